This design comes from an exercise in tuning for small area, a short achievable clock period and few clock cycles per item on the open sky130 flow, not from production work. The RTL was checked by simulation tests, not by an equivalence proof against the original design. Order is by start time. A run may have started before the one above it ended, and the first run may already hold edits. Not every run is shown, and edits may drop behaviour that the tests do not exercise.

File: run.sh
#!/bin/bash
# synth_recipe.tcl (not shown) runs the flow's synth.tcl, then flattens the netlist and writes it again
# the make line also repeats each setting of config.mk as NAME=value (left out here)
make -C /OpenROAD-flow-scripts/flow DESIGN_CONFIG=/design/flow/config.mk WORK_HOME=/design/flow/orfs CLKGATE_MAP_FILE= SYNTH_SCRIPT=/design/flow/synth_recipe.tcl finish
File: config.mk
export PLATFORM = sky130hd
export DESIGN_NAME = multi_pattern_byte_scanner_unit
export DESIGN_NICKNAME = multi_pattern_byte_scanner_unit
export VERILOG_FILES = /design/flow/design.v
export SDC_FILE = /design/flow/constraint.sdc
export NUM_CORES = 4
export LEC_CHECK = 0
export CAP_MARGIN = 40
export CORE_MARGIN = 2
export CORE_UTILIZATION = 40
export SLEW_MARGIN = 40
File: constraint.sdc
create_clock -name core_clock -period 14.0 [get_ports {clk}]
set_input_delay 2.8000 -clock core_clock [delete_from_list [all_inputs] [get_ports {clk}]]
set_output_delay 2.8000 -clock core_clock [all_outputs]
set_load 0.01 [all_outputs]
File: design.v
package mpbs_pkg;
  localparam int MAX_PATTERNS    = 8;
  localparam int MAX_PATTERN_LEN = 32;
  localparam int SLOT_W = $clog2(MAX_PATTERNS);
  localparam int POS_W  = $clog2(MAX_PATTERN_LEN);
  localparam int LEN_W  = $clog2(MAX_PATTERN_LEN + 1);
  localparam int ROW_W  = MAX_PATTERN_LEN * 8;
  localparam int CNT_W  = 4;
  localparam logic [1:0] CMD_LOAD_BYTE = 2'd0;
  localparam logic [1:0] CMD_SET_LEN   = 2'd1;
  localparam logic [1:0] CMD_SCAN      = 2'd2;
  localparam logic [1:0] CMD_FINISH    = 2'd3;
  localparam logic REG_BASE   = 1'b0;
  localparam logic REG_ACTIVE = 1'b1;
  localparam logic KIND_MATCH  = 1'b0;
  localparam logic KIND_REPORT = 1'b1;
  localparam logic [1:0] S_IDLE = 2'd0;
  localparam logic [1:0] S_CMP  = 2'd1;
  localparam logic [1:0] S_RPT  = 2'd2;
endpackage
import mpbs_pkg::*;
module multi_pattern_byte_scanner_unit (
  input  logic        clk,
  input  logic        rst,
  input  logic        in_valid,
  output logic        in_stall,
  input  logic [1:0]  cmd,
  input  logic [2:0]  pattern_slot,
  input  logic [4:0]  byte_position,
  input  logic [5:0]  length_value,
  input  logic [7:0]  data_byte,
  output logic        out_valid,
  input  logic        out_stall,
  output logic        kind,
  output logic [2:0]  which_pattern,
  output logic [31:0] match_address,
  output logic [31:0] match_count,
  output logic        last,
  input  logic        cfg_write,
  input  logic        cfg_index,
  input  logic [31:0] cfg_data
);
  logic        v1;
  logic [1:0]  c1;
  logic [2:0]  s1;
  logic [4:0]  p1;
  logic [5:0]  l1;
  logic [7:0]  d1;
  logic [31:0] base_address;
  logic [3:0]  active_patterns;
  logic        cfgn_flag;
  logic [7:0]       pat [MAX_PATTERNS][MAX_PATTERN_LEN];
  logic [LEN_W-1:0] lengths [MAX_PATTERNS];
  logic [7:0]       win [MAX_PATTERN_LEN];
  logic [POS_W-1:0] align;
  logic [LEN_W-1:0] need_r;
  logic [31:0]      seen;
  logic             seen_nz;
  logic        v2, f2;
  logic [2:0]  i2;
  logic [31:0] a2;
  logic [3:0]  n2;
  logic [2:0]  ridx;
  logic [31:0] counts [MAX_PATTERNS];
  logic        kv, kk, kl;
  logic [2:0]  kw;
  logic [31:0] ka, kc;
  logic [3:0] n;
  always_comb begin
    if (active_patterns == 4'd0)      n = 4'd1;
    else if (active_patterns > 4'd8)  n = 4'd8;
    else                              n = active_patterns;
  end
  logic             set_len;
  logic [LEN_W-1:0] len_sat;
  logic [LEN_W-1:0] lengths_next [MAX_PATTERNS];
  logic [LEN_W-1:0] need_next;
  assign set_len = v1 && c1 == CMD_SET_LEN;
  assign len_sat = (l1 > LEN_W'(MAX_PATTERN_LEN)) ? LEN_W'(MAX_PATTERN_LEN) : l1;
  always_comb begin
    for (int i = 0; i < MAX_PATTERNS; i++) begin
      lengths_next[i] = (set_len && s1 == 3'(i)) ? len_sat : lengths[i];
    end
    need_next = LEN_W'(1);
    for (int i = 0; i < MAX_PATTERNS; i++) begin
      if (4'(i) < n && lengths_next[i] > need_next) need_next = lengths_next[i];
    end
  end
  logic misalign, r2_ready, r2_leave, last_report, emit;
  logic exec_scan, exec_fin, adv1, rotate;
  assign misalign    = seen_nz && (align != need_r[POS_W-1:0]);
  assign emit        = v2 && !kv;
  assign last_report = ({1'b0, ridx} + 4'd1) == n2;
  assign r2_leave    = emit && (!f2 || last_report);
  assign r2_ready    = !v2 || r2_leave;
  assign exec_scan = v1 && c1 == CMD_SCAN && !misalign && r2_ready;
  assign exec_fin  = v1 && c1 == CMD_FINISH && r2_ready;
  assign adv1      = (c1 == CMD_LOAD_BYTE) || (c1 == CMD_SET_LEN) || exec_scan || exec_fin;
  assign rotate    = misalign;
  assign in_stall = (v1 && !adv1) || (set_len && seen_nz) || (cfgn_flag && seen_nz) || misalign;
  always_ff @(posedge clk) begin
    if (rst) begin
      v1 <= 1'b0;
    end else if (!in_stall) begin
      v1 <= in_valid;
    end else if (adv1) begin
      v1 <= 1'b0;
    end
  end
  always_ff @(posedge clk) begin
    if (!in_stall) begin
      c1 <= cmd;
      s1 <= pattern_slot;
      p1 <= byte_position;
      l1 <= length_value;
      d1 <= data_byte;
    end
  end
  always_ff @(posedge clk) begin
    if (rst) begin
      base_address    <= 32'd0;
      active_patterns <= 4'd1;
      cfgn_flag       <= 1'b0;
    end else begin
      if (cfg_write && cfg_index == REG_BASE)   base_address    <= cfg_data;
      if (cfg_write && cfg_index == REG_ACTIVE) active_patterns <= cfg_data[3:0];
      cfgn_flag <= cfg_write && cfg_index == REG_ACTIVE;
    end
  end
  always_ff @(posedge clk) begin
    for (int i = 0; i < MAX_PATTERNS; i++) begin
      for (int j = 0; j < MAX_PATTERN_LEN; j++) begin
        if (v1 && c1 == CMD_LOAD_BYTE && s1 == 3'(i) && p1 == 5'(j)) pat[i][j] <= d1;
      end
    end
  end
  always_ff @(posedge clk) begin
    for (int i = 0; i < MAX_PATTERNS; i++) lengths[i] <= lengths_next[i];
    need_r <= need_next;
  end
  logic [POS_W-1:0] ins;
  logic [7:0]       win_next [MAX_PATTERN_LEN];
  assign ins = align - POS_W'(1);
  always_comb begin
    for (int k = 0; k < MAX_PATTERN_LEN; k++) begin
      win_next[k] = (POS_W'(k) == ins) ? d1 : win[(k + 1) % MAX_PATTERN_LEN];
    end
  end
  always_ff @(posedge clk) begin
    for (int k = 0; k < MAX_PATTERN_LEN; k++) begin
      if (exec_scan) win[k] <= win_next[k];
      else if (rotate) win[k] <= win[(k + 1) % MAX_PATTERN_LEN];
    end
  end
  always_ff @(posedge clk) begin
    if (rst || exec_fin) begin
      seen    <= 32'd0;
      seen_nz <= 1'b0;
    end else if (exec_scan) begin
      seen    <= seen + 32'd1;
      seen_nz <= 1'b1;
    end
  end
  always_ff @(posedge clk) begin
    if (rst || exec_fin || (!seen_nz && !exec_scan)) begin
      align <= need_next[POS_W-1:0];
    end else if (rotate) begin
      align <= align - POS_W'(1);
    end
  end
  logic        scan_test;
  logic [31:0] addr;
  logic [MAX_PATTERNS-1:0] hit;
  logic [2:0]  hit_idx;
  assign scan_test = (seen[31:LEN_W] != '0) || (seen[LEN_W-1:0] >= need_r - LEN_W'(1));
  assign addr      = base_address + (seen - {{(32-LEN_W){1'b0}}, need_r - LEN_W'(1)});
  always_comb begin
    for (int i = 0; i < MAX_PATTERNS; i++) begin
      hit[i] = scan_test && (4'(i) < n);
      for (int j = 0; j < MAX_PATTERN_LEN; j++) begin
        if (!((win_next[j] == pat[i][j]) || (LEN_W'(j) >= lengths[i]))) hit[i] = 1'b0;
      end
    end
    hit_idx = 3'd0;
    for (int i = MAX_PATTERNS - 1; i >= 0; i--) begin
      if (hit[i]) hit_idx = 3'(i);
    end
  end
  always_ff @(posedge clk) begin
    if (rst) begin
      v2 <= 1'b0;
    end else if (exec_fin || (exec_scan && hit != '0)) begin
      v2 <= 1'b1;
    end else if (r2_leave) begin
      v2 <= 1'b0;
    end
  end
  always_ff @(posedge clk) begin
    if (exec_fin || exec_scan) begin
      f2 <= exec_fin;
      i2 <= hit_idx;
      a2 <= addr;
      n2 <= n;
    end
  end
  logic [2:0]  sel;
  logic [31:0] cnt, inc;
  assign sel = f2 ? ridx : i2;
  assign cnt = counts[sel];
  assign inc = (cnt == '1) ? cnt : cnt + 32'd1;
  always_ff @(posedge clk) begin
    if (rst) begin
      ridx <= '0;
    end else if (emit && f2) begin
      ridx <= last_report ? 3'd0 : ridx + 3'd1;
    end
  end
  always_ff @(posedge clk) begin
    if (rst || (emit && f2 && last_report)) begin
      for (int i = 0; i < MAX_PATTERNS; i++) counts[i] <= 32'd0;
    end else if (emit && !f2) begin
      counts[i2] <= inc;
    end
  end
  logic        rk, rl;
  logic [2:0]  rw;
  logic [31:0] ra, rc;
  assign rk = f2;
  assign rw = sel;
  assign ra = f2 ? 32'd0 : a2;
  assign rc = f2 ? cnt : inc;
  assign rl = f2 ? last_report : 1'b1;
  logic o_free;
  assign o_free = !out_valid || !out_stall;
  always_ff @(posedge clk) begin
    if (rst) begin
      out_valid <= 1'b0;
      kv        <= 1'b0;
    end else begin
      if (o_free) out_valid <= kv || emit;
      if (kv) begin
        if (o_free) kv <= 1'b0;
      end else if (emit && !o_free) begin
        kv <= 1'b1;
      end
    end
  end
  always_ff @(posedge clk) begin
    if (o_free) begin
      if (kv) begin
        kind <= kk; which_pattern <= kw; match_address <= ka; match_count <= kc; last <= kl;
      end else begin
        kind <= rk; which_pattern <= rw; match_address <= ra; match_count <= rc; last <= rl;
      end
    end
    if (!kv && !o_free) begin
      kk <= rk; kw <= rw; ka <= ra; kc <= rc; kl <= rl;
    end
  end
endmodule
==> summary.md, run 1 <==
| Metric | Value |
|---|---|
| Status | `finished clean` |
| Clock buffer depth | `4` |
| Top_reg_cell synth | `edfxtp_1` |
| Clock sinks | `2898` |
| Startpoint Class | `register` |
| Clk latency of the worst-skew pair | `approximately 0.96 ns` |
| Avg Vias per Cell | `5.57` |
| Tmin final | `~13 ns` |
| Die height | `between 500 and 600 µm` |
| Number of buffers created by CTS | `316` |
| CP Capture Type | `register` |
| Vias in the first global route | `between 70000 and 80000` |
| Cell area after layout | `approximately 150000 µm²` |
| Clock skew | `~0.083 ns` |
| DIE AREA | `335000 µm²` |
| Buffers plus inverters on the worst setup path | `5` |
| CP top delay family | `compound AO/OA/AOI/OAI gates` |
| Largest area contributor in the netlist | `edfxtp_1` |
| Gpl congestion | `0.995` |
| Overall Global Routing Usage | `0.247` |
| Port bufs | `roughly 130` |
| Final setup viols | `0` |
| Estimated wirelength of the detail-placed design | `around 280 mm` |
| Area grow syn2layout | `14.8%` |
| Initial antenna violation count | `20` |
| Final hold violation count | `0` |
| Hold buffers post-CTS | `0` |
| Async set-or-reset flop fraction in the synthesized netlist | `0` |
| Max Clk Rate | `75.5 MHz` |
| CTS H-tree depth | `5` |
| Most frequent standard cell in the layout excluding fill and tap cells | `edfxtp_1` |
| EDFF count, synth | `2767` |
| Synth warn | `6` |
| Row cnt | `between 200 and 250` |
| WL/cell | `between 20 and 30 µm` |
| Layout cell share with drive strength beyond 1 | `0.129` |
| Max-Cap Viols | `0` |
| Max-slew headroom | `0.345` |
| Slowest stage delay, CP | `between 0.5 and 0.6 ns` |
| Worst setup path category | `register to register` |
| Area contributors post-synth | `edfxtp_1 63%, xnor2_1 9.1%, xor2_1 5.1%` |
| Most frequent cell on the critical path | `ha_1` |
| Layout filler cell count | `28800` |
| Placed cell areas | `about 140000 µm²` |
| Hold Crit Class | `register to register` |
| Worst hold stages | `2` |
| Iteration count of the initial detailed-routing pass | `6` |
| Share of the yosys chip area belonging to registers | `0.649` |
| Distinct cells, synth | `between 100 and 150` |
| Post-Syn Area | `between 100000 and 150000 µm²` |
| CP required | `around 15 ns` |
| Period utilization | `0.946` |
| Max-slew violation count | `0` |
| Synth Area per Inst | `13.9 µm²` |
| I/O pin total | `133` |
| Drt first-iter violations | `8831` |
| Drc violations | `0` |
| Die width | `between 500 and 600 µm` |
| Post-route ant nets | `0` |
| GRT overflow | `0` |
| Finished Layout Cells | `14600` |
| CTS clk-pin slew, worst paths | `0.06 ns` |
| Vias | `just over 80000` |
| Slew @ Worst Pin | `0.983 ns` |
| Final worst slack | `0.760 ns` |
| Slowest CP cell | `or4_1` |
| Place WS | `0.593 ns` |
| Synth top area share | `0.629` |
| Global-route wire length before repair | `around 590 mm` |
| Net Count, Synth | `just under 10000` |
| Post-layout net count | `10200` |
| Yosys reg bits | `roughly 2900` |
| Routed wire length | `approximately 420 mm` |
| Pin count of the biggest net entering global routing | `160` |
| Placed insts | `14000` |
| Crit. path cell count | `54` |
| CTS tree | `built` |
| WP data arrival | `around 14 ns` |
| Critical Path Fanout Max | `10` |
| Worst r2r path cells | `54` |
| Starting Density | `0.401` |
| Core ar. | `approximately 330000 µm²` |
| CTS Root Cell | `clkbuf_16` |
| Commonest non-fill, non-tap cells in the layout | `2767 x edfxtp_1, 1367 x xnor2_1, 770 x xor2_1` |
| Post-Syn Instances | `around 9500` |
==> logic make-up after synthesis <==
group,Yosys count,share of synthesized area
AO/OA/AOI/OAI,887,0.0424
XOR/XNOR,2143,0.142
adder cells (fa/ha/maj),130,0.0123
buffers and inverters,530,0.0165
flip-flops,2898,0.649
multiplexers,465,0.0484
AND/OR/NAND/NOR,2474,0.0893
==> final timing paths <==
check / start / end / slack [ns]
worst min-delay path: base_address[21] / base_address[21] / 0.46
worst min register to register: base_address[21] / base_address[21] / 0.46
worst max-delay path: c1[1] / align[3] / 0.76
worst max register to register: c1[1] / align[3] / 0.76
==> Yosys cell counts, drive strengths merged (32+ instances only) <==
cell type     n
o211ai       33
nor2        709
dfxtp       131
nor3         68
mux2i       356
and3         57
o21ai       336
nor4        359
mux2         97
nand3       115
xnor2      1371
a31oi        54
nor2b        60
clkbuf      208
a21oi       173
buf         121
inv         199
nand2       745
ha          107
xor2        772
edfxtp     2767
nand4       229
a21o         32
==> per-stage QoR <==
stage / TNS, ns / util / hold WS, ns
5_1_grt: -0.000401 / 0.460 / 0.477
2_1_floorplan: 0 / - / 0.428
4_1_cts: 0 / 0.460 / 0.466
3_3_place_gp: 0 / 0.426 / 0.449
6_report: 0 / 0.460 / 0.461
3_5_place_dp: 0 / 0.429 / 0.455
==> worst min-delay path: stages, from the launching register on <==
cell     delay [ns]
dfxtp_1        0.31
nand2_1        0.05
a21oi_1        0.05
==> metal layers <==
metal	vias up	track usage	wire length [µm]
met5	-	0	46
met4	8	0.104	20100
met3	708	0.0450	34500
met2	3440	0.394	194000
met1	41500	0.331	173000
li1	35800	-	-
==> cell type report <==
class	instances	area (µm²)	share of cell area
antenna	14	35.0	0.000231
clock buffer	388	8300	0.0547
clock inverter	182	1820	0.0120
inverter	201	759	0.00501
multi-input combinational	6099	45400	0.299
sequential	2898	85700	0.565
tap	4366	5460	0.0360
timing repair buffer	482	4180	0.0275
==> flip-flops by register name, indices dropped and copies added, names as in the netlist, 2 cells and up <==
register         flops
base_address        32
need_r               6
s1                   3
match_address       32
l1                   6
i2                   3
active_patterns      4
ridx                 3
p1                   5
n2                   4
align                5
seen                32
c1                   2
which_pattern        3
match_count         32
kw                   3
kc                  32
win                256
a2                  32
pat               2048
d1                   8
ka                  32
counts             256
lengths             48
==> what timing repair did <==
action / CTS / global route
endpoints found under the setup margin: 0 / 11
resized for setup: 0 / 4
endpoints found under the hold margin: 0 / 0
setup buffers: 0 / 3
Testbench counts, summed over its fixed seeds: cycles 18,653, items 16,384.
Power of run 1 is not shown: the default activity estimate is doubtful for this run.
==> inputs of run 2 (changes only) <==
==> design.v (replaced) <==
package mpbs_pkg;
  localparam int MAX_PATTERNS    = 8;
  localparam int MAX_PATTERN_LEN = 32;
  localparam int SLOT_W = $clog2(MAX_PATTERNS);
  localparam int POS_W  = $clog2(MAX_PATTERN_LEN);
  localparam int LEN_W  = $clog2(MAX_PATTERN_LEN + 1);
  localparam int ROW_W  = MAX_PATTERN_LEN * 8;
  localparam int CNT_W  = 4;
  localparam logic [1:0] CMD_LOAD_BYTE = 2'd0;
  localparam logic [1:0] CMD_SET_LEN   = 2'd1;
  localparam logic [1:0] CMD_SCAN      = 2'd2;
  localparam logic [1:0] CMD_FINISH    = 2'd3;
  localparam logic REG_BASE   = 1'b0;
  localparam logic REG_ACTIVE = 1'b1;
  localparam logic KIND_MATCH  = 1'b0;
  localparam logic KIND_REPORT = 1'b1;
  localparam logic [1:0] S_IDLE = 2'd0;
  localparam logic [1:0] S_CMP  = 2'd1;
  localparam logic [1:0] S_RPT  = 2'd2;
endpackage
import mpbs_pkg::*;
module mpbs_pattern_mem (
  input  logic                          clk,
  input  logic                          wr,
  input  logic [SLOT_W-1:0]             wr_slot,
  input  logic [POS_W-1:0]              wr_pos,
  input  logic [7:0]                    wr_data,
  output logic [MAX_PATTERNS*ROW_W-1:0] rows
);
  logic [7:0] mem [MAX_PATTERNS][MAX_PATTERN_LEN];
  always_ff @(posedge clk) begin
    for (int i = 0; i < MAX_PATTERNS; i++) begin
      for (int j = 0; j < MAX_PATTERN_LEN; j++) begin
        if (wr && wr_slot == SLOT_W'(i) && wr_pos == POS_W'(j)) mem[i][j] <= wr_data;
      end
    end
  end
  always_comb begin
    for (int i = 0; i < MAX_PATTERNS; i++) begin
      for (int j = 0; j < MAX_PATTERN_LEN; j++) begin
        rows[i*ROW_W + j*8 +: 8] = mem[i][j];
      end
    end
  end
endmodule
import mpbs_pkg::*;
module mpbs_matcher (
  input  logic                          clk,
  input  logic                          scan,
  input  logic                          rot,
  input  logic [POS_W-1:0]              ins,
  input  logic [7:0]                    data,
  input  logic [MAX_PATTERNS*ROW_W-1:0] rows,
  input  logic [MAX_PATTERNS*MAX_PATTERN_LEN-1:0] keep,   
  output logic [MAX_PATTERNS-1:0]       hit
);
  logic [7:0] win [MAX_PATTERN_LEN];
  always_ff @(posedge clk) begin
    for (int k = 0; k < MAX_PATTERN_LEN; k++) begin
      if (scan && POS_W'(k) == ins) win[k] <= data;
      else if (scan || rot) win[k] <= win[(k + 1) % MAX_PATTERN_LEN];
    end
  end
  always_comb begin
    for (int i = 0; i < MAX_PATTERNS; i++) begin
      hit[i] = 1'b1;
      for (int j = 0; j < MAX_PATTERN_LEN; j++) begin
        if (keep[i*MAX_PATTERN_LEN + j] && win[j] != rows[i*ROW_W + j*8 +: 8]) hit[i] = 1'b0;
      end
    end
  end
endmodule
import mpbs_pkg::*;
module multi_pattern_byte_scanner_unit (
  input  logic        clk,
  input  logic        rst,
  input  logic        in_valid,
  output logic        in_stall,
  input  logic [1:0]  cmd,
  input  logic [2:0]  pattern_slot,
  input  logic [4:0]  byte_position,
  input  logic [5:0]  length_value,
  input  logic [7:0]  data_byte,
  output logic        out_valid,
  input  logic        out_stall,
  output logic        kind,
  output logic [2:0]  which_pattern,
  output logic [31:0] match_address,
  output logic [31:0] match_count,
  output logic        last,
  input  logic        cfg_write,
  input  logic        cfg_index,
  input  logic [31:0] cfg_data
);
  logic        v1;
  logic [1:0]  c1;
  logic [2:0]  s1;
  logic [4:0]  p1;
  logic [5:0]  l1;
  logic [7:0]  d1;
  logic [31:0] base_address;
  logic [3:0]  active_patterns;
  logic        cfgn_flag;      
  logic [LEN_W-1:0] lengths [MAX_PATTERNS];
  logic [POS_W-1:0] align;       
  logic [POS_W-1:0] ins;         
  logic [LEN_W-1:0] need_r;      
  logic             stale;       
  logic [31:0]      seen;
  logic             seen_nz;     
  logic                    v2, f2;
  logic [MAX_PATTERNS-1:0] m2;   
  logic [31:0]             a2;
  logic [3:0]              n2;
  logic        v3, f3, lastr;
  logic [2:0]  i3;
  logic [31:0] a3;
  logic [3:0]  n3;
  logic [2:0]  ridx;
  logic [31:0] counts [MAX_PATTERNS];
  logic        kv, kk, kl;
  logic [2:0]  kw;
  logic [31:0] ka, kc;
  logic [3:0] n;
  always_comb begin
    if (active_patterns == 4'd0)      n = 4'd1;
    else if (active_patterns > 4'd8)  n = 4'd8;
    else                              n = active_patterns;
  end
  logic [MAX_PATTERN_LEN-1:0] th [MAX_PATTERNS];
  logic [MAX_PATTERN_LEN:1]   ath;       
  logic [LEN_W-1:0]           need_tree;
  always_comb begin
    for (int i = 0; i < MAX_PATTERNS; i++) begin
      for (int k = 1; k <= MAX_PATTERN_LEN; k++) th[i][k-1] = lengths[i] >= LEN_W'(k);
    end
    for (int k = 1; k <= MAX_PATTERN_LEN; k++) begin
      ath[k] = (k == 1);
      for (int i = 0; i < MAX_PATTERNS; i++) begin
        if (4'(i) < n && th[i][k-1]) ath[k] = 1'b1;
      end
    end
    need_tree[5] = ath[32];
    for (int b = 0; b < 5; b++) begin
      need_tree[b] = 1'b0;
      for (int k = (1 << b); k < 32; k += (2 << b)) begin
        if (ath[k] && !ath[k + (1 << b)]) need_tree[b] = 1'b1;
      end
    end
  end
  logic misalign, rotate, emit, o_free;
  logic r3_leave, r3_ready, r2_ready;
  logic exec_scan, exec_fin, exec_load, exec_set, adv1, accept;
  assign misalign  = seen_nz && (align != need_r[POS_W-1:0]);
  assign rotate    = misalign && !stale && !cfgn_flag;
  assign emit      = v3 && !kv;
  assign r3_leave  = emit && (!f3 || lastr);
  assign r3_ready  = !v3 || r3_leave;
  assign r2_ready  = !v2 || r3_ready;
  assign o_free    = !out_valid || !out_stall;
  assign exec_load = v1 && c1 == CMD_LOAD_BYTE && (r2_ready || rst);
  assign exec_set  = v1 && c1 == CMD_SET_LEN && (r2_ready || rst);
  assign exec_scan = v1 && c1 == CMD_SCAN && !stale && r2_ready;
  assign exec_fin  = v1 && c1 == CMD_FINISH && r2_ready;
  assign adv1      = exec_load || exec_set || exec_scan || exec_fin;
  assign accept    = in_valid && !in_stall;
  logic [MAX_PATTERNS-1:0] cmp, hit;
  logic [2:0]              hit_idx;
  logic                    any_hit;
  always_comb begin
    hit     = cmp & m2;
    any_hit = hit != '0;
    hit_idx = 3'd0;
    for (int i = MAX_PATTERNS - 1; i >= 0; i--) begin
      if (hit[i]) hit_idx = 3'(i);
    end
  end
  logic       v1_n, seen_nz_n, stale_n, cfgn_n, kv_n, v2_n, v3c_n, f3_n, lastr_n;
  logic [1:0] c1_n;
  logic [POS_W-1:0] align_n;
  logic [2:0] ridx_n;
  logic [3:0] n3_n;
  logic       r3_ready_n, r2_ready_n, adv1_n, misalign_n, in_stall_n;
  always_comb begin
    v1_n      = rst ? 1'b0 : (accept || (v1 && !adv1));
    c1_n      = accept ? cmd : c1;
    seen_nz_n = (rst || exec_fin) ? 1'b0 : (exec_scan ? 1'b1 : seen_nz);
    stale_n   = exec_set;
    cfgn_n    = cfg_write && cfg_index == REG_ACTIVE;
    if (rst || !seen_nz || exec_fin) align_n = need_tree[POS_W-1:0];
    else if (rotate)                 align_n = align - POS_W'(1);
    else                             align_n = align;
    kv_n      = rst ? 1'b0 : (kv ? !o_free : (emit && !o_free));
    v2_n      = rst ? 1'b0 : (exec_scan || exec_fin || (v2 && !r3_ready));
    v3c_n     = rst ? 1'b0 : ((v2 && r3_ready) || (v3 && !r3_leave));
    f3_n      = (v2 && r3_ready) ? f2 : f3;
    n3_n      = (v2 && r3_ready) ? n2 : n3;
    if (rst)                                  ridx_n = 3'd0;
    else if (v2 && r3_ready)                  ridx_n = 3'd0;
    else if (emit && f3)                      ridx_n = ridx + 3'd1;
    else                                      ridx_n = ridx;
    lastr_n   = ({1'b0, ridx_n} + 4'd1) == n3_n;
    r3_ready_n = !v3c_n || (!kv_n && (!f3_n || lastr_n));
    r2_ready_n = !v2_n || r3_ready_n;
    unique case (c1_n)
      CMD_SCAN: adv1_n = !stale_n && r2_ready_n;
      default:  adv1_n = r2_ready_n;
    endcase
    misalign_n = seen_nz_n && (stale || cfgn_flag || (align_n != need_r[POS_W-1:0]));
    in_stall_n = (v1_n && !adv1_n) || (v1_n && c1_n == CMD_SET_LEN && seen_nz_n) ||
                 ((stale_n || cfgn_n) && seen_nz_n) || misalign_n;
  end
  always_ff @(posedge clk) begin
    v1        <= v1_n;
    seen_nz   <= seen_nz_n;
    stale     <= stale_n;
    cfgn_flag <= cfgn_n;
    align     <= align_n;
    ins       <= align_n - POS_W'(1);
    kv        <= kv_n;
    v2        <= v2_n;
    ridx      <= ridx_n;
    lastr     <= lastr_n;
    in_stall  <= in_stall_n;
    need_r    <= need_tree;
  end
  always_ff @(posedge clk) begin
    if (!in_stall) begin
      c1 <= cmd;
      s1 <= pattern_slot;
      p1 <= byte_position;
      l1 <= length_value;
      d1 <= data_byte;
    end
  end
  always_ff @(posedge clk) begin
    if (rst) begin
      base_address    <= 32'd0;
      active_patterns <= 4'd1;
    end else begin
      if (cfg_write && cfg_index == REG_BASE)   base_address    <= cfg_data;
      if (cfg_write && cfg_index == REG_ACTIVE) active_patterns <= cfg_data[3:0];
    end
  end
  logic [MAX_PATTERNS*ROW_W-1:0]           rows;
  logic [MAX_PATTERNS*MAX_PATTERN_LEN-1:0] keep;
  mpbs_pattern_mem u_mem (
    .clk     (clk),
    .wr      (exec_load),
    .wr_slot (s1),
    .wr_pos  (p1),
    .wr_data (d1),
    .rows    (rows)
  );
  always_ff @(posedge clk) begin
    for (int i = 0; i < MAX_PATTERNS; i++) begin
      if (exec_set && s1 == 3'(i)) begin
        lengths[i] <= (l1 > LEN_W'(MAX_PATTERN_LEN)) ? LEN_W'(MAX_PATTERN_LEN) : l1;
      end
    end
  end
  always_comb begin
    for (int i = 0; i < MAX_PATTERNS; i++) keep[i*MAX_PATTERN_LEN +: MAX_PATTERN_LEN] = th[i];
  end
  mpbs_matcher u_match (
    .clk  (clk),
    .scan (exec_scan),
    .rot  (rotate),
    .ins  (ins),
    .data (d1),
    .rows (rows),
    .keep (keep),
    .hit  (cmp)
  );
  always_ff @(posedge clk) begin
    if (rst || exec_fin) begin
      seen <= 32'd0;
    end else if (exec_scan) begin
      seen <= seen + 32'd1;
    end
  end
  logic        scan_test;
  logic [31:0] addr;
  logic [MAX_PATTERNS-1:0] mask;
  assign scan_test = (seen[31:LEN_W] != '0) || (seen[LEN_W-1:0] >= need_r - LEN_W'(1));
  assign addr      = base_address + (seen - {{(32-LEN_W){1'b0}}, need_r - LEN_W'(1)});
  always_comb begin
    for (int i = 0; i < MAX_PATTERNS; i++) mask[i] = scan_test && (4'(i) < n);
  end
  always_ff @(posedge clk) begin
    if (exec_scan || exec_fin) begin
      f2 <= exec_fin;
      m2 <= exec_fin ? '0 : mask;
      a2 <= addr;
      n2 <= n;
    end
  end
  always_ff @(posedge clk) begin
    if (rst) begin
      v3 <= 1'b0;
    end else if (v2 && r3_ready) begin
      v3 <= f2 || any_hit;
    end else if (r3_leave) begin
      v3 <= 1'b0;
    end
  end
  always_ff @(posedge clk) begin
    if (v2 && r3_ready) begin
      f3 <= f2;
      i3 <= hit_idx;
      a3 <= a2;
      n3 <= n2;
    end
  end
  logic [2:0]  sel;
  logic [31:0] cnt, inc;
  assign sel = f3 ? ridx : i3;
  assign cnt = counts[sel];
  assign inc = (cnt == '1) ? cnt : cnt + 32'd1;
  always_ff @(posedge clk) begin
    if (rst || (emit && f3 && lastr)) begin
      for (int i = 0; i < MAX_PATTERNS; i++) counts[i] <= 32'd0;
    end else if (emit && !f3) begin
      counts[i3] <= inc;
    end
  end
  logic        rk, rl;
  logic [2:0]  rw;
  logic [31:0] ra, rc;
  assign rk = f3;
  assign rw = sel;
  assign ra = f3 ? 32'd0 : a3;
  assign rc = f3 ? cnt : inc;
  assign rl = f3 ? lastr : 1'b1;
  always_ff @(posedge clk) begin
    if (rst) begin
      out_valid <= 1'b0;
    end else if (o_free) begin
      out_valid <= kv || emit;
    end
  end
  always_ff @(posedge clk) begin
    if (o_free) begin
      if (kv) begin
        kind <= kk; which_pattern <= kw; match_address <= ka; match_count <= kc; last <= kl;
      end else begin
        kind <= rk; which_pattern <= rw; match_address <= ra; match_count <= rc; last <= rl;
      end
    end
    if (!kv && !o_free) begin
      kk <= rk; kw <= rw; ka <= ra; kc <= rc; kl <= rl;
    end
  end
endmodule
==> summary.md, run 2 <==
| Metric | Value |
|---|---|
| Top_reg_cell synth | `edfxtp_1` |
| Biggest regs | `u_mem.mem: 2048 flops, counts: 256 flops, u_match.win: 256 flops` |
| Post-synthesis compound-gate area fraction | `0.0531` |
| Die height | `between 500 and 600 µm` |
| Iteration count of the initial detailed-routing pass | `6` |
| Max-Cap Viols | `0` |
| Vias in the first global route | `80100` |
| CTS Root Cell | `clkbuf_16` |
| Post-Syn Instances | `9633` |
| GRT overflow | `0` |
| Min-delay src | `a2[30]` |
| Max-slew violation count | `0` |
| Yosys reg bits | `2952` |
| Simple-gate share of the synthesized area | `0.0821` |
| Avg Vias per Cell | `just under 6` |
| Routed wire length | `about 460 mm` |
| Final hold violation count | `0` |
| Global-route wire length before repair | `638 mm` |
| Row cnt | `roughly 210` |
| Hold buffers post-CTS | `0` |
| Most frequent standard cell in the layout excluding fill and tap cells | `edfxtp_1` |
| EDFF count, synth | `roughly 2900` |
| Area contributors post-synth | `edfxtp_1 64%, xor2_1 8.2%, xnor2_1 6.1%` |
| Worst hold stages | `0` |
| Worst r2r path cells | `14` |
| Hold Crit Class | `register to register` |
| Port bufs | `132` |
| Biggest register | `u_mem.mem` |
| CTS H-tree depth | `5` |
| Clock sinks | `between 2000 and 3000` |
| Starting Density | `0.403` |
| Layout cell share with drive strength beyond 1 | `0.123` |
| Max reg flops | `around 2000` |
| Worst hold margin | `between 0.4 and 0.5 ns` |
| Cell area after layout | `~150000 µm²` |
| Tmin final | `approximately 6 ns` |
| Top cells by count, synth | `2850 x edfxtp_1, 1243 x xor2_1, 932 x xnor2_1, 779 x nor2_1, 473 x clkbuf_1` |
| Adder-cell share of the synthesized area | `0.00770` |
| Largest area contributor in the netlist | `edfxtp_1` |
| Worst reg2reg endpoint | `counts[7][11]` |
| Startpoint Class | `register` |
| Die width | `between 500 and 600 µm` |
| FF-to-FF Start | `ridx[0]` |
| Post-route ant nets | `0` |
| Gpl congestion | `roughly 1.0` |
| Worst Hold Endpoint | `a3[30]` |
| Drt first-iter violations | `a little under 10000` |
| CTS tree | `built` |
| Clock buffer depth | `4` |
| Post-Syn Area | `between 100000 and 150000 µm²` |
| Status | `finished clean` |
| RSZ-0062 raised after global routing | `no` |
| Slack of the worst reg-to-reg path | `7.88 ns` |
| Post-layout net count | `about 9900` |
| CTS clk-pin slew, worst paths | `about 0.060 ns` |
| Post-synthesis xor/xnor area fraction | `0.144` |
| Share of the yosys chip area belonging to registers | `0.657` |
| Max-slew headroom | `0.334` |
| CP Capture Type | `register` |
| Post-synthesis mux area share | `0.0336` |
| Distinct cells, synth | `between 100 and 150` |
| Async set-or-reset flop fraction in the synthesized netlist | `0` |
| Commonest non-fill, non-tap cells in the layout | `2850 x edfxtp_1, 1243 x xor2_1, 932 x xnor2_1` |
| Post-CTS sizing | `0` |
| Area grow syn2layout | `12.8%` |
| Placed cell areas | `around 140000 µm²` |
| Clk latency of the worst-skew pair | `a little over 0.9 ns` |
| CP required | `14.64 ns` |
| Period utilization | `0.437` |
| Slew @ Worst Pin | `around 1.0 ns` |
| Pin count of the biggest net entering global routing | `around 160` |
| Synth warn | `7` |
| Most frequent cell after synthesis | `edfxtp_1` |
| Setup TNS | `0 ns` |
| Layout filler cell count | `approximately 29000` |
| Post-CTS Setup Repair Bufs | `0` |
| Overall Global Routing Usage | `0.266` |
| WL/cell | `around 32 µm` |
| I/O pin total | `roughly 130` |
| Core ar. | `about 330000 µm²` |
| Estimated wirelength of the detail-placed design | `around 300 mm` |
| Net Count, Synth | `slightly below 10000` |
| Worst setup path category | `register to register` |
| Drc violations | `0` |
| Max Clk Rate | `~160 MHz` |
| Synth top area share | `0.642` |
| Critical Path Fanout Max | `50` |
| Initial antenna violation count | `50` |
| WP data arrival | `slightly below 7 ns` |
| Main combinational cell family by area after synthesis | `XOR/XNOR gates` |
| Vias | `around 84000` |
| Clock skew | `between 0.04 and 0.05 ns` |
| DIE AREA | `between 300000 and 400000 µm²` |
| Synth Area per Inst | `between 10 and 15 µm²` |
| Final setup viols | `0` |
| Number of buffers created by CTS | `311` |
## run 2: cell types whose count changed in the layout (fill, tap and decap cells not counted), sizes merged, moves of 70 or more
| cell | delta |
|---|---|
| xnor2 | -431 |
| mux2 | +245 |
| buf | -132 |
| nand2 | -385 |
| o21ai | -111 |
| nor2 | +70 |
| edfxtp | +83 |
| a21oi | +121 |
| mux2i | -302 |
| xor2 | +471 |
## run 2: layer usage
metal | vias to the layer above | GRT usage | share of wire
met1 | 42800 | 0.362 | 0.41
met2 | 4363 | 0.406 | 0.45
met4 | 28 | 0.133 | 0.055
met3 | 923 | 0.0517 | 0.091
li1 | 35600 | - | -
met5 | - | 0 | 0.00041
## run 2: worst max-delay path, cell delays in order (launching register included)
cell,delay [ns]
dfxtp_2,0.65
buf_4,0.51
mux2i_4,0.14
inv_2,0.62
buf_4,0.74
mux2i_1,0.16
o22ai_1,0.19
a21oi_1,0.16
nor4b_2,0.62
nand4b_2,0.37
nor4_4,0.41
buf_4,0.45
nor3_1,0.12
xor2_1,0.55
nor2_1,0.08
## run 2: cell families after synthesis
kind of cell               after synthesis
and+or+nand+nor                       2208
buffers and inverters                  732
xor gates and xnor gates              2183
AOI/OAI and AO/OA                     1080
DFF                                   2952
muxes                                  399
adders and majority gates               79
## run 2: final cells by class
class	instances	area (µm²)	share of cell area
inverter	151	567	0.00377
timing repair buffer	350	3230	0.0215
multi-input combinational	5949	43500	0.289
clock inverter	178	1520	0.0101
clock buffer	385	8430	0.0561
antenna	22	55.1	0.000366
sequential	2952	87600	0.583
tap	4366	5460	0.0363
## run 2: through the flow
step / util / setup slack (ns) / instances
finish: 0.454 / 7.88 / 14400
global route: 0.454 / 7.55 / 14300
CTS: 0.454 / 7.94 / 14300
detailed placement: 0.424 / 7.27 / 13800
global placement: 0.422 / 7.15 / 13800
floorplan: - / 6.05 / 9633
## run 2: how the worst max path moves through the flow
| stage | startpoint | end | slack (ns) | depth (start not counted) |
|---|---|---|---|---|
| global route | ridx[0] | counts[7][11] | 7.55 | 14 |
| global placement | rst | u_mem.mem[13][0] | 7.15 | 7 |
| finish | ridx[0] | counts[7][11] | 7.88 | 14 |
| CTS | ridx[0] | counts[7][15] | 7.94 | 14 |
| floorplan | out_stall | ka[0] | 6.05 | 2 |
| detailed placement | rst | u_mem.mem[239][6] | 7.27 | 7 |
Testbench counts for the RTL of run 2, summed over its fixed seeds: cycles 18,546, items 16,384.
Power of run 2 is not shown: the default activity estimate is doubtful for this run.
==> inputs of run 3 (changes only) <==
--- a/design.v
+++ b/design.v
@@ -99,36 +99,28 @@
   logic [5:0]  l1;
   logic [7:0]  d1;
-  logic [31:0] base_address;
-  logic [3:0]  active_patterns;
-  logic        cfgn_flag;      
+  logic [31:0]             base_address;
+  logic [3:0]              n;           
+  logic [MAX_PATTERNS-1:0] act;         
+  logic                    cfgn_flag;   
   logic [LEN_W-1:0] lengths [MAX_PATTERNS];
-  logic [POS_W-1:0] align;       
   logic [POS_W-1:0] ins;         
-  logic [LEN_W-1:0] need_r;      
+  logic [POS_W-1:0] needm1_r;    
   logic             stale;       
   logic [31:0]      seen;
   logic             seen_nz;     
+  logic             r2_ok;       
   logic                    v2, f2;
   logic [MAX_PATTERNS-1:0] m2;   
-  logic [31:0]             a2;
-  logic [3:0]              n2;
-  logic        v3, f3, lastr;
-  logic [2:0]  i3;
-  logic [31:0] a3;
-  logic [3:0]  n3;
-  logic [2:0]  ridx;
-  logic [31:0] counts [MAX_PATTERNS];
+  logic                    v3, f3, lastr;
+  logic [MAX_PATTERNS-1:0] h3;   
+  logic [31:0]             a3;
+  logic [2:0]              ridx;
+  logic [31:0]             counts [MAX_PATTERNS];
   logic        kv, kk, kl;
   logic [2:0]  kw;
   logic [31:0] ka, kc;
-  logic [3:0] n;
-  always_comb begin
-    if (active_patterns == 4'd0)      n = 4'd1;
-    else if (active_patterns > 4'd8)  n = 4'd8;
-    else                              n = active_patterns;
-  end
   logic [MAX_PATTERN_LEN-1:0] th [MAX_PATTERNS];
   logic [MAX_PATTERN_LEN:1]   ath;       
-  logic [LEN_W-1:0]           need_tree;
+  logic [POS_W-1:0]           needm1_tree;
   always_comb begin
     for (int i = 0; i < MAX_PATTERNS; i++) begin
@@ -136,69 +128,60 @@
     end
     for (int k = 1; k <= MAX_PATTERN_LEN; k++) begin
-      ath[k] = (k == 1);
+      ath[k] = 1'b0;
       for (int i = 0; i < MAX_PATTERNS; i++) begin
-        if (4'(i) < n && th[i][k-1]) ath[k] = 1'b1;
+        if (act[i] && th[i][k-1]) ath[k] = 1'b1;
       end
     end
-    need_tree[5] = ath[32];
-    for (int b = 0; b < 5; b++) begin
-      need_tree[b] = 1'b0;
+    for (int b = 0; b < POS_W; b++) begin
+      needm1_tree[b] = 1'b0;
       for (int k = (1 << b); k < 32; k += (2 << b)) begin
-        if (ath[k] && !ath[k + (1 << b)]) need_tree[b] = 1'b1;
+        if (ath[k + 1] && (k + 1 + (1 << b) > 32 || !ath[k + 1 + (1 << b)])) needm1_tree[b] = 1'b1;
       end
     end
   end
   logic misalign, rotate, emit, o_free;
-  logic r3_leave, r3_ready, r2_ready;
+  logic r3_leave, r3_ready;
   logic exec_scan, exec_fin, exec_load, exec_set, adv1, accept;
-  assign misalign  = seen_nz && (align != need_r[POS_W-1:0]);
+  assign misalign  = seen_nz && (ins != needm1_r);
   assign rotate    = misalign && !stale && !cfgn_flag;
   assign emit      = v3 && !kv;
   assign r3_leave  = emit && (!f3 || lastr);
   assign r3_ready  = !v3 || r3_leave;
-  assign r2_ready  = !v2 || r3_ready;
   assign o_free    = !out_valid || !out_stall;
-  assign exec_load = v1 && c1 == CMD_LOAD_BYTE && (r2_ready || rst);
-  assign exec_set  = v1 && c1 == CMD_SET_LEN && (r2_ready || rst);
-  assign exec_scan = v1 && c1 == CMD_SCAN && !stale && r2_ready;
-  assign exec_fin  = v1 && c1 == CMD_FINISH && r2_ready;
+  assign exec_load = v1 && c1 == CMD_LOAD_BYTE && r2_ok;
+  assign exec_set  = v1 && c1 == CMD_SET_LEN && r2_ok;
+  assign exec_scan = v1 && c1 == CMD_SCAN && !stale && r2_ok;
+  assign exec_fin  = v1 && c1 == CMD_FINISH && r2_ok;
   assign adv1      = exec_load || exec_set || exec_scan || exec_fin;
   assign accept    = in_valid && !in_stall;
-  logic [MAX_PATTERNS-1:0] cmp, hit;
-  logic [2:0]              hit_idx;
+  logic [MAX_PATTERNS-1:0] cmp, hit, hit_oh;
   logic                    any_hit;
   always_comb begin
     hit     = cmp & m2;
     any_hit = hit != '0;
-    hit_idx = 3'd0;
-    for (int i = MAX_PATTERNS - 1; i >= 0; i--) begin
-      if (hit[i]) hit_idx = 3'(i);
-    end
+    hit_oh  = hit & ~(hit - MAX_PATTERNS'(1));
   end
   logic       v1_n, seen_nz_n, stale_n, cfgn_n, kv_n, v2_n, v3c_n, f3_n, lastr_n;
   logic [1:0] c1_n;
-  logic [POS_W-1:0] align_n;
+  logic [POS_W-1:0] ins_n;
   logic [2:0] ridx_n;
-  logic [3:0] n3_n;
   logic       r3_ready_n, r2_ready_n, adv1_n, misalign_n, in_stall_n;
   always_comb begin
-    v1_n      = rst ? 1'b0 : (accept || (v1 && !adv1));
+    v1_n      = accept || (v1 && !adv1 && (!rst || c1 == CMD_LOAD_BYTE || c1 == CMD_SET_LEN));
     c1_n      = accept ? cmd : c1;
     seen_nz_n = (rst || exec_fin) ? 1'b0 : (exec_scan ? 1'b1 : seen_nz);
     stale_n   = exec_set;
     cfgn_n    = cfg_write && cfg_index == REG_ACTIVE;
-    if (rst || !seen_nz || exec_fin) align_n = need_tree[POS_W-1:0];
-    else if (rotate)                 align_n = align - POS_W'(1);
-    else                             align_n = align;
+    if (rst || !seen_nz || exec_fin) ins_n = needm1_tree;
+    else if (rotate)                 ins_n = ins - POS_W'(1);
+    else                             ins_n = ins;
     kv_n      = rst ? 1'b0 : (kv ? !o_free : (emit && !o_free));
     v2_n      = rst ? 1'b0 : (exec_scan || exec_fin || (v2 && !r3_ready));
     v3c_n     = rst ? 1'b0 : ((v2 && r3_ready) || (v3 && !r3_leave));
     f3_n      = (v2 && r3_ready) ? f2 : f3;
-    n3_n      = (v2 && r3_ready) ? n2 : n3;
-    if (rst)                                  ridx_n = 3'd0;
-    else if (v2 && r3_ready)                  ridx_n = 3'd0;
-    else if (emit && f3)                      ridx_n = ridx + 3'd1;
-    else                                      ridx_n = ridx;
-    lastr_n   = ({1'b0, ridx_n} + 4'd1) == n3_n;
+    if (v2 && r3_ready)       ridx_n = 3'd0;
+    else if (emit && f3)      ridx_n = ridx + 3'd1;
+    else                      ridx_n = ridx;
+    lastr_n   = ({1'b0, ridx_n} + 4'd1) == n;
     r3_ready_n = !v3c_n || (!kv_n && (!f3_n || lastr_n));
     r2_ready_n = !v2_n || r3_ready_n;
@@ -207,5 +190,5 @@
       default:  adv1_n = r2_ready_n;
     endcase
-    misalign_n = seen_nz_n && (stale || cfgn_flag || (align_n != need_r[POS_W-1:0]));
+    misalign_n = seen_nz_n && (stale || cfgn_flag || (ins_n != needm1_r));
     in_stall_n = (v1_n && !adv1_n) || (v1_n && c1_n == CMD_SET_LEN && seen_nz_n) ||
                  ((stale_n || cfgn_n) && seen_nz_n) || misalign_n;
@@ -216,12 +199,12 @@
     stale     <= stale_n;
     cfgn_flag <= cfgn_n;
-    align     <= align_n;
-    ins       <= align_n - POS_W'(1);
+    ins       <= ins_n;
     kv        <= kv_n;
     v2        <= v2_n;
     ridx      <= ridx_n;
     lastr     <= lastr_n;
+    r2_ok     <= r2_ready_n;
     in_stall  <= in_stall_n;
-    need_r    <= need_tree;
+    needm1_r  <= needm1_tree;
   end
   always_ff @(posedge clk) begin
@@ -234,11 +217,21 @@
     end
   end
+  logic [3:0] n_in;
+  always_comb begin
+    if (cfg_data[3:0] == 4'd0)      n_in = 4'd1;
+    else if (cfg_data[3:0] > 4'd8)  n_in = 4'd8;
+    else                            n_in = cfg_data[3:0];
+  end
   always_ff @(posedge clk) begin
     if (rst) begin
-      base_address    <= 32'd0;
-      active_patterns <= 4'd1;
+      base_address <= 32'd0;
+      n            <= 4'd1;
+      act          <= MAX_PATTERNS'(1);
     end else begin
-      if (cfg_write && cfg_index == REG_BASE)   base_address    <= cfg_data;
-      if (cfg_write && cfg_index == REG_ACTIVE) active_patterns <= cfg_data[3:0];
+      if (cfg_write && cfg_index == REG_BASE) base_address <= cfg_data;
+      if (cfg_write && cfg_index == REG_ACTIVE) begin
+        n <= n_in;
+        for (int i = 0; i < MAX_PATTERNS; i++) act[i] <= 4'(i) < n_in;
+      end
     end
   end
@@ -280,18 +273,10 @@
     end
   end
-  logic        scan_test;
-  logic [31:0] addr;
-  logic [MAX_PATTERNS-1:0] mask;
-  assign scan_test = (seen[31:LEN_W] != '0) || (seen[LEN_W-1:0] >= need_r - LEN_W'(1));
-  assign addr      = base_address + (seen - {{(32-LEN_W){1'b0}}, need_r - LEN_W'(1)});
-  always_comb begin
-    for (int i = 0; i < MAX_PATTERNS; i++) mask[i] = scan_test && (4'(i) < n);
-  end
+  logic scan_test;
+  assign scan_test = (seen[31:POS_W] != '0) || (seen[POS_W-1:0] >= needm1_r);
   always_ff @(posedge clk) begin
     if (exec_scan || exec_fin) begin
       f2 <= exec_fin;
-      m2 <= exec_fin ? '0 : mask;
-      a2 <= addr;
-      n2 <= n;
+      m2 <= (exec_scan && scan_test) ? act : '0;
     end
   end
@@ -308,19 +293,27 @@
     if (v2 && r3_ready) begin
       f3 <= f2;
-      i3 <= hit_idx;
-      a3 <= a2;
-      n3 <= n2;
+      h3 <= f2 ? MAX_PATTERNS'(1) : hit_oh;
+      a3 <= base_address + seen + ~{{(32-POS_W){1'b0}}, needm1_r};
+    end else if (emit && f3) begin
+      h3 <= {h3[MAX_PATTERNS-2:0], 1'b0};
     end
   end
   logic [2:0]  sel;
   logic [31:0] cnt, inc;
-  assign sel = f3 ? ridx : i3;
-  assign cnt = counts[sel];
+  always_comb begin
+    sel = 3'd0;
+    cnt = 32'd0;
+    for (int i = 0; i < MAX_PATTERNS; i++) begin
+      if (h3[i]) begin
+        sel = sel | 3'(i);
+        cnt = cnt | counts[i];
+      end
+    end
+  end
   assign inc = (cnt == '1) ? cnt : cnt + 32'd1;
   always_ff @(posedge clk) begin
-    if (rst || (emit && f3 && lastr)) begin
-      for (int i = 0; i < MAX_PATTERNS; i++) counts[i] <= 32'd0;
-    end else if (emit && !f3) begin
-      counts[i3] <= inc;
+    for (int i = 0; i < MAX_PATTERNS; i++) begin
+      if (rst || (emit && f3 && lastr)) counts[i] <= 32'd0;
+      else if (emit && !f3 && h3[i])   counts[i] <= inc;
     end
   end
==> summary.md, run 3 <==
| Metric | Value |
|---|---|
| Initial antenna violation count | `45` |
| Net Count, Synth | `9814` |
| Overall Global Routing Usage | `0.269` |
| Post-route ant nets | `0` |
| Number of buffers created by CTS | `just over 300` |
| I/O pin total | `between 100 and 150` |
| Most frequent cell after synthesis | `edfxtp_1` |
| Die height | `roughly 570 µm` |
| Estimated wirelength of the detail-placed design | `between 200 and 300 mm` |
| Adder-cell share of the synthesized area | `0.00794` |
| Avg Vias per Cell | `a little under 6` |
| Core ar. | `321000 µm²` |
| Tmin final | `~5.2 ns` |
| Synth top area share | `0.596` |
| Period utilization | `0.375` |
| CTS Root Cell | `clkbuf_16` |
| Place WS | `8.51 ns` |
| Top_reg_cell synth | `edfxtp_1` |
| Top cells by count, synth | `2563 x edfxtp_1, 1325 x xnor2_1, 851 x xor2_1, 636 x nand2_1, 518 x clkbuf_1` |
| Area contributors post-synth | `edfxtp_1 60%, xnor2_1 9.0%, xor2_1 5.8%` |
| Post-synthesis mux area share | `0.0288` |
| Slowest CP cell | `nor4_2` |
| Die width | `~570 µm` |
| Async set-or-reset flop fraction in the synthesized netlist | `0` |
| CTS clk-pin slew, worst paths | `roughly 0.060 ns` |
| Main combinational cell family by area after synthesis | `XOR/XNOR gates` |
| Distinct cells, synth | `86` |
| Pin count of the biggest net entering global routing | `roughly 130` |
| Post-layout net count | `around 9900` |
| Global-route wire length before repair | `slightly above 600 mm` |
| CP cell instances | `buf_4, nor2_1, o21ai_1, o21ai_1, nand4_1, nor4_2, a41oi_1, o31a_1, nor2b_1, nand4_1, o41ai_1` |
| Biggest regs | `u_mem.mem: 2048 flops, counts: 256 flops, u_match.win: 256 flops` |
| Clock sinks | `about 2900` |
| Post-Syn Area | `around 130000 µm²` |
| Slowest stage delay, CP | `roughly 0.8 ns` |
| WL/cell | `roughly 32 µm` |
| Max-Cap Viols | `0` |
| Clock skew | `~0.077 ns` |
| Worst setup path category | `register to register` |
| WP data arrival | `about 6 ns` |
| Drc violations | `0` |
| CTS H-tree depth | `5` |
| Final setup viols | `0` |
| Clk latency of the worst-skew pair | `approximately 0.96 ns` |
| Biggest register | `u_mem.mem` |
| Post-Syn Instances | `9676` |
| Layout cell share with drive strength beyond 1 | `0.112` |
| Gpl congestion | `~1.1` |
| DIE AREA | `about 330000 µm²` |
| Largest area contributor in the netlist | `edfxtp_1` |
| Most frequent standard cell in the layout excluding fill and tap cells | `edfxtp_1` |
| Share of the yosys chip area belonging to registers | `0.651` |
| CP Capture Type | `register` |
| Port bufs | `roughly 130` |
| Slew @ Worst Pin | `0.993 ns` |
| Final worst slack | `~9 ns` |
| Max Clk Rate | `191 MHz` |
| RSZ-0062 raised after global routing | `no` |
| Post-CTS sizing | `0` |
| Vias | `roughly 83000` |
| Max-slew violation count | `0` |
| Vias in the first global route | `79600` |
| Clock buffer depth | `4` |
| Simple-gate share of the synthesized area | `0.0880` |
| Area grow syn2layout | `13.0%` |
| Post-CTS Setup Repair Bufs | `0` |
| Synth Area per Inst | `around 13 µm²` |
| Starting Density | `0.402` |
| Routed wire length | `~450 mm` |
| Max reg flops | `around 2000` |
| CP required | `approximately 15 ns` |
| Yosys reg bits | `just under 3000` |
| Post-synthesis compound-gate area fraction | `0.0546` |
| Setup TNS | `0 ns` |
| Hold buffers post-CTS | `0` |
| Critical Path Fanout Max | `17` |
| EDFF count, synth | `around 2600` |
| Startpoint Class | `register` |
| Drt first-iter violations | `approximately 9400` |
| Synth warn | `13` |
| Commonest non-fill, non-tap cells in the layout | `2563 x edfxtp_1, 1325 x xnor2_1, 851 x xor2_1` |
| CTS tree | `built` |
| Hold Crit Class | `register to register` |
| Final hold violation count | `0` |
| Post-synthesis xor/xnor area fraction | `0.148` |
| Row cnt | `208` |
| Max-slew headroom | `0.331` |
| Status | `finished clean` |
| GRT overflow | `0` |
| Iteration count of the initial detailed-routing pass | `9` |
-- run 3: logic make-up after synthesis --
kind of cell               count (synthesis)
xor gates and xnor gates                2176
AOI/OAI and AO/OA                       1129
adders and majority gates                 79
and+or+nand+nor                         2291
muxes                                    331
DFF                                     2919
buffers and inverters                    751
-- run 3: worst paths after layout --
kind	startpoint	to	slack, ns	cells after the start
min reg2reg	counts[7][28]	counts[7][28]	0.45	2
max	lengths[0][1]	h3[7]	8.76	11
max reg2reg	lengths[0][1]	h3[7]	8.76	11
min	counts[7][28]	counts[7][28]	0.45	2
-- run 3: per-layer routing --
| layer | GRT usage | vias up | wire (µm) |
|---|---|---|---|
| met5 | 0 | - | 213 |
| met4 | 0.123 | 32 | 23500 |
| met3 | 0.0596 | 950 | 41000 |
| met2 | 0.417 | 4203 | 202000 |
| met1 | 0.360 | 42300 | 184000 |
| li1 | - | 35300 | - |
-- run 3: through the flow --
step	area, µm²	hold WS (ns)	cells	utilization
global placement	135000	0.437	13700	0.421
floorplan	129000	0.421	9676	-
detailed placement	136000	0.443	13700	0.423
global route	146000	0.465	14300	0.454
finish	146000	0.450	14300	0.455
CTS	146000	0.451	14300	0.454
-- run 3: layout make-up --
class	count	area, µm²
fill	28300	175000
sequential	2919	84100
multi-input combinational	6006	42900
clock buffer	391	8230
tap	4305	5390
timing repair buffer	329	3020
clock inverter	172	1670
inverter	166	626
antenna	24	60.1
-- run 3: critical path, delay by kind of cell, from the launching register on --
| kind | cells | cell delay [ns] |
|---|---|---|
| buffers and inverters | 1 | 0.27 |
| and+or+nand+nor | 5 | 2.32 |
| DFF | 1 | 0.38 |
| AOI/OAI and AO/OA | 5 | 1.95 |
Testbench counts for the RTL of run 3, summed over its fixed seeds: cycles 18,681, items 16,384.
Power of run 3 is not shown: the default activity estimate is doubtful for this run.
==> inputs of run 4 (changes only) <==
--- a/config.mk
+++ b/config.mk
@@ -9,3 +9,5 @@
 export CORE_MARGIN = 2
 export CORE_UTILIZATION = 40
+export CTS_CLUSTER_DIAMETER = 60
+export CTS_CLUSTER_SIZE = 30
 export SLEW_MARGIN = 40
==> summary.md, run 4 <==
| Metric | Value |
|---|---|
| CP required | `around 15 ns` |
| Top cells by count, synth | `2563 x edfxtp_1, 1325 x xnor2_1, 851 x xor2_1, 636 x nand2_1, 518 x clkbuf_1` |
| Status | `finished clean` |
| Synth warn | `13` |
| Biggest register | `u_mem.mem` |
| Post-layout net count | `about 10000` |
| Routed wire length | `448 mm` |
| Layout filler cell count | `about 29000` |
| I/O pin total | `between 100 and 150` |
| Hold buffers post-CTS | `0` |
| Initial antenna violation count | `47` |
| Net Count, Synth | `around 10000` |
| Final setup viols | `0` |
| Met3 usage | `0.0576` |
| Post-CTS Setup Repair Bufs | `0` |
| Area contributors post-synth | `edfxtp_1 60%, xnor2_1 9.0%, xor2_1 5.8%` |
| Max-slew violation count | `0` |
| Period utilization | `0.365` |
| Drt first-iter violations | `around 9400` |
| Clock sinks | `2919` |
| CP Capture Type | `register` |
| Final hold violation count | `0` |
| Vias | `82000` |
| GRT overflow | `0` |
| Distinct cells, synth | `86` |
| CTS tree | `built` |
| Post-Syn Area | `roughly 130000 µm²` |
| Post-Syn Instances | `between 9000 and 10000` |
| Drc violations | `0` |
| Largest area contributor in the netlist | `edfxtp_1` |
| Biggest regs | `u_mem.mem: 2048 flops, counts: 256 flops, u_match.win: 256 flops` |
| Yosys reg bits | `a little under 3000` |
| Starting Density | `0.402` |
| Row cnt | `roughly 210` |
| Hold Crit Class | `register to register` |
| Core ar. | `around 320000 µm²` |
| Met1 Usage GRT | `0.359` |
| Die height | `approximately 570 µm` |
| Async set-or-reset flop fraction in the synthesized netlist | `0` |
| Overall Global Routing Usage | `0.267` |
| Pin count of the biggest net entering global routing | `134` |
| Iteration count of the initial detailed-routing pass | `6` |
| Most frequent cell after synthesis | `edfxtp_1` |
| Critical Path Fanout Max | `10` |
| GR peak layer | `met2` |
| Max Clk Rate | `between 150 and 200 MHz` |
| EDFF count, synth | `2563` |
| Synth Area per Inst | `approximately 13 µm²` |
| Estimated wirelength of the detail-placed design | `296 mm` |
| Slew @ Worst Pin | `between 1 and 1.5 ns` |
| Number of buffers created by CTS | `196` |
| Area of the multi-input gates | `about 43000 µm²` |
| WL/cell | `31.8 µm` |
| DIE AREA | `327000 µm²` |
| RSZ-0062 raised after global routing | `no` |
| WP data arrival | `roughly 5.8 ns` |
| Clock buffer depth | `4` |
| Gpl congestion | `about 1.1` |
| Synth top area share | `0.596` |
| Tmin final | `5.11 ns` |
| Max reg flops | `a little over 2000` |
| Post-CTS sizing | `0` |
| Clock skew | `0.0668 ns` |
| Worst setup path category | `register to register` |
| Clk latency of the worst-skew pair | `0.95 ns` |
| Top_reg_cell synth | `edfxtp_1` |
| Post-route ant nets | `0` |
| CTS H-tree depth | `4` |
| Max-slew headroom | `0.287` |
| Port bufs | `~130` |
| M2 GR Usage | `0.416` |
| CTS Root Cell | `clkbuf_16` |
| Die width | `572 µm` |
| Global-route wire length before repair | `just over 600 mm` |
| Storage element area | `about 84000 µm²` |
| Startpoint Class | `register` |
| Vias in the first global route | `between 70000 and 80000` |
| Most frequent standard cell in the layout excluding fill and tap cells | `edfxtp_1` |
| Layout cell share with drive strength beyond 1 | `0.106` |
| Avg Vias per Cell | `about 5.8` |
| Area grow syn2layout | `11.0%` |
| Max-Cap Viols | `0` |
| Commonest non-fill, non-tap cells in the layout | `2563 x edfxtp_1, 1325 x xnor2_1, 851 x xor2_1` |
| Share of the yosys chip area belonging to registers | `0.651` |
| CTS clk-pin slew, worst paths | `about 0.09 ns` |
| Setup TNS | `0 ns` |
[run 4: area by class of cell]
cell class | count | area share
clock inverter | 159 | 0.0150
sequential | 2919 | 0.587
inverter | 166 | 0.00437
tap | 4305 | 0.0376
antenna | 22 | 0.000384
clock buffer | 207 | 0.0351
multi-input combinational | 6006 | 0.299
timing repair buffer | 332 | 0.0214
[run 4: path summary, 6_finish.rpt]
path	cells after the start	startpoint	slack, ns	endpoint
max	11	lengths[0][0]	8.89	h3[4]
min	2	counts[7][28]	0.45	counts[7][28]
max reg2reg	11	lengths[0][0]	8.89	h3[4]
min reg2reg	2	counts[7][28]	0.45	counts[7][28]
[run 4: metal layers]
| layer | share of wire | routed length (µm) |
|---|---|---|
| met1 | 0.41 | 184000 |
| met2 | 0.45 | 202000 |
| met3 | 0.089 | 40000 |
| met4 | 0.049 | 21700 |
| met5 | 0.00046 | 205 |
[run 4: logic make-up after synthesis]
family / Yosys count / synth area share
compound gates: 1129 / 0.0546
xor+xnor: 2176 / 0.148
fa+ha+maj: 79 / 0.00794
buf+inv: 751 / 0.0221
flops: 2919 / 0.651
mux: 331 / 0.0288
simple gates: 2291 / 0.0880
[run 4: stage by stage]
| step | std cells | setup slack (ns) | hold WS, ns | instance area (µm²) | util |
|---|---|---|---|---|---|
| final | 14100 | 8.89 | 0.453 | 143000 | 0.446 |
| after global routing | 14100 | 8.89 | 0.473 | 143000 | 0.446 |
| after CTS | 14100 | 9.09 | 0.454 | 143000 | 0.445 |
| after detailed placement | 13700 | 8.51 | 0.443 | 136000 | 0.423 |
| after global placement | 13700 | 8.47 | 0.437 | 135000 | 0.421 |
| after floorplan | 9676 | 6.05 | 0.421 | 129000 | - |
[run 4: critical path: stages, from the launching register on]
cell      delay [ns]
edfxtp_1        0.40
buf_4           0.25
nor2_1          0.75
o21ai_1         0.41
o21ai_1         0.58
nand4_1         0.49
nor4_2          0.73
a41oi_1         0.53
o31a_1          0.26
nor2b_1         0.17
nand3_1         0.12
o21ai_0         0.10
Power of run 4 is not shown: the default activity estimate is doubtful for this run.
==> inputs of run 5 (changes only) <==
==> flow/run.sh (new file) <==
#!/bin/bash
# Standard layout, with timing repair aimed at a 4.3 ns path (14 ns period less a
# 9.7 ns setup margin) and the port buffers made of buf_2 cells. The clock period and
# constraints are the design's.
set -euo pipefail
bash standard.sh SETUP_SLACK_MARGIN=9.7 "BUFFER_PORTS_ARGS=-buffer_cell sky130_fd_sc_hd__buf_2" finish > make_finish.log 2>&1
==> standard.sh (new file) <==
#!/bin/bash
# synth_recipe.tcl (not shown) runs the flow's synth.tcl, then flattens the netlist and writes it again
# the make line also repeats each setting of config.mk as NAME=value (left out here)
make -C /OpenROAD-flow-scripts/flow DESIGN_CONFIG=/design/flow/config.mk WORK_HOME=/design/flow/orfs CLKGATE_MAP_FILE= SYNTH_SCRIPT=/design/flow/synth_recipe.tcl "${@:-finish}"
--- a/config.mk
+++ b/config.mk
@@ -9,5 +9,3 @@
 export CORE_MARGIN = 2
 export CORE_UTILIZATION = 40
-export CTS_CLUSTER_DIAMETER = 60
-export CTS_CLUSTER_SIZE = 30
 export SLEW_MARGIN = 40
removed: run.sh
==> summary.md, run 5 <==
| Metric | Value |
|---|---|
| Status | `finished clean` |
| Synth warn | `13` |
| Most frequent standard cell in the layout excluding fill and tap cells | `edfxtp_1` |
| Fin util | `0.454` |
| Distinct cells, synth | `86` |
| CP Capture Type | `register` |
| Overall Global Routing Usage | `0.267` |
| Area grow syn2layout | `13.0%` |
| Clock sinks | `between 2000 and 3000` |
| Drt first-iter violations | `between 9000 and 10000` |
| I/O pin total | `about 130` |
| Global-route wire length before repair | `616 mm` |
| Die height | `572 µm` |
| Number of buffers created by CTS | `about 310` |
| Final setup viols | `0` |
| Max Clk Rate | `roughly 220 MHz` |
| Clock skew | `~0.03 ns` |
| Commonest non-fill, non-tap cells in the layout | `2563 x edfxtp_1, 1318 x xnor2_1, 843 x xor2_1` |
| Period utilization | `0.323` |
| Clock buffer depth | `4` |
| Port bufs | `between 100 and 150` |
| Vias in the first global route | `roughly 78000` |
| Hold buffers post-CTS | `0` |
| Drc violations | `0` |
| Core ar. | `around 320000 µm²` |
| Hold Crit Class | `register to register` |
| Row cnt | `208` |
| CP required | `roughly 15 ns` |
| Tmin final | `roughly 4.5 ns` |
| WL/cell | `31.3 µm` |
| Startpoint Class | `register` |
| Slew @ Worst Pin | `around 1.0 ns` |
| Area contributors post-synth | `edfxtp_1 60%, xnor2_1 9.0%, xor2_1 5.8%` |
| WP data arrival | `about 5.4 ns` |
| Post-layout net count | `around 9900` |
| Largest area contributor in the netlist | `edfxtp_1` |
| Top_reg_cell synth | `edfxtp_1` |
| Critical Path Fanout Max | `10` |
| DIE AREA | `~330000 µm²` |
| Routed wire length | `450 mm` |
| Pin count of the biggest net entering global routing | `approximately 130` |
| Vias | `~83000` |
| Max reg flops | `about 2000` |
| Layout filler cell count | `around 28000` |
| CTS Root Cell | `clkbuf_16` |
| Share of the yosys chip area belonging to registers | `0.651` |
| Post-route ant nets | `0` |
| Synth Area per Inst | `around 13 µm²` |
| Iteration count of the initial detailed-routing pass | `8` |
| Yosys reg bits | `2919` |
| Layout cell share with drive strength beyond 1 | `0.133` |
| Top cells by count, synth | `2563 x edfxtp_1, 1325 x xnor2_1, 851 x xor2_1, 636 x nand2_1, 518 x clkbuf_1` |
| Worst setup path category | `register to register` |
| EDFF count, synth | `~2600` |
| Die width | `approximately 570 µm` |
| RSZ-0062 raised after global routing | `yes` |
| CTS clk-pin slew, worst paths | `approximately 0.060 ns` |
| CTS H-tree depth | `5` |
| Async set-or-reset flop fraction in the synthesized netlist | `0` |
| Max-slew headroom | `0.306` |
| Final hold violation count | `0` |
| Gpl congestion | `1.09` |
| Net Count, Synth | `between 9000 and 10000` |
| Avg Vias per Cell | `~5.8` |
| Biggest register | `u_mem.mem` |
| Max-Cap Viols | `0` |
| Max-slew violation count | `0` |
| Estimated wirelength of the detail-placed design | `297 mm` |
| Synth top area share | `0.596` |
| Clk latency of the worst-skew pair | `roughly 0.97 ns` |
| Starting Density | `0.402` |
| Post-Syn Instances | `~9700` |
| Placed insts | `approximately 14000` |
| Most frequent cell after synthesis | `edfxtp_1` |
| CTS tree | `built` |
| Setup TNS | `0 ns` |
| Biggest regs | `u_mem.mem: 2048 flops, counts: 256 flops, u_match.win: 256 flops` |
| Post-Syn Area | `129000 µm²` |
| Initial antenna violation count | `28` |
| Finished Layout Cells | `14400` |
| GRT overflow | `0` |
## run 5: cell counts after synthesis
Identical to the previous run, type by type.
## run 5: layout make-up
type	count	area, µm²	share of cell area
repair buffers	385	2960	0.0203
diodes	22	55.1	0.000377
clock buffers	389	8270	0.0566
multi-input cells	6006	43100	0.295
well taps	4305	5390	0.0369
clock inverters	167	1440	0.00985
flip-flops and latches	2919	84100	0.576
inverters	166	626	0.00429
## run 5: per-stage QoR
| step | hold slack, ns | setup WS, ns | instance area, µm² |
|---|---|---|---|
| 6_report | 0.453 | 9.48 | 146000 |
| 2_1_floorplan | 0.421 | 9.41 | 129000 |
| 3_3_place_gp | 0.437 | 8.66 | 135000 |
| 5_1_grt | 0.466 | 9.61 | 146000 |
| 3_5_place_dp | 0.444 | 8.65 | 135000 |
| 4_1_cts | 0.452 | 9.60 | 145000 |
## run 5: kinds of logic after synthesis
group,after synthesis,share of synthesized area
xor+xnor,2176,0.148
fa+ha+maj,79,0.00794
simple gates,2291,0.0880
buf+inv,751,0.0221
compound gates,1129,0.0546
flops,2919,0.651
mux,331,0.0288
## run 5: path summary, 6_finish.rpt
kind / start / endpoint / slack (ns) / depth (start not counted)
max reg2reg: lengths[5][0] / in_stall / 9.48 / 10
min reg2reg: counts[2][9] / counts[2][9] / 0.45 / 2
max: lengths[5][0] / in_stall / 9.48 / 10
min: counts[2][9] / counts[2][9] / 0.45 / 2
## run 5: layer usage
layer  vias up  track usage  share of wire  routed length (µm)
met5         -            0        0.00039                 174
met4        20        0.120          0.052               23200
met3       899       0.0599          0.091               41100
met2      4130        0.410           0.44              200000
met1     42200        0.362           0.41              186000
li1      35400            -              -                   -
## run 5: worst max-delay path, stage by stage, from the launching register on
cell      delay (ns)
edfxtp_1        0.78
nand2_1         0.68
o21ai_0         0.24
a222oi_1        0.47
nand3_1         0.42
o22ai_1         0.64
and4bb_1        0.32
a41oi_2         0.26
xnor2_1         0.15
nand4_1         0.13
a211o_1         0.30
## run 5: repair_timing
action,CTS,global route
endpoints found under the hold margin,0,0
setup buffers,3,44
gates resized for setup,25,43
pin swaps,2,5
endpoints found under the setup margin,47,211
Power of run 5 is not shown: the default activity estimate is doubtful for this run.
==> inputs of run 6 (changes only) <==
--- a/design.v
+++ b/design.v
@@ -164,5 +164,5 @@
   logic       v1_n, seen_nz_n, stale_n, cfgn_n, kv_n, v2_n, v3c_n, f3_n, lastr_n;
   logic [1:0] c1_n;
-  logic [POS_W-1:0] ins_n;
+  logic [POS_W-1:0] ins_n, ins_m;
   logic [2:0] ridx_n;
   logic       r3_ready_n, r2_ready_n, adv1_n, misalign_n, in_stall_n;
@@ -190,5 +190,8 @@
       default:  adv1_n = r2_ready_n;
     endcase
-    misalign_n = seen_nz_n && (stale || cfgn_flag || (ins_n != needm1_r));
+    if (rst || !seen_nz || exec_fin) ins_m = needm1_r;
+    else if (rotate)                 ins_m = ins - POS_W'(1);
+    else                             ins_m = ins;
+    misalign_n = seen_nz_n && (stale || cfgn_flag || (ins_m != needm1_r));
     in_stall_n = (v1_n && !adv1_n) || (v1_n && c1_n == CMD_SET_LEN && seen_nz_n) ||
                  ((stale_n || cfgn_n) && seen_nz_n) || misalign_n;
--- a/config.mk
+++ b/config.mk
@@ -9,3 +9,5 @@
 export CORE_MARGIN = 2
 export CORE_UTILIZATION = 40
+export CTS_CLUSTER_DIAMETER = 60
+export CTS_CLUSTER_SIZE = 30
 export SLEW_MARGIN = 40
==> summary.md, run 6 <==
| Metric | Value |
|---|---|
| Period utilization | `0.325` |
| Hold Crit Class | `register to register` |
| Max-slew violation count | `0` |
| CTS H-tree depth | `4` |
| WP data arrival | `5.20 ns` |
| Share of the yosys chip area belonging to registers | `0.650` |
| Distinct cells, synth | `87` |
| Drc violations | `0` |
| Post-Syn Area | `around 130000 µm²` |
| CP required | `~15 ns` |
| Port bufs | `around 130` |
| Most frequent cell after synthesis | `edfxtp_1` |
| Critical Path Fanout Max | `8` |
| Tmin final | `about 4.5 ns` |
| Routed wire length | `450 mm` |
| Clock skew | `about 0.061 ns` |
| Area grow syn2layout | `10.8%` |
| Most frequent standard cell in the layout excluding fill and tap cells | `edfxtp_1` |
| Biggest regs | `u_mem.mem: 2048 flops, counts: 256 flops, u_match.win: 256 flops` |
| Slack of the worst reg-to-reg path | `~9.5 ns` |
| FF-to-FF Start | `lengths[3][0]` |
| Synth Area per Inst | `about 13 µm²` |
| Hold buffers post-CTS | `0` |
| Post-layout net count | `9862` |
| Slowest CP cell | `nor2_1` |
| Starting Density | `0.402` |
| Vias | `just over 80000` |
| CP Capture Type | `register` |
| Commonest non-fill, non-tap cells in the layout | `2563 x edfxtp_1, 1329 x xnor2_1, 847 x xor2_1` |
| Clock sinks | `~3000` |
| Number of buffers created by CTS | `191` |
| Die height | `573 µm` |
| EDFF count, synth | `2563` |
| Largest area contributor in the netlist | `edfxtp_1` |
| Pin count of the biggest net entering global routing | `~130` |
| CTS clk-pin slew, worst paths | `around 0.11 ns` |
| Setup TNS | `0 ns` |
| Row cnt | `approximately 210` |
| Avg Vias per Cell | `roughly 5.8` |
| Layout filler cell count | `about 28000` |
| GRT overflow | `0` |
| Top_reg_cell synth | `edfxtp_1` |
| Slowest stage delay, CP | `~0.90 ns` |
| Post-route ant nets | `0` |
| Estimated wirelength of the detail-placed design | `slightly below 300 mm` |
| Area contributors post-synth | `edfxtp_1 60%, xnor2_1 9.0%, xor2_1 5.7%` |
| Core ar. | `roughly 320000 µm²` |
| Max Clk Rate | `around 220 MHz` |
| Max-slew headroom | `0.321` |
| Global-route wire length before repair | `~620 mm` |
| CP cell instances | `nor2_1, nor2_1, a2bb2oi_1, a2111oi_0, and3_1, nand4_1, or4b_2, nand4_1, o31ai_1` |
| Overall Global Routing Usage | `0.268` |
| CP startpoint | `lengths[3][0]` |
| Drt first-iter violations | `approximately 10000` |
| Synth warn | `13` |
| Uppermost layer routed | `met5` |
| Yosys reg bits | `about 2900` |
| DR WL met3 | `~40 mm` |
| Met2 routed WL | `around 200 mm` |
| Gpl congestion | `around 1.1` |
| Die width | `about 570 µm` |
| Layout cell share with drive strength beyond 1 | `0.125` |
| DIE AREA | `around 330000 µm²` |
| I/O pin total | `133` |
| Clock buffer depth | `4` |
| Net Count, Synth | `a little under 10000` |
| Top cells by count, synth | `2563 x edfxtp_1, 1329 x xnor2_1, 848 x xor2_1, 758 x nand2_1, 498 x clkbuf_1` |
| CTS tree | `built` |
| Status | `finished clean` |
| Final setup viols | `0` |
| M1 wire length | `about 190 mm` |
| Worst r2r path cells | `9` |
| Final hold violation count | `0` |
| Initial antenna violation count | `35` |
| Clk latency of the worst-skew pair | `about 0.94 ns` |
| WL/cell | `31.7 µm` |
| Vias in the first global route | `about 77000` |
| Worst reg2reg endpoint | `h3[7]` |
| Async set-or-reset flop fraction in the synthesized netlist | `0` |
| Startpoint Class | `register` |
| Worst setup path category | `register to register` |
| Max-Cap Viols | `0` |
| Crit path to | `h3[7]` |
| Iteration count of the initial detailed-routing pass | `6` |
| Max reg flops | `slightly above 2000` |
| Biggest register | `u_mem.mem` |
| RSZ-0062 raised after global routing | `yes` |
| CTS Root Cell | `clkbuf_16` |
| Synth top area share | `0.595` |
| Slew @ Worst Pin | `a little over 1 ns` |
| Post-Syn Instances | `between 9000 and 10000` |
-- run 6: cell families after synthesis --
kind of cell    share of synthesized area
flops                               0.650
xor+xnor                            0.148
fa+ha+maj                         0.00801
simple gates                       0.0860
mux                                0.0291
compound gates                     0.0556
buf+inv                            0.0228
-- run 6: worst max-delay path: cells and delay by family (launching register included) --
family | cells | cell delay, ns
simple gates | 6 | 2.73
compound gates | 3 | 0.76
flops | 1 | 0.74
-- run 6: cell type report --
type	instances	area (µm²)	share of cell area
Timing Repair Buffer	374	2870	0.0201
Clock inverter	149	2070	0.0145
Antenna cell	18	45.0	0.000315
Sequential cell	2919	84100	0.587
Tap cell	4305	5390	0.0376
Multi-Input combinational cell	6055	43100	0.301
Clock buffer	204	4940	0.0345
Inverter	183	689	0.00481
-- run 6: timing repair --
item	in CTS	in global routing
setup endpoints to repair	155	146
setup buffers	10	37
pin swaps	0	1
gates resized for setup	18	24
gates cloned	0	0
-- run 6: per-stage QoR --
step                      cells  utilization  setup slack [ns]  instance area (µm²)  hold WS, ns
after floorplan            9731            -              9.41               129000        0.432
after global placement    13800        0.419              8.26               135000        0.438
after detailed placement  13800        0.421              8.41               135000        0.446
after CTS                 14100        0.443              9.61               143000        0.456
after global routing      14200        0.445              9.63               143000        0.474
final                     14200        0.446              9.45               143000        0.456
-- run 6: worst min-delay path by stage --
stage	from	endpoint	slack (ns)	depth (start not counted)
detailed placement	counts[7][24]	counts[7][24]	0.45	2
finish	counts[5][17]	counts[5][17]	0.46	2
global route	counts[4][14]	counts[4][14]	0.47	2
CTS	counts[0][19]	counts[0][19]	0.46	2
global placement	counts[4][20]	counts[4][20]	0.44	2
floorplan	counts[0][17]	counts[0][17]	0.43	2
-- run 6: layer usage --
metal / up-vias / track usage
li1: 35200 / -
met1: 42300 / 0.367
met2: 4159 / 0.410
met3: 872 / 0.0563
met4: 30 / 0.119
met5: - / 0
Testbench counts for the RTL of run 6, summed over its fixed seeds: cycles 18,681, items 16,384.
Power of run 6 is not shown: the default activity estimate is doubtful for this run.
==> inputs of run 7 (changes only) <==
--- a/design.v
+++ b/design.v
@@ -155,10 +155,9 @@
   assign adv1      = exec_load || exec_set || exec_scan || exec_fin;
   assign accept    = in_valid && !in_stall;
-  logic [MAX_PATTERNS-1:0] cmp, hit, hit_oh;
+  logic [MAX_PATTERNS-1:0] cmp, hit;
   logic                    any_hit;
   always_comb begin
     hit     = cmp & m2;
     any_hit = hit != '0;
-    hit_oh  = hit & ~(hit - MAX_PATTERNS'(1));
   end
   logic       v1_n, seen_nz_n, stale_n, cfgn_n, kv_n, v2_n, v3c_n, f3_n, lastr_n;
@@ -296,5 +295,5 @@
     if (v2 && r3_ready) begin
       f3 <= f2;
-      h3 <= f2 ? MAX_PATTERNS'(1) : hit_oh;
+      h3 <= f2 ? MAX_PATTERNS'(1) : hit;
       a3 <= base_address + seen + ~{{(32-POS_W){1'b0}}, needm1_r};
     end else if (emit && f3) begin
@@ -304,9 +303,11 @@
   logic [2:0]  sel;
   logic [31:0] cnt, inc;
+  logic [MAX_PATTERNS-1:0] h3_oh;
   always_comb begin
+    h3_oh = h3 & ~(h3 - MAX_PATTERNS'(1));
     sel = 3'd0;
     cnt = 32'd0;
     for (int i = 0; i < MAX_PATTERNS; i++) begin
-      if (h3[i]) begin
+      if (h3_oh[i]) begin
         sel = sel | 3'(i);
         cnt = cnt | counts[i];
@@ -318,5 +319,5 @@
     for (int i = 0; i < MAX_PATTERNS; i++) begin
       if (rst || (emit && f3 && lastr)) counts[i] <= 32'd0;
-      else if (emit && !f3 && h3[i])   counts[i] <= inc;
+      else if (emit && !f3 && h3_oh[i]) counts[i] <= inc;
     end
   end
==> summary.md, run 7 <==
| Metric | Value |
|---|---|
| CTS H-tree depth | `4` |
| Max-slew headroom | `0.330` |
| Row cnt | `211` |
| FF-to-FF Start | `u_match.win[13][1]` |
| Drt first-iter violations | `between 10000 and 15000` |
| Post-Syn Instances | `slightly above 10000` |
| Vias | `about 88000` |
| CTS tree | `built` |
| Slowest stage delay, CP | `between 0.7 and 0.8 ns` |
| Synth top area share | `0.580` |
| CP cell instances | `xor2_1, nor4_1, a2bb2oi_1, a2111oi_1, and4_1, nor4bb_4, a21oi_1, nor2_1` |
| EDFF count, synth | `between 2000 and 3000` |
| Tmin final | `4.47 ns` |
| Critical Path Fanout Max | `9` |
| Max-Cap Viols | `0` |
| Status | `finished clean` |
| Startpoint Class | `register` |
| Final hold violation count | `0` |
| Starting Density | `0.402` |
| DIE AREA | `337000 µm²` |
| Min-delay src | `counts[5][18]` |
| Vias in the first global route | `83200` |
| Gpl congestion | `a little over 1` |
| Share of the yosys chip area belonging to registers | `0.633` |
| Biggest regs | `u_mem.mem: 2048 flops, counts: 256 flops, u_match.win: 256 flops` |
| Max Clk Rate | `224 MHz` |
| Worst r2r path cells | `8` |
| Biggest register | `u_mem.mem` |
| Period utilization | `0.319` |
| Net Count, Synth | `approximately 10000` |
| Iteration count of the initial detailed-routing pass | `13` |
| I/O pin total | `~130` |
| Number of buffers created by CTS | `230` |
| Setup TNS | `0 ns` |
| Synth warn | `13` |
| Overall Global Routing Usage | `0.277` |
| CP top delay family | `simple AND/OR/NAND/NOR gates` |
| Worst Hold Endpoint | `counts[5][18]` |
| Buffers plus inverters on the worst setup path | `0` |
| Die height | `580 µm` |
| Clock sinks | `2919` |
| Largest area contributor in the netlist | `edfxtp_1` |
| Most frequent standard cell in the layout excluding fill and tap cells | `edfxtp_1` |
| Global-route wire length before repair | `around 660 mm` |
| Layout cell share with drive strength beyond 1 | `0.140` |
| Post-Syn Area | `between 100000 and 150000 µm²` |
| Yosys reg bits | `between 2000 and 3000` |
| Slew @ Worst Pin | `between 1 and 1.5 ns` |
| WP data arrival | `around 5.2 ns` |
| Worst hold stages | `2` |
| WL/cell | `approximately 32 µm` |
| Async set-or-reset flop fraction in the synthesized netlist | `0` |
| CTS Root Cell | `clkbuf_16` |
| RSZ-0062 raised after global routing | `yes` |
| Clock buffer depth | `4` |
| Slack of the worst reg-to-reg path | `9.53 ns` |
| Area grow syn2layout | `12.1%` |
| GRT overflow | `0` |
| Clock skew | `roughly 0.11 ns` |
| Hold Crit Class | `register to register` |
| Initial antenna violation count | `56` |
| Post-route ant nets | `0` |
| CP Capture Type | `register` |
| Most frequent cell after synthesis | `edfxtp_1` |
| CP required | `approximately 15 ns` |
| Clk latency of the worst-skew pair | `slightly below 1 ns` |
| Commonest non-fill, non-tap cells in the layout | `2563 x edfxtp_1, 1292 x xor2_1, 847 x xnor2_1` |
| Area contributors post-synth | `edfxtp_1 58%, xor2_1 8.5%, xnor2_1 5.6%` |
| Core ar. | `around 330000 µm²` |
| Synth Area per Inst | `12.9 µm²` |
| Routed wire length | `roughly 480 mm` |
| Final setup viols | `0` |
| Slowest CP cell | `nor4_1` |
| Avg Vias per Cell | `slightly below 6` |
| Estimated wirelength of the detail-placed design | `around 320 mm` |
| Drc violations | `0` |
| Top cells by count, synth | `2563 x edfxtp_1, 1294 x xor2_1, 848 x xnor2_1, 633 x nand2_1, 566 x nor2_1` |
| Port bufs | `about 130` |
| Crit. path cell count | `8` |
| Post-layout net count | `10400` |
| Die width | `between 500 and 600 µm` |
| Worst reg2reg endpoint | `h3[0]` |
| CTS clk-pin slew, worst paths | `0.08 ns` |
| Worst setup path category | `register to register` |
| Pin count of the biggest net entering global routing | `132` |
| Top_reg_cell synth | `edfxtp_1` |
| Max-slew violation count | `0` |
| Hold buffers post-CTS | `0` |
| Max reg flops | `2048` |
| Distinct cells, synth | `100` |
-- run 7: stage by stage --
| stage | hold slack (ns) | area (µm²) | util | std cells | worst slack, ns |
|---|---|---|---|---|---|
| after floorplan | 0.406 | 133000 | - | 10300 | 9.41 |
| after global placement | 0.425 | 139000 | 0.419 | 14400 | 7.27 |
| after CTS | 0.455 | 148000 | 0.449 | 14800 | 9.52 |
| final | 0.453 | 149000 | 0.451 | 14900 | 9.53 |
| after detailed placement | 0.440 | 139000 | 0.422 | 14400 | 7.65 |
| after global routing | 0.472 | 149000 | 0.450 | 14900 | 9.56 |
-- run 7: repair_timing --
item | 4_1_cts | 5_1_grt
setup buffers | 36 | 22
endpoints found under the setup margin | 385 | 272
pin swaps | 10 | 7
cloned | 2 | 0
resized for setup | 58 | 29
-- run 7: worst max path at each step --
stage,from,to,slack (ns)
floorplan,out_stall,ka[0],9.41
global placement,h3[5],kc[1],7.27
detailed placement,h3[5],kc[1],7.65
CTS,match_count[1],match_count[1],9.52
global route,match_count[24],match_count[24],9.56
finish,u_match.win[13][1],h3[0],9.53
-- run 7: layout make-up --
class                   instances  area, µm²
flip-flops and latches       2919      84100
clock buffers                 251       5980
clock inverters               181       2530
inverters                     208        791
multi-input cells            6491      46500
diodes                         18       45.0
fillers                     29200     181000
well taps                    4366       5460
repair buffers                450       3450
-- run 7: kinds of logic (layout without fill, tap and decap cells) --
logic type | after synthesis | count (layout) | share of synthesized area
compound gates | 1286 | 1286 | 0.0631
xor+xnor | 2143 | 2143 | 0.141
fa+ha+maj | 80 | 80 | 0.00780
buf+inv | 860 | 1090 | 0.0257
flops | 2919 | 2919 | 0.633
mux | 322 | 322 | 0.0273
other cells | 0 | 18 | 0
simple gates | 2658 | 2660 | 0.101
-- run 7: per-layer routing --
metal	global-route usage	routed length, µm	vias up
met2	0.432	217000	4305
met1	0.377	199000	45000
met4	0.119	24300	22
met3	0.0535	41300	859
met5	0	161	-
li1	-	-	37500
-- run 7: worst reg2reg max path: stages (launching register included) --
cell       delay (ns)
edfxtp_1         0.68
xor2_1           0.27
nor4_1           0.73
a2bb2oi_1        0.47
a2111oi_1        0.69
and4_1           0.36
nor4bb_4         0.48
a21oi_1          0.19
nor2_1           0.38
Testbench counts for the RTL of run 7, summed over its fixed seeds: cycles 18,681, items 16,384.
Power of run 7 is not shown: the default activity estimate is doubtful for this run.
==> inputs of run 8 (changes only) <==
==> flow/run.sh (replaced) <==
#!/bin/bash
# Standard layout, with timing repair aimed at a 4.5 ns path (14 ns period less a
# 9.5 ns setup margin) and the port buffers made of buf_2 cells. The clock period and
# constraints are the design's.
set -euo pipefail
bash standard.sh SETUP_SLACK_MARGIN=9.5 "BUFFER_PORTS_ARGS=-buffer_cell sky130_fd_sc_hd__buf_2" finish > make_finish.log 2>&1
==> summary.md, run 8 <==
| Metric | Value |
|---|---|
| Status | `finished clean` |
| Starting Density | `0.402` |
| Max-slew violation count | `0` |
| Synth top area share | `0.580` |
| GRT overflow | `0` |
| CTS clk-pin slew, worst paths | `0.10 ns` |
| Async set-or-reset flop fraction in the synthesized netlist | `0` |
| Max Clk Rate | `about 220 MHz` |
| Hold Crit Class | `register to register` |
| CP Capture Type | `register` |
| Max-slew headroom | `0.331` |
| Avg Vias per Cell | `5.88` |
| Clock skew | `about 0.11 ns` |
| Most frequent standard cell in the layout excluding fill and tap cells | `edfxtp_1` |
| CTS tree | `built` |
| WP data arrival | `between 5 and 6 ns` |
| Post-synthesis compound-gate area fraction | `0.0631` |
| Drc violations | `0` |
| Startpoint Class | `register` |
| Period utilization | `0.329` |
| Global-route wire length before repair | `663 mm` |
| GR peak layer | `met2` |
| Clock sinks | `2919` |
| Distinct cells, synth | `100` |
| DIE AREA | `337000 µm²` |
| Simple-gate share of the synthesized area | `0.101` |
| Pin count of the biggest net entering global routing | `roughly 130` |
| Final hold violation count | `0` |
| Tmin final | `around 4.6 ns` |
| Post-route ant nets | `0` |
| Routed wire length | `~480 mm` |
| Core ar. | `roughly 330000 µm²` |
| Layout cell share with drive strength beyond 1 | `0.138` |
| Vias in the first global route | `~83000` |
| CTS H-tree depth | `4` |
| Overall Global Routing Usage | `0.277` |
| Max reg flops | `approximately 2000` |
| Number of buffers created by CTS | `between 200 and 250` |
| Post-Syn Instances | `approximately 10000` |
| Net Count, Synth | `around 10000` |
| Top_reg_cell synth | `edfxtp_1` |
| RSZ-0062 raised after global routing | `no` |
| Critical Path Fanout Max | `16` |
| Synth warn | `13` |
| CTS Root Cell | `clkbuf_16` |
| M2 GR Usage | `0.431` |
| Largest area contributor in the netlist | `edfxtp_1` |
| Biggest register | `u_mem.mem` |
| WL/cell | `32.3 µm` |
| Die width | `~580 µm` |
| Initial antenna violation count | `61` |
| Drt first-iter violations | `~11000` |
| Die height | `580 µm` |
| Biggest regs | `u_mem.mem: 2048 flops, counts: 256 flops, u_match.win: 256 flops` |
| Worst setup path category | `register to register` |
| Adder-cell share of the synthesized area | `0.00780` |
| Clock buffer depth | `4` |
| Port bufs | `132` |
| Yosys reg bits | `about 3000` |
| Commonest non-fill, non-tap cells in the layout | `2563 x edfxtp_1, 1292 x xor2_1, 847 x xnor2_1` |
| Top cells by count, synth | `2563 x edfxtp_1, 1294 x xor2_1, 848 x xnor2_1, 633 x nand2_1, 566 x nor2_1` |
| Post-synthesis mux area share | `0.0273` |
| Post-layout net count | `10400` |
| Most frequent cell after synthesis | `edfxtp_1` |
| Gpl congestion | `a little over 1` |
| Vias | `87500` |
| Met1 Usage GRT | `0.374` |
| Post-Syn Area | `roughly 130000 µm²` |
| Final setup viols | `0` |
| Share of the yosys chip area belonging to registers | `0.633` |
| Iteration count of the initial detailed-routing pass | `7` |
| Estimated wirelength of the detail-placed design | `between 300 and 400 mm` |
| Max-Cap Viols | `0` |
| Clk latency of the worst-skew pair | `roughly 0.97 ns` |
| Area contributors post-synth | `edfxtp_1 58%, xor2_1 8.5%, xnor2_1 5.6%` |
| Area grow syn2layout | `11.9%` |
| Met3 usage | `0.0572` |
| CP required | `14.70 ns` |
| Slew @ Worst Pin | `~1 ns` |
| EDFF count, synth | `approximately 2600` |
| Main combinational cell family by area after synthesis | `XOR/XNOR gates` |
| Synth Area per Inst | `~13 µm²` |
| Row cnt | `about 210` |
| Post-synthesis xor/xnor area fraction | `0.141` |
| Setup TNS | `0 ns` |
| I/O pin total | `roughly 130` |
==> run 8: worst paths after layout <==
kind                      start       endpoint  slack [ns]  cells past startpoint
setup / recovery  lengths[1][4]          h3[1]        9.40                      9
hold reg to reg   counts[5][18]  counts[5][18]        0.45                      2
setup reg to reg  lengths[1][4]          h3[1]        9.40                      9
hold / removal    counts[5][18]  counts[5][18]        0.45                      2
==> run 8: per-stage QoR <==
stage	std cells	hold slack (ns)	utilization	setup WS (ns)	instance area (µm²)
global placement	14400	0.425	0.419	7.27	139000
finish	14900	0.452	0.450	9.40	149000
floorplan	10300	0.406	-	9.41	133000
detailed placement	14400	0.440	0.422	7.65	139000
CTS	14800	0.455	0.449	9.50	148000
global route	14900	0.472	0.450	9.50	149000
==> run 8: area by class of cell <==
class	count	area [µm²]
Clock inverter	181	2530
Sequential cell	2919	84100
Clock buffer	251	5980
Antenna cell	22	55.1
Tap cell	4366	5460
Inverter	208	791
Fill cell	29200	182000
Multi-Input combinational cell	6491	46400
Timing Repair Buffer	437	3270
==> run 8: logic make-up after synthesis <==
family	after synthesis
buf+inv	860
compound gates	1286
simple gates	2658
flops	2919
mux	322
fa+ha+maj	80
xor+xnor	2143
==> run 8: repair_timing <==
action	in CTS	in global routing
pin swaps	7	6
setup endpoints to repair	324	146
cloned	2	0
hold buffers	0	0
resized for setup	32	24
setup buffers	23	24
hold endpoints to repair	0	0
==> run 8: critical path, stage by stage (launching register included) <==
cell	delay [ns]
edfxtp_1	0.39
buf_4	0.28
or2_2	0.57
a21o_1	0.40
o21ai_0	0.33
o21ai_1	0.40
a2111oi_0	0.58
and4b_1	0.41
nand4_1	0.41
o21ai_1	0.53
==> run 8: per-layer routing <==
layer / routed length (µm) / share of wire
met3: 42600 / 0.089
met2: 217000 / 0.45
met5: 196 / 0.00041
met4: 23900 / 0.050
met1: 197000 / 0.41
Power of run 8 is not shown: the default activity estimate is doubtful for this run.

-- port drivers added, routing unchanged --
The flow's constraints put no driver on any port. The routed layouts listed below were extracted and timed again, unchanged, in two steps. Step 1: set_driving_cell puts a clkbuf_16 on clk and a buf_2 on each other input, an assumption about the parent block. Step 2, shift: input delay + t, output delay - t, t = (earliest + latest rising clock arrival at the registers) / 2. This alone moves slack from input paths to output paths. a / b / c = ideal ports / drivers / drivers and shift; a / b = the first two.
run	t (ns)	slack for setup (ns)	worst setup path at the end	worst register clock-pin slew, ns	cell pins on the clock port's net
run 1	1.018	0.760 / 0.760 / 0.760	register to register	0.07 / 0.07	1
run 2	1.005	7.882 / 7.882 / 7.276	input to register	0.07 / 0.07	1
run 3	1.018	8.756 / 8.756 / 8.450	input to register	0.07 / 0.07	1
run 4	1.024	8.889 / 8.889 / 8.463	input to register	0.11 / 0.11	1
run 5	1.033	9.478 / 9.478 / 8.841	input to register	0.07 / 0.07	1
run 6	1.016	9.453 / 9.453 / 8.976	input to register	0.11 / 0.11	1
run 7	1.025	9.530 / 9.475 / 8.951	input to register	0.10 / 0.10	1
run 8	1.032	9.398 / 9.398 / 8.795	input to register	0.10 / 0.10	1
After both steps every run listed still meets setup and hold. For run 5, which loses most, drivers alone change the setup slack by 0.000 ns; drivers and shift together by -0.637 ns.
